Context: an optimization exercise on an open-source flow, tuned for small area. The choices shown serve that exercise and are no tape-out recipe. The RTL was checked by simulation tests, not by an equivalence proof against the original design. Order is by start time. A run may have started before the one above it ended, and the first run may already hold edits. The series may have gaps, and a smaller design here may also do less where the tests do not look. No activity file was given, so power comes from the tool's default toggle rates.

$ cat design/flow/constraint.sdc
create_clock -name core_clock -period 30.0 [get_ports {Clock}]
set_input_delay 6.0000 -clock core_clock [delete_from_list [all_inputs] [get_ports {Clock}]]
set_output_delay 6.0000 -clock core_clock [all_outputs]
set_load 0.01 [all_outputs]
$ cat design/flow/config.mk
export PLATFORM = sky130hd
export DESIGN_NAME = tomasuloCore
export DESIGN_NICKNAME = tomasuloCore
export VERILOG_FILES = /design/flow/design.v
export SDC_FILE = /design/flow/constraint.sdc
export NUM_CORES = 4
export LEC_CHECK = 0
export CAP_MARGIN = 20
export CORE_MARGIN = 2
export CORE_UTILIZATION = 40
export SLEW_MARGIN = 20
$ cat design/flow/design.v
module tomasuloCore
(
   input  logic        Clock,
   input  logic        rst,
   input  logic        progWrite,
   input  logic [5:0]  progAddr,
   input  logic [15:0] progWord,
   input  logic        start,
   input  logic [6:0]  progLength,
   input  logic [3:0]  regAddr,
   output logic [15:0] regData,
   output logic        done
);
   logic [13:0] progMem [0:63];
   logic [3:0]  wOp;
   logic        wValid;
   logic        wSwap;
   logic [13:0] wWord;
   assign wOp    = progWord[15:12];
   assign wValid = (wOp == 4'd1) || (wOp == 4'd2) || (wOp == 4'd3) || (wOp == 4'd4);
   assign wSwap  = (progWord[7:4] == 4'hf) && (progWord[3:0] == 4'h0);
   always_comb
   begin
      wWord = {2'(wOp - 4'd1), progWord[11:0]};
      if (!wValid)
         wWord = {2'd0, progWord[11:8], 4'hf, 4'h0};
      else if (wSwap && (wOp == 4'd1))
         wWord = {2'd0, progWord[11:8], 4'h0, 4'hf};
   end
   always_ff @(posedge Clock)
   begin
      if (progWrite)
         progMem[progAddr] <= wWord;
   end
   logic [6:0]  pc;
   logic [6:0]  progLen;
   logic        running;
   logic        phase;           
   logic [3:0]  step;
   logic [13:0] instr;
   logic [1:0]  code;
   logic [3:0]  dest, srcJ, srcK;
   logic        isNop, isAddSub, isSub, isMul, isDiv;
   logic        pending;
   logic        last;
   logic        wEn;
   assign instr    = progMem[pc[5:0]];
   assign code     = instr[13:12];
   assign dest     = instr[11:8];
   assign srcJ     = instr[7:4];
   assign srcK     = instr[3:0];
   assign isNop    = (code == 2'd0) && (srcJ == 4'hf) && (srcK == 4'h0);
   assign isAddSub = !code[1];
   assign isSub    = (code == 2'd1);
   assign isMul    = (code == 2'd2);
   assign isDiv    = (code == 2'd3);
   assign pending  = running && (pc != progLen);
   assign last     = isAddSub || (step == 4'd15);
   assign wEn      = pending && phase && last;
   logic [15:0] regs [0:15];
   logic [255:0] regBits;
   logic [3:0]  rAddr;
   logic [15:0] port;
   logic [15:0] wData;
   logic [15:0] wZero, wOne;
   assign rAddr   = running ? (phase ? srcK : srcJ) : regAddr;
   for (genvar i = 0; i < 16; i++)
   begin : g_view
      assign regs[i] = regBits[16*i +: 16];
   end
   assign port    = regs[rAddr];
   assign regData = port;
   assign wZero = wData & ~{16{rst}};
   assign wOne  = wData | {16{rst}};
   for (genvar i = 0; i < 16; i++)
   begin : g_reg
      for (genvar b = 0; b < 16; b++)
      begin : g_bit
         always_ff @(posedge Clock)
         begin
            if (rst || (wEn && (dest == 4'(i))))
               regBits[16*i+b] <= ((i >> b) & 1) ? wOne[b] : wZero[b];
         end
      end
   end
   logic [15:0] acc, sh;
   logic [16:0] x;
   logic        subMode;
   logic [17:0] sum;
   logic        q;
   logic        take;
   logic [15:0] accNext;
   assign x       = {acc, sh[15] & !isMul};
   assign subMode = isSub || isDiv;
   assign sum     = {1'b0, x} + {1'b0, subMode ? ~{1'b0, port} : {1'b0, port}} + {17'd0, subMode};
   assign q       = sum[17];                          
   assign take    = isAddSub || (isMul ? sh[15] : q);
   assign accNext = take ? sum[15:0] : x[15:0];
   assign wData   = isDiv ? {sh[14:0], q} : accNext;
   always_ff @(posedge Clock)
   begin
      if (!phase)
      begin
         acc  <= isAddSub ? {1'b0, port[15:1]} : 16'd0;
         sh   <= {isAddSub ? port[0] : port[15], port[14:0]};
         step <= 4'd0;
      end
      else
      begin
         acc  <= accNext;
         sh   <= {sh[14:0], q};
         step <= step + 4'd1;
      end
   end
   always_ff @(posedge Clock)
   begin
      if (rst)
      begin
         running <= 1'b0;
         done    <= 1'b0;
      end
      else if (start)
      begin
         pc      <= 7'd0;
         progLen <= progLength;
         running <= 1'b1;
         done    <= 1'b0;
         phase   <= 1'b0;
      end
      else if (running)
      begin
         if (!pending)
         begin
            running <= 1'b0;
            done    <= 1'b1;
         end
         else if (!phase)
         begin
            if (isNop)
               pc <= pc + 7'd1;
            else
               phase <= 1'b1;
         end
         else if (last)
         begin
            pc    <= pc + 7'd1;
            phase <= 1'b0;
         end
      end
   end
endmodule
$ cat design/flow/run.sh
#!/bin/bash
# synth_recipe.tcl (not shown) runs the flow's synth.tcl, then flattens the netlist and writes it again
# the make line also repeats each setting of config.mk as NAME=value (left out here)
make -C /OpenROAD-flow-scripts/flow DESIGN_CONFIG=/design/flow/config.mk WORK_HOME=/design/flow/orfs CLKGATE_MAP_FILE= SYNTH_SCRIPT=/design/flow/synth_recipe.tcl finish
==> results of run 1 <==
[area by class of cell]
class                   instances  area share (%)
flip-flops and latches       1211           64.85
multi-input cells            1214           21.80
clock buffers                 141           5.638
well taps                    1612           3.640
repair buffers                155           2.380
clock inverters                81           1.447
inverters                      33          0.2235
diodes                          4         0.01806
[per-stage QoR]
step | area, um2 | setup slack (ns) | instances
final | 55410 | 14.02 | 4451
after global routing | 55410 | 13.93 | 4448
after CTS | 55380 | 14.15 | 4447
after detailed placement | 51450 | 14.18 | 4225
after global placement | 51440 | 14.09 | 4225
after floorplan | 48600 | 16.04 | 2586
[critical path, delay by kind of cell]
| kind | cells | cell delay [ns] |
|---|---|---|
| buffers and inverters | 3 | 1.32 |
| AND/OR/NAND/NOR | 2 | 0.30 |
| AO/OA/AOI/OAI | 5 | 2.37 |
[routing by layer]
layer | vias to the layer above | GRT usage (%) | wire length (um)
met5 | - | 0 | 99
met4 | 16 | 6.026 | 3917
met3 | 242 | 3.560 | 8920
met2 | 1088 | 32.69 | 60600
met1 | 13650 | 27.32 | 51680
li1 | 10950 | - | -
[power breakdown]
| part | internal, mW | switching, mW | leakage, nW |
|---|---|---|---|
| combinational | 0.228 | 0.403 | 4.71 |
| clock | 0.855 | 0.634 | 1.90 |
| sequential | 2.00 | 0.0572 | 11.0 |
| total | 3.08 | 1.09 | 17.7 |
[final timing paths]
path	start	endpoint	slack (ns)	cells past startpoint
setup / recovery	regAddr[3]	regData[8]	14.02	10
hold / removal	step[0]$_SDFF_PN0_	step[0]$_SDFF_PN0_	0.46	1
setup reg to reg	flop	regBits[143]$_DFFE_PP_	18.56	27
hold reg to reg	step[0]$_SDFF_PN0_	step[0]$_SDFF_PN0_	0.46	1
[kinds of logic after synthesis]
logic type	after synthesis	synth area share, %
DFF	1211	73.92
and+or+nand+nor	450	4.312
AOI/OAI and AO/OA	355	5.494
muxes	351	13.33
buffers and inverters	161	1.702
xor gates and xnor gates	35	0.6308
adders and majority gates	23	0.6076
[registers in the layout, summed over array words and instances, names as in the netlist, named ones only]
signal / cells
progLen: 7
running: 1
pc: 7
step: 4
done: 1
progMem: 896
phase: 1
regBits: 256
sh: 16
acc: 16
[cells in the final DEF (no fill, tap or decap), types with 9 or more instances in the layout]
cell	netlist	routed
edfxtp_1	1167	1167
mux4_2	209	209
nor2_1	165	136
nand2_1	123	123
clkbuf_16	0	122
buf_4	9	103
mux2i_1	77	77
a22oi_1	71	71
clkdlybuf4s50_1	0	48
mux2_2	47	47
dfxtp_1	44	41
a21oi_1	41	40
clkinv_1	2	34
o21ai_0	33	33
nand3_1	30	30
inv_1	27	27
xnor2_1	26	26
nor2_2	0	24
ha_1	22	22
a221oi_1	20	20
clkbuf_1	67	19
clkinv_2	0	19
nand4_1	18	18
mux4_1	18	18
nor2b_1	17	17
a222oi_1	16	16
a22o_1	15	15
a21o_1	19	15
or3_1	14	14
bufinv_16	0	13
o22ai_1	12	12
a221o_1	12	12
nor3_1	19	12
and2_1	11	11
nand2b_1	10	10
a211oi_1	10	10
or2_2	10	10
xor2_1	9	9
o21bai_1	12	9
==> impl_metrics.ini, run 1 <==
[floorplanning]
ios = 54
dieWidth_um = 352.6
die_area_um2 = 124300
rows = 127
die_h_um = 352.6
fp.coreArea_um2 = 120300
start_util_pct = 40.40

[yosys]
ys_async_sr_fraction_pct = 0
ys_top_cells_by_area = edfxtp_1, mux4_2, dfxtp_1
ys_ff_latch = 1211
synthFlopType = edfxtp_1
synth_top_cells_by_count = edfxtp_1, mux4_2, nor2_1, nand2_1, mux2i_1
yosys.cell_types.count = 84
ys_seq_area_share_pct = 73.92
yosysMostFrequentCell = edfxtp_1
ys_warn_count = 2
synth_top_area_cell = edfxtp_1
synth_cells = 2586
netlist.area_leader.share_pct = 72.11
synth_fp_nets = 2646
syn-cell-area_um2 = 48600
synth_edf_count = 1167
syn_avg_cell_area_um2 = 18.79

[routing]
via_per_inst = 5.829
drc_errors = 0
vias = 25950
totalWireLength_um = 125200
drt_iter0_markers = 3185
wl_per_cell_um = 28.13
firstDrtPassIters = 7
antenna_left = 0

[setup_path]
path_common_cell = clkdlybuf4s50_1
crit_path_max_incr_delay_ns = 0.94
cp_cell_sequence = clkdlybuf4s50_1 > a221oi_2 > or2_2 > nor2_1 > buf_4 > a22o_1 > a221o_1 > a2111oi_0 > a21oi_1 > clkdlybuf4s50_1
slowest_stage = a2111oi_0
cp_max_fo = 15
cp.required_ns = 24.00
critPathKind = input pin to output port
worst-endpoint-arrival_ns = 9.98
end_kind = output port
crit_path_start_kind = input pin

[layout]
regArea_um2 = 35940
syn2layout_area_growth_pct = 14.02
multi_input_area_um2 = 12080
fillers = 10190
layout-drive-gt1-share_pct = 21.76
final_util_pct = 46.07
nets = 2795

[sta]
setup_violations = 0
period_share_pct = 53.28
tightest_slew_ns = 1.195
setup_tns_ns = 0
relSlewSlack_pct = 18.27
grt_setup_unrepaired = no
period_needed_ns = 15.98
fmax_ghz = 0.06257
finalMaxSlewViolations = 0
worst_hold_slack_ns = 0.4595
hold_viol_final = 0
fin_worst_skew_ns = 0.05008

[run_status]
status = timing/DRC/antenna clean

[global_route]
grt_pass1_wl_um = 183000
grt_max_degree = 100
track_usage_pct = 19.97
antenna_found_initial = 10
grt_pass1_vias = 26230
overflow = 0

[clocking]
insertion_delay_ns = 0.73
cts_tree = done
h-tree-depth = 3
cts_setup_buffers = 0
cts_hold_buf = 0
clock_path_buffers = 3
clock-root-buffer = clkbuf_16
numCtsBuffers = 120
cts_sinks = 1211
clk_pin_slew_ns = 0.06
ctsResizeCount = 0

[job]
drv_cap = 0

[placed_design]
numPortBuffers = 53
dp.final_hpwl_um = 77370
place.gp.congestion = 0.9015

[power_and_ir_drop]
peakVddDrop_mv = 0.05280
power_mw = 4.177
power.density_nw_per_um2 = 75.38
p_leak_nw = 17.66

[worst_hold_path]
min_path_type = flop to flop
==> run 2: changes to the inputs <==
==> design/flow/design.v (replaced) <==
module tomasuloCore
(
   input  logic        Clock,
   input  logic        rst,
   input  logic        progWrite,
   input  logic [5:0]  progAddr,
   input  logic [15:0] progWord,
   input  logic        start,
   input  logic [6:0]  progLength,
   input  logic [3:0]  regAddr,
   output logic [15:0] regData,
   output logic        done
);
   logic        running;
   logic [3:0]  wOp;
   logic        wValid;
   logic        wSwap;
   logic [13:0] wWord;
   assign wOp    = progWord[15:12];
   assign wValid = (wOp == 4'd1) || (wOp == 4'd2) || (wOp == 4'd3) || (wOp == 4'd4);
   assign wSwap  = (progWord[7:4] == 4'hf) && (progWord[3:0] == 4'h0);
   always_comb
   begin
      wWord = {2'(wOp - 4'd1), progWord[11:0]};
      if (!wValid)
         wWord = {2'd0, progWord[11:8], 4'hf, 4'h0};
      else if (wSwap && (wOp == 4'd1))
         wWord = {2'd0, progWord[11:8], 4'h0, 4'hf};
   end
   logic [5:0]  ringAddr;
   logic [5:0]  wPlace;
   logic [7:0]  wLo, wHi;
   logic [13:0] ring [0:63];
   assign wPlace = ringAddr - progAddr;    
   assign wLo    = 8'd1 << wPlace[2:0];
   assign wHi    = (8'd1 << wPlace[5:3]) & {8{progWrite}};
   for (genvar p = 0; p < 64; p++)
   begin : g_place
      logic [13:0] fromPrev;
      logic [13:0] fromLoad;
      logic [13:0] nextBits;
      assign fromPrev = ring[(p + 63) % 64];
      assign fromLoad = (p % 2) ? wWord : ~wWord;
      logic sel, selN;
      assign sel  = wHi[p / 8] && wLo[p % 8];
      assign selN = !(wHi[p / 8] && wLo[p % 8]);
      for (genvar b = 0; b < 14; b++)
      begin : g_bit
         oai22 u_oai (
            .a1(fromPrev[b]), .a2(sel), .b1(fromLoad[b]), .b2(selN),
            .y(nextBits[b])
         );
      end
      always_ff @(posedge Clock)
         ring[p] <= nextBits;
   end
   always_ff @(posedge Clock)
   begin
      if (rst)
         ringAddr <= 6'd0;
      else
         ringAddr <= ringAddr + 6'd1;
   end
   logic [6:0]  fetchAddr;
   logic [6:0]  progLen;
   logic [13:0] ir;
   logic        irValid;
   logic        finish;
   logic        grab;
   logic        atHalf;
   logic [6:0]  fetchNext;
   assign fetchNext = fetchAddr + 7'd1;
   assign atHalf    = ringAddr[5] ^ fetchNext[5];
   assign grab      = running && !initBusy && (fetchAddr != progLen)
                      && (ringAddr[4:0] == fetchNext[4:0]) && (!irValid || finish);
   always_ff @(posedge Clock)
   begin
      if (grab)
         ir <= atHalf ? ring[32] : ring[0];
   end
   logic [1:0]  code;
   logic [3:0]  dest, srcJ, srcK;
   logic        isNop, isAddSub, isSub, isMul, isDiv;
   logic        phase;           
   logic        wb;              
   logic [3:0]  step;
   logic        last;
   logic        initBusy;
   assign code     = ir[13:12];
   assign dest     = ir[11:8];
   assign srcJ     = ir[7:4];
   assign srcK     = ir[3:0];
   assign isNop    = (code == 2'd0) && (srcJ == 4'hf) && (srcK == 4'h0);
   assign isAddSub = !code[1];
   assign isSub    = (code == 2'd1);
   assign isMul    = (code == 2'd2);
   assign isDiv    = (code == 2'd3);
   assign last     = (isAddSub && !wb) || (step == 4'd15);
   assign finish   = irValid && (phase ? (wb && last) : isNop);
   logic [3:0]  ph;
   assign ph = ringAddr[3:0];
   logic [15:0] ring16 [0:15];
   logic [3:0]  rAddr;
   logic [15:0] rLine;
   logic [15:0] raw;
   logic [15:0] port;
   logic [15:0] result;
   logic        wbit;
   logic [3:0]  phLine;
   assign rAddr   = running ? (phase ? srcK : srcJ) : regAddr;
   assign rLine   = 16'd1 << rAddr;
   for (genvar b = 0; b < 16; b++)
   begin : g_read
      logic [5:0] term;
      for (genvar g = 0; g < 5; g++)
      begin : g_grp
         aoi222 u_aoi (
            .a1(rLine[3*g]),   .b1(ring16[3*g][b]),
            .a2(rLine[3*g+1]), .b2(ring16[3*g+1][b]),
            .a3(rLine[3*g+2]), .b3(ring16[3*g+2][b]),
            .y(term[g])
         );
      end
      assign term[5] = !(rLine[15] && ring16[15][b]);
      assign raw[b]  = !(&term);
   end
   assign port    = (({raw, raw} << ph) >> 16);    
   assign regData = port;
   assign wbit   = result[ph];
   assign phLine = 4'd1 << ph[1:0];
   for (genvar i = 0; i < 16; i++)
   begin : g_reg
      logic resetBit;
      logic ins;
      assign resetBit = (ph[3:2] == 2'd0) && |(phLine & 4'(i));    
      assign ins = (initBusy || rst) ? resetBit
                 : ((irValid && wb && (dest == 4'(i))) ? wbit : ring16[i][0]);
      always_ff @(posedge Clock)
         ring16[i] <= {ins, ring16[i][15:1]};
   end
   always_ff @(posedge Clock)
   begin
      if (rst)
         initBusy <= 1'b1;
      else if (ph == 4'd15)
         initBusy <= 1'b0;
   end
   logic [15:0] acc, sh;
   logic [16:0] x;
   logic        subMode;
   logic [17:0] sum;
   logic        q;
   logic        take;
   logic [15:0] accNext;
   assign x       = {acc, sh[15] & !isMul};
   assign subMode = isSub || isDiv;
   assign sum     = {1'b0, x} + {1'b0, subMode ? ~{1'b0, port} : {1'b0, port}} + {17'd0, subMode};
   assign q       = sum[17];                          
   assign take    = isAddSub || (isMul ? sh[15] : q);
   assign accNext = take ? sum[15:0] : x[15:0];
   assign result  = isDiv ? sh : acc;
   always_ff @(posedge Clock)
   begin
      if (!phase)
      begin
         acc  <= isAddSub ? {1'b0, port[15:1]} : 16'd0;
         sh   <= {isAddSub ? port[0] : port[15], port[14:0]};
      end
      else if (!wb)
      begin
         acc  <= accNext;
         sh   <= {sh[14:0], q};
      end
   end
   always_ff @(posedge Clock)
   begin
      if (!phase || (last && !wb))
         step <= 4'd0;
      else
         step <= step + 4'd1;
   end
   always_ff @(posedge Clock)
   begin
      if (rst)
      begin
         running  <= 1'b0;
         done     <= 1'b0;
         irValid  <= 1'b0;
         phase    <= 1'b0;
         wb       <= 1'b0;
      end
      else if (start)
      begin
         fetchAddr <= 7'd0;
         progLen   <= progLength;
         running   <= 1'b1;
         done      <= 1'b0;
         irValid   <= 1'b0;
         phase     <= 1'b0;
         wb        <= 1'b0;
      end
      else if (running)
      begin
         if (grab)
            fetchAddr <= fetchNext;
         irValid  <= grab || (irValid && !finish);
         if (finish)
         begin
            phase <= 1'b0;
            wb    <= 1'b0;
         end
         else if (irValid && !phase)
            phase <= 1'b1;
         else if (irValid && last)
            wb    <= 1'b1;
         if ((fetchAddr == progLen) && !irValid && !initBusy)
         begin
            running <= 1'b0;
            done    <= 1'b1;
         end
      end
   end
endmodule
module aoi222
(
   input  logic a1, b1, a2, b2, a3, b3,
   output logic y
);
   assign y = !((a1 && b1) || (a2 && b2) || (a3 && b3));
endmodule
module oai22
(
   input  logic a1, a2, b1, b2,
   output logic y
);
   assign y = !((a1 || a2) && (b1 || b2));
endmodule
--- a/design/flow/config.mk
+++ b/design/flow/config.mk
@@ -6,6 +6,11 @@
 export NUM_CORES = 4
 export LEC_CHECK = 0
-export CAP_MARGIN = 20
+export CAP_MARGIN = 0
 export CORE_MARGIN = 2
-export CORE_UTILIZATION = 40
-export SLEW_MARGIN = 20
+export CORE_UTILIZATION = 75
+export CTS_BUF_LIST = sky130_fd_sc_hd__clkbuf_8
+export CTS_CLUSTER_DIAMETER = 60
+export CTS_CLUSTER_SIZE = 20
+export GPL_TIMING_DRIVEN = 0
+export SLEW_MARGIN = 0
+export SYNTH_HIERARCHICAL = 1
==> run 2 against run 1 <==
  * The layout now fails its checks (capacitance limit, slew limit)
  * Routed wire length fell by 15%
  * Sequential share of layout area fell by 2.6 points
  * Register-to-register slack improved by 3.9 ns
  * Global-route usage rose by 21 points
  * Synthesized cell count rose by 20%
  * Die area fell by 59%
  * Final area fell by 27%
  * Final cell count fell by 12%
  * Critical endpoint is now regData[15]
  * Largest power group unchanged
==> impl_metrics.ini, run 2 <==
[sta]
fin_worst_skew_ns = 0.04564
period_needed_ns = 17.12
hold_viol_final = 0
setup_violations = 0
finalMaxSlewViolations = 9
fmax_ghz = 0.05842
relSlewSlack_pct = -5.003
period_share_pct = 57.06
setup_tns_ns = 0
grt_setup_unrepaired = no
tightest_slew_ns = 1.569

[setup_path]
cp_max_fo = 16
crit_path_max_incr_delay_ns = 0.99
end_kind = output port
crit_path_start_kind = input pin
reg2reg_to = acc[14]$_DFFE_PP_
r2r-start = phase$_SDFFE_PP0P_
r2r_setup_slack_ns = 22.44
worst-endpoint-arrival_ns = 11.12
critPathKind = input pin to output port
reg2reg_depth = 28
cp.required_ns = 24.00
slowest_stage = nor2_1
cp_cell_sequence = clkdlybuf4s50_1 > nor2_1 > a21oi_2 > nand2_1 > nor2_1 > a222oi_1 > and3_1 > nand3_1 > nand2b_1 > mux4_2 > mux2i_1 > o21ai_0 > clkdlybuf4s50_1

[routing]
totalWireLength_um = 106300
drc_errors = 0
drt_iter0_markers = 3270
wl_per_cell_um = 27.03
antenna_left = 0
vias = 28130
firstDrtPassIters = 8
via_per_inst = 7.155

[layout]
regArea_um2 = 25180
nets = 3324
final_common_cell = dfxtp_1
largest_reg_flops = 896
largestRegisters = ring: 896 flops, ring16: 256 flops
fillers = 2721
multi_input_area_um2 = 11640
layout_common_cells = dfxtp_1, o22ai_1, nand2_1
syn2layout_area_growth_pct = 8.421
layout-drive-gt1-share_pct = 6.797
regMostFlops = ring

[placed_design]
numPortBuffers = 53
dp.final_hpwl_um = 67690
place.gp.congestion = 0.9485

[global_route]
grt_pass1_wl_um = 159900
track_usage_pct = 41.06
overflow = 0
antenna_found_initial = 0
grt_max_degree = 34
grt_pass1_vias = 27420

[yosys]
synth_top_area_cell = dfxtp_1
ys_warn_count = 11
ys_seq_area_share_pct = 67.50
syn-cell-area_um2 = 37310
syn_avg_cell_area_um2 = 12.05
yosys.cell_types.count = 69
yosysMostFrequentCell = dfxtp_1
synth_cells = 3096
synth_top_cells_by_count = dfxtp_1, o22ai_1, nand2_1, inv_1, nor2_1
synthFlopType = dfxtp_1
synth_fp_nets = 3166
ys_async_sr_fraction_pct = 0
ys_ff_latch = 1228
netlist.area_leader.share_pct = 62.67
ys_top_cells_by_area = dfxtp_1, o22ai_1, edfxtp_1
synth_edf_count = 60

[floorplanning]
start_util_pct = 76.06
fp.coreArea_um2 = 49050
rows = 81
dieWidth_um = 227.0
die_area_um2 = 51540
ios = 54
die_h_um = 227.0

[power_and_ir_drop]
power_mw = 4.004
peakVddDrop_mv = 0.07746
p_seq_share_pct = 62.9
p_leak_nw = 15.65
clockPowerShare_pct = 17.8
p_int_mw = 2.883
p_sw_mw = 1.121
power.share.switching_pct = 28.01
power.density_nw_per_um2 = 98.98
combPwrFrac_pct = 19.2

[worst_hold_path]
hold_path_end = ring16[15][14]$_DFF_P_
hold_depth = 0
min_path_type = flop to flop
worstHoldStart = ring16[15][15]$_DFF_P_

[clocking]
insertion_delay_ns = 0.73
cts_setup_buffers = 0
h-tree-depth = 3
clk_pin_slew_ns = 0.11
clock-root-buffer = clkbuf_8
numCtsBuffers = 74
clock_path_buffers = 3
cts_hold_buf = 0
cts_tree = done
cts_sinks = 1228
ctsResizeCount = 0

[job]
drv_cap = 2

[run_status]
status = finished with violations
so_faults = capacitance limit, slew limit
[run 2: per-module statistics from Yosys (local to each module, per instance)]
module	flops+latches	cells	copies in the design	area, um2
aoi222	0	1	80	10.01
oai22	0	1	896	6.256
tomasuloCore	1228	2120	1	30900
[run 2: cell families (layout without fill, tap and decap cells)]
family | count (synthesis) | count (layout) | share of synthesized area (%)
XOR/XNOR | 57 | 57 | 1.338
flip-flops | 1228 | 1228 | 67.50
other | 0 | 1 | 0
adder cells (fa/ha/maj) | 33 | 33 | 1.147
AO/OA/AOI/OAI | 1170 | 1170 | 20.63
buffers and inverters | 147 | 317 | 1.543
AND/OR/NAND/NOR | 387 | 387 | 4.789
multiplexers | 74 | 74 | 3.055
[run 2: worst max-delay path by stage]
stage	from	end	cells past startpoint
global route	regAddr[1]	regData[0]	15
detailed placement	regAddr[1]	regData[15]	13
CTS	regAddr[1]	regData[0]	15
finish	regAddr[2]	regData[15]	13
floorplan	regAddr[1]	regData[0]	13
global placement	progWord[13]	ring[51][0]$_DFF_P_	9
[run 2: power by group through the flow]
stage	clock, mW	combinational, mW	sequential [mW]
floorplan	0	0.539	2.43
global placement	0	0.705	2.52
detailed placement	0	0.739	2.53
CTS	0.707	0.747	2.51
global route	0.764	0.823	2.56
finish	0.714	0.770	2.52
[run 2: critical path: cells and delay by family]
kind / cells / cell delay (ns)
AO/OA/AOI/OAI: 3 / 1.49
buffers and inverters: 2 / 1.23
multiplexers: 2 / 0.41
AND/OR/NAND/NOR: 6 / 1.95
[run 2: through the flow]
stage | area (um2) | hold slack (ns) | instances | worst slack [ns] | util (%)
after floorplan | 37310 | 0.3249 | 3096 | 15.48 | -
after global placement | 38670 | 0.3304 | 3813 | 12.50 | 78.83
after detailed placement | 39280 | 0.3341 | 3840 | 13.06 | 80.07
after CTS | 40420 | 0.3324 | 3928 | 13.05 | 82.40
after global routing | 40450 | 0.3490 | 3930 | 12.69 | 82.46
final | 40450 | 0.3415 | 3931 | 12.88 | 82.46
[run 2: layout make-up]
cell class                      count  share of cell area (%)
Clock buffer                       75                   2.552
Timing Repair Buffer               82                   2.657
Multi-Input combinational cell   1721                   28.77
Inverter                          107                  0.9929
Tap cell                          664                   2.054
Antenna cell                        1                0.006186
Sequential cell                  1228                   62.26
Buffer                             40                  0.4300
Clock inverter                     13                  0.2815
[run 2: layer usage]
metal / wire length (um) / part of all wire [%] / GRT usage [%]
met4: 7812 / 7.4 / 26.61
met3: 10830 / 10 / 8.505
met2: 48600 / 46 / 65.13
met1: 39010 / 37 / 51.55
met5: 0 / 0 / 0
==> run 3: changes to the inputs <==
--- a/design/flow/config.mk
+++ b/design/flow/config.mk
@@ -6,5 +6,5 @@
 export NUM_CORES = 4
 export LEC_CHECK = 0
-export CAP_MARGIN = 0
+export CAP_MARGIN = 10
 export CORE_MARGIN = 2
 export CORE_UTILIZATION = 75
@@ -13,4 +13,4 @@
 export CTS_CLUSTER_SIZE = 20
 export GPL_TIMING_DRIVEN = 0
-export SLEW_MARGIN = 0
+export SLEW_MARGIN = 10
 export SYNTH_HIERARCHICAL = 1
==> run 3 against run 2 <==
  * Fmax shrank 0.13%
  * Register-to-register slack gained 0.07 ns
  * Routed wire length grew 2.0%
  * Now clean on timing, DRC and antenna
  * Die area is the same
  * Sequential power barely moved
==> impl_metrics.ini, run 3 <==
[clocking]
insertion_delay_ns = 0.73
cts_hold_buf = 0
clock-root-buffer = clkbuf_8
cts_tree = done
clk_pin_slew_ns = 0.12
cts_sinks = 1228
clock_path_buffers = 3
cts_setup_buffers = 0
numCtsBuffers = 74
h-tree-depth = 3
ctsResizeCount = 0

[yosys]
netlist.area_leader.share_pct = 62.67
ys_top_cells_by_area = dfxtp_1, o22ai_1, edfxtp_1
synth_cells = 3096
yosysMostFrequentCell = dfxtp_1
synthFlopType = dfxtp_1
synth_top_area_cell = dfxtp_1
ys_warn_count = 11
ys_ff_latch = 1228
syn-cell-area_um2 = 37310
synth_fp_nets = 3166
syn_avg_cell_area_um2 = 12.05
synth_edf_count = 60
ys_seq_area_share_pct = 67.50
ys_async_sr_fraction_pct = 0
yosys.cell_types.count = 69
synth_top_cells_by_count = dfxtp_1, o22ai_1, nand2_1, inv_1, nor2_1

[layout]
layout-drive-gt1-share_pct = 7.415
layout_common_cells = dfxtp_1, o22ai_1, nand2_1
finalInstanceArea_um2 = 40730
largest_reg_flops = 896
syn2layout_area_growth_pct = 9.172
regMostFlops = ring
largestRegisters = ring: 896 flops, ring16: 256 flops
nets = 3333
fin_cells = 3943
final_common_cell = dfxtp_1
final_util_pct = 83.03
fillers = 2741

[setup_path]
critPathKind = input pin to output port
worst-path-buf-inv = 2
slowest_stage = nor2_1
worst-endpoint-arrival_ns = 11.14
r2r-start = running$_SDFF_PP0_
crit_path_start_kind = input pin
cp_cell_sequence = clkdlybuf4s50_1 > nor2_1 > a21oi_2 > nand2_1 > nor2_1 > a222oi_1 > and3_1 > nand3_1 > nand2b_1 > mux4_2 > mux2i_1 > o21ai_0 > clkdlybuf4s50_1
startpoint = regAddr[2]
end_kind = output port
crit_path_max_incr_delay_ns = 0.97
crit_family = simple AND/OR/NAND/NOR gates
cp.required_ns = 24.00
cp_max_fo = 16

[routing]
totalWireLength_um = 108400
met1Wirelength_um = 39640
firstDrtPassIters = 8
wl_per_cell_um = 27.49
met2_length_um = 49470
via_per_inst = 7.183
antenna_left = 0
vias = 28320
wl_met3_um = 11090
drc_errors = 0
routed.top_layer = met5
drt_iter0_markers = 3202

[sta]
fin_worst_skew_ns = 0.05384
setup_tns_ns = 0
timing.final.ws_setup_ns = 12.86
setup_violations = 0
grt_setup_unrepaired = no
fmax_ghz = 0.05834
finalMaxSlewViolations = 0
relSlewSlack_pct = 17.19
period_needed_ns = 17.14
tightest_slew_ns = 1.238
period_share_pct = 57.14
hold_viol_final = 0

[placed_design]
place.gp.congestion = 0.9485
placed_cells = 3849
placed_cell_area_um2 = 39500
numPortBuffers = 53
post-place-ws_ns = 13.03
dp.final_hpwl_um = 69540

[floorplanning]
die_h_um = 227.0
fp.coreArea_um2 = 49050
start_util_pct = 76.06
die_area_um2 = 51540
ios = 54
dieWidth_um = 227.0
rows = 81

[power_and_ir_drop]
p_int_mw = 2.894
p_sw_mw = 1.135
power.density_nw_per_um2 = 98.91
p_leak_nw = 15.76
combPwrFrac_pct = 19.3
peakVddDrop_mv = 0.08558
power.share.switching_pct = 28.17
clockPowerShare_pct = 18.1
p_seq_share_pct = 62.6

[global_route]
antenna_found_initial = 3
grt_pass1_wl_um = 162100
grt_pass1_vias = 27730
grt_max_degree = 34
overflow = 0
track_usage_pct = 41.84

[worst_hold_path]
min_path_type = flop to flop
worstHoldStart = ring16[15][15]$_DFF_P_

[run_status]
status = timing/DRC/antenna clean

[job]
drv_cap = 0
run 3: cell counts after synthesis:
Identical to the previous run, type by type.
run 3: cells by family after synthesis:
logic type,synth area share (%)
AOI/OAI and AO/OA,20.63
xor gates and xnor gates,1.338
adders and majority gates,1.147
buffers and inverters,1.543
DFF,67.50
muxes,3.055
and+or+nand+nor,4.789
run 3: worst paths after layout:
path / to / slack [ns] / depth (start not counted)
setup / recovery: regData[15] / 12.86 / 13
hold / removal: ring16[15][14]$_DFF_P_ / 0.33 / 0
setup reg to reg: acc[14]$_DFFE_PP_ / 22.51 / 28
hold reg to reg: ring16[15][14]$_DFF_P_ / 0.33 / 0
run 3: modules after synthesis, one instance, submodules excluded:
module / flip-flops and latches / copies in the design / cells inside
tomasuloCore: 1228 / 1 / 2120
aoi222: 0 / 80 / 1
oai22: 0 / 896 / 1
run 3: area by class of cell:
| type | count | area (um2) | area share [%] |
|---|---|---|---|
| sequential | 1228 | 25180 | 61.83 |
| multi-input combinational | 1721 | 11660 | 28.63 |
| timing repair buffer | 91 | 1282 | 3.149 |
| clock buffer | 78 | 1074 | 2.636 |
| tap | 664 | 830.8 | 2.040 |
| inverter | 107 | 401.6 | 0.9861 |
| buffer | 40 | 173.9 | 0.4270 |
| clock inverter | 12 | 118.9 | 0.2918 |
| antenna | 2 | 5.005 | 0.01229 |
run 3: per-layer routing:
layer | vias up | track usage (%)
met3 | 536 | 9.551
met1 | 13560 | 51.49
met5 | - | 0
li1 | 12390 | -
met4 | 2 | 28.76
met2 | 1833 | 66.09
run 3: worst reg2reg max path, delay by kind of cell, from the launching register on:
kind	cells	cell delay, ns
fa+ha+maj	1	0.26
simple gates	8	2.15
xor+xnor	1	0.16
compound gates	15	3.79
flops	1	0.38
buf+inv	3	0.60
run 3: power by group through the flow:
stage	Sequential (mW)	Combinational (mW)	Clock [mW]
final	2.52	0.776	0.729
after global routing	2.56	0.830	0.783
after CTS	2.51	0.755	0.725
after detailed placement	2.53	0.744	0
after global placement	2.52	0.705	0
after floorplan	2.43	0.539	0
run 3: through the flow:
| step | hold slack, ns | power (mW) |
|---|---|---|
| global placement | 0.3304 | 3.229 |
| CTS | 0.3314 | 3.992 |
| global route | 0.3408 | 4.174 |
| detailed placement | 0.3341 | 3.279 |
| finish | 0.3334 | 4.029 |
| floorplan | 0.3249 | 2.969 |
==> run 4: changes to the inputs <==
==> design/flow/flow/run.sh (new file) <==
#!/bin/bash
set -euo pipefail
work=$(pwd)

bash standard.sh synth > "$work/synth.log" 2>&1

export BUFFER_PORTS_ARGS="-buffer_cell sky130_fd_sc_hd__buf_1"
for step in GLOBAL_PLACE RESIZE DETAIL_PLACE CTS GLOBAL_ROUTE; do
   export PRE_${step}_TCL="$work/flow/smallbuf.tcl"
done
bash standard.sh finish > "$work/layout.log" 2>&1
==> design/flow/flow/smallbuf.tcl (new file) <==
# Keep repair from using the large buffers; small ones suffice at this clock.
set_dont_use [get_lib_cells {sky130_fd_sc_hd__buf_6 sky130_fd_sc_hd__buf_8 sky130_fd_sc_hd__buf_12 sky130_fd_sc_hd__buf_16 sky130_fd_sc_hd__clkdlybuf4s* sky130_fd_sc_hd__bufbuf_* sky130_fd_sc_hd__bufinv_* sky130_fd_sc_hd__inv_6 sky130_fd_sc_hd__inv_8 sky130_fd_sc_hd__inv_12 sky130_fd_sc_hd__inv_16 sky130_fd_sc_hd__dlygate* sky130_fd_sc_hd__dlymetal*}]
==> design/flow/standard.sh (new file) <==
#!/bin/bash
# synth_recipe.tcl (not shown) runs the flow's synth.tcl, then flattens the netlist and writes it again
# the make line also repeats each setting of config.mk as NAME=value (left out here)
make -C /OpenROAD-flow-scripts/flow DESIGN_CONFIG=/design/flow/config.mk WORK_HOME=/design/flow/orfs CLKGATE_MAP_FILE= SYNTH_SCRIPT=/design/flow/synth_recipe.tcl "${@:-finish}"
removed: design/flow/run.sh
==> run 4 against run 3 <==
  * Utilization decreased by 1.8 points
  * Synthesized cell count stayed put
  * Setup slack better by 0.80 ns
  * Sequential share of layout area is 1.4 points higher
  * Sequential power hardly changed
  * Clock power down 3.2%
  * Routed wire length is 1.4% lower
  * Critical path type unchanged
  * Critical endpoint is now regData[0]
  * Largest cell class unchanged
  * Largest power group unchanged
  * Highest routed layer unchanged
==> impl_metrics.ini, run 4 <==
[run_status]
status = timing/DRC/antenna clean

[yosys]
synth_fp_nets = 3166
ys_top_cells_by_area = dfxtp_1, o22ai_1, edfxtp_1
ys_warn_count = 11
yosysMostFrequentCell = dfxtp_1
netlist.area_leader.share_pct = 62.67
synth_edf_count = 60
ys_async_sr_fraction_pct = 0
ys_ff_latch = 1228
synthFlopType = dfxtp_1
ys_seq_area_share_pct = 67.50
yosys.cell_types.count = 69
synth_top_area_cell = dfxtp_1
syn-cell-area_um2 = 37310
synth_cells = 3096
syn_avg_cell_area_um2 = 12.05
synth_top_cells_by_count = dfxtp_1, o22ai_1, nand2_1, inv_1, nor2_1

[setup_path]
cp.required_ns = 24.00
endpoint = regData[0]
slowest_stage = nor2_1
cp_cell_sequence = buf_1 > nor2_1 > a21oi_2 > nand2_1 > nor2_1 > a222oi_1 > and3_1 > nand3_1 > nor2_1 > a221oi_1 > a311oi_1 > o21ai_0 > nand2_1 > inv_1 > buf_1
critPathKind = input pin to output port
path_common_cell = nor2_1
reg2reg_depth = 28
cp_max_fo = 16
r2r_setup_slack_ns = 22.30
crit_path_start_kind = input pin
worst-endpoint-arrival_ns = 10.34
startpoint = regAddr[1]
crit_path_max_incr_delay_ns = 0.99
reg2reg_to = acc[14]$_DFFE_PP_
r2r-start = phase$_SDFFE_PP0P_
end_kind = output port

[global_route]
overflow = 0
grt_pass1_vias = 27290
grt_pass1_wl_um = 158900
antenna_found_initial = 1
grt_max_degree = 34
track_usage_pct = 40.92

[layout]
layout-drive-gt1-share_pct = 7.095
layout_common_cells = dfxtp_1, o22ai_1, nand2_1
largestRegisters = ring: 896 flops, ring16: 256 flops
fillers = 2920
multi_input_area_um2 = 11660
syn2layout_area_growth_pct = 6.774
final_common_cell = dfxtp_1
regArea_um2 = 25180
regMostFlops = ring
largest_reg_flops = 896
nets = 3329
finalInstanceArea_um2 = 39840
n_antenna_cell = 0

[clocking]
clock-root-buffer = clkbuf_8
h-tree-depth = 3
cts_sinks = 1228
cts_setup_buffers = 0
cts_hold_buf = 0
clk_pin_slew_ns = 0.11
ctsResizeCount = 0
clock_path_buffers = 3
insertion_delay_ns = 0.71
numCtsBuffers = 73
cts_tree = done

[sta]
grt_setup_unrepaired = no
fin_worst_skew_ns = 0.03546
setup_tns_ns = 0
timing.final.ws_setup_ns = 13.66
tightest_slew_ns = 1.375
relSlewSlack_pct = 7.634
finalMaxSlewViolations = 0
period_share_pct = 54.48
setup_violations = 0
period_needed_ns = 16.34
fmax_ghz = 0.06119
hold_viol_final = 0

[floorplanning]
die_h_um = 227.0
rows = 81
start_util_pct = 76.06
ios = 54
dieWidth_um = 227.0
die_area_um2 = 51540
fp.coreArea_um2 = 49050

[placed_design]
placed_cell_area_um2 = 38700
place.gp.congestion = 0.9380
numPortBuffers = 53
dp.final_hpwl_um = 68790
post-place-ws_ns = 13.87

[routing]
vias = 28200
drc_errors = 0
totalWireLength_um = 106800
drt_iter0_markers = 3085
firstDrtPassIters = 9
antenna_left = 0
wl_per_cell_um = 27.15
via_per_inst = 7.167

[power_and_ir_drop]
p_seq_share_pct = 63.3
p_int_mw = 2.858
p_leak_nw = 15.39
clockPowerShare_pct = 17.7
p_sw_mw = 1.121
combPwrFrac_pct = 19.0
power.share.switching_pct = 28.16
peakVddDrop_mv = 0.07474
power.density_nw_per_um2 = 99.88

[worst_hold_path]
min_path_type = flop to flop

[job]
drv_cap = 0
run 4: worst max-delay path: cells and delay by family:
kind	cells	cell delay, ns
buf+inv	3	0.56
compound gates	5	1.81
simple gates	7	1.97
run 4: cell type report:
class / count / share of cell area [%]
flip-flops and latches: 1228 / 63.22
inverters: 107 / 1.008
clock inverters: 13 / 0.2921
repair buffers: 88 / 1.165
well taps: 664 / 2.086
multi-input cells: 1721 / 29.27
plain buffers: 40 / 0.4366
clock buffers: 73 / 2.522
run 4: metal layers:
metal  up-vias  wire length [um]  GRT usage (%)
met2      1820             48210          64.52
met4         2              8482          27.79
met1     13480             39210          50.88
met5         -                13              0
li1      12370                 -              -
met3       528             10890          8.931
run 4: kinds of logic (layout without fill, tap and decap cells):
| family | count (synthesis) | count (layout) | share of synthesized area, % |
|---|---|---|---|
| mux | 74 | 74 | 3.055 |
| buf+inv | 147 | 321 | 1.543 |
| simple gates | 387 | 387 | 4.789 |
| flops | 1228 | 1228 | 67.50 |
| fa+ha+maj | 33 | 33 | 1.147 |
| xor+xnor | 57 | 57 | 1.338 |
| compound gates | 1170 | 1170 | 20.63 |
run 4: worst min path at each step:
| stage | startpoint | end | depth (start not counted) |
|---|---|---|---|
| after floorplan | ring16[15][12]$_DFF_P_ | ring16[15][11]$_DFF_P_ | 0 |
| after global placement | ring16[15][8]$_DFF_P_ | ring16[15][7]$_DFF_P_ | 0 |
| after detailed placement | ring16[15][15]$_DFF_P_ | ring16[15][14]$_DFF_P_ | 0 |
| after CTS | ring16[6][12]$_DFF_P_ | ring16[6][11]$_DFF_P_ | 0 |
| after global routing | ring16[1][6]$_DFF_P_ | ring16[1][5]$_DFF_P_ | 0 |
| final | ring16[10][12]$_DFF_P_ | ring16[10][11]$_DFF_P_ | 0 |
run 4: power by group through the flow:
| stage | combinational, mW | sequential, mW | clock [mW] |
|---|---|---|---|
| 2_1_floorplan | 0.539 | 2.43 | 0 |
| 3_5_place_dp | 0.722 | 2.53 | 0 |
| 5_1_grt | 0.802 | 2.56 | 0.758 |
| 3_3_place_gp | 0.691 | 2.52 | 0 |
| 4_1_cts | 0.731 | 2.51 | 0.705 |
| 6_report | 0.754 | 2.52 | 0.706 |
run 4: modules after synthesis, one instance, submodules excluded:
| module | flops+latches | area, um2 | cells inside | copies in the design |
|---|---|---|---|---|
| aoi222 | 0 | 10.01 | 1 | 80 |
| oai22 | 0 | 6.256 | 1 | 896 |
| tomasuloCore | 1228 | 30900 | 2120 | 1 |
run 4: stage by stage:
stage                     std cells  hold slack, ns  total power, mW  util [%]
after floorplan                3096          0.3249            2.969         -
after global placement         3813          0.3291            3.215     78.16
after detailed placement       3848          0.3339            3.255     78.90
after CTS                      3934          0.3381            3.946     81.19
after global routing           3934          0.3520            4.116     81.21
final                          3934          0.3450            3.979     81.21
==> run 5: changes to the inputs <==
--- a/design/flow/design.v
+++ b/design/flow/design.v
@@ -125,5 +125,17 @@
       assign raw[b]  = !(&term);
    end
-   assign port    = (({raw, raw} << ph) >> 16);    
+   logic [15:0] rot [0:4];
+   assign rot[0] = raw;
+   for (genvar k = 0; k < 4; k++)
+   begin : g_rot
+      for (genvar b = 0; b < 16; b++)
+      begin : g_bit
+         muxInv u_mux (
+            .a(rot[k][b]), .b(rot[k][(b + 16 - (1 << k)) % 16]), .s(ph[k]),
+            .y(rot[k+1][b])
+         );
+      end
+   end
+   assign port    = rot[4];
    assign regData = port;
    assign wbit   = result[ph];
@@ -149,5 +161,7 @@
    logic [16:0] x;
    logic        subMode;
-   logic [17:0] sum;
+   wire  [17:0] sum;
+   wire  [17:0] carry;
+   logic [16:0] addend;
    logic        q;
    logic        take;
@@ -155,5 +169,13 @@
    assign x       = {acc, sh[15] & !isMul};
    assign subMode = isSub || isDiv;
-   assign sum     = {1'b0, x} + {1'b0, subMode ? ~{1'b0, port} : {1'b0, port}} + {17'd0, subMode};
+   assign carry[0] = subMode;
+   assign addend = {1'b0, port} ^ {17{subMode}};
+   for (genvar n = 0; n < 17; n++)
+   begin : g_add
+      fullAdd u_fa (
+         .a(x[n]), .b(addend[n]), .ci(carry[n]), .s(sum[n]), .co(carry[n+1])
+      );
+   end
+   assign sum[17] = carry[17];
    assign q       = sum[17];                          
    assign take    = isAddSub || (isMul ? sh[15] : q);
@@ -236,2 +258,17 @@
    assign y = !((a1 || a2) && (b1 || b2));
 endmodule
+module muxInv
+(
+   input  logic a, b, s,
+   output logic y
+);
+   assign y = !(s ? b : a);
+endmodule
+module fullAdd
+(
+   input  logic a, b, ci,
+   output logic s, co
+);
+   assign s  = a ^ b ^ ci;
+   assign co = (a && b) || (a && ci) || (b && ci);
+endmodule
==> run 5 against run 4 <==
  * Via count shrank 4.2%
  * Setup slack got worse by 1.2 ns
  * Global-route usage decreased by 1.5 points
  * Fmax decreased by 6.6%
  * Non-clock buffer count shrank 16
  * Critical path depth increased by 20
  * Final area shrank 2.2%
  * Final cell count decreased by 5.4%
  * Combinational power shrank 14%
  * Utilization increased by 0.068 points
  * Area after synthesis down 2.1%
==> impl_metrics.ini, run 5 <==
[setup_path]
slowest_stage = nor2_1
cp.required_ns = 30.47
cp_max_fo = 16
worst-endpoint-arrival_ns = 17.97
crit_path_start_kind = input pin
crit_family = adder cells
critPathKind = input pin to flop
worst-path-buf-inv = 2
end_kind = flop
crit_path_max_incr_delay_ns = 1.09
path_common_cell = fa_1

[routing]
wl_per_cell_um = 27.21
firstDrtPassIters = 8
vias = 27020
drc_errors = 0
via_per_inst = 7.258
antenna_left = 0
drt_iter0_markers = 3622
totalWireLength_um = 101300

[power_and_ir_drop]
p_seq_share_pct = 64.3
peakVddDrop_mv = 0.06854
p_sw_mw = 1.043
clockPowerShare_pct = 18.8
power.share.switching_pct = 27.19
p_leak_nw = 14.26
power.density_nw_per_um2 = 98.41
combPwrFrac_pct = 16.9
p_int_mw = 2.792

[placed_design]
placed_cells = 3632
dp.final_hpwl_um = 63080
numPortBuffers = 53
place.gp.congestion = 0.9416

[yosys]
synth_fp_nets = 3010
ys_async_sr_fraction_pct = 0
yosys.cell_types.count = 52
yosysMostFrequentCell = dfxtp_1
syn_avg_cell_area_um2 = 12.43
synthFlopType = dfxtp_1
ys_warn_count = 13
synth_top_area_cell = dfxtp_1
synth_edf_count = 60
netlist.area_leader.share_pct = 64.01
ys_top_cells_by_area = dfxtp_1, o22ai_1, edfxtp_1
synth_top_cells_by_count = dfxtp_1, o22ai_1, nand2_1, nor2_1, a222oi_1
ys_seq_area_share_pct = 68.94
ys_ff_latch = 1228
syn-cell-area_um2 = 36530
synth_cells = 2940

[layout]
final_common_cell = dfxtp_1
fin_cells = 3723
layout-drive-gt1-share_pct = 7.113
regMostFlops = ring
largest_reg_flops = 896
layout_common_cells = dfxtp_1, o22ai_1, nand2_1
largestRegisters = ring: 896 flops, ring16: 256 flops
nets = 3162
syn2layout_area_growth_pct = 6.675

[global_route]
overflow = 0
track_usage_pct = 39.38
antenna_found_initial = 1
grt_max_degree = 34
grt_pass1_vias = 26250
grt_pass1_wl_um = 152200

[floorplanning]
fp.coreArea_um2 = 47950
dieWidth_um = 224.7
die_area_um2 = 50490
start_util_pct = 76.19
rows = 80
ios = 54
die_h_um = 224.7

[clocking]
cts_setup_buffers = 0
insertion_delay_ns = 0.73
cts_hold_buf = 0
ctsResizeCount = 0
clock-root-buffer = clkbuf_8
clock_path_buffers = 3
h-tree-depth = 3
numCtsBuffers = 73
clk_pin_slew_ns = 0.11
cts_tree = done
cts_sinks = 1228

[sta]
fin_worst_skew_ns = 0.03667
fmax_ghz = 0.05714
tightest_slew_ns = 1.374
setup_tns_ns = 0
period_needed_ns = 17.50
period_share_pct = 58.34
setup_violations = 0
relSlewSlack_pct = 8.070
grt_setup_unrepaired = no
hold_viol_final = 0
finalMaxSlewViolations = 0

[job]
drv_cap = 0

[run_status]
status = timing/DRC/antenna clean

[worst_hold_path]
min_path_type = flop to flop
## run 5: cell count changes after synthesis, moves of 16 or more
cell	before	now
inv_1	104	27
mux2i_1	16	74
mux2_2	28	44
xnor2_1	37	11
nor2_1	92	129
fa_1	2	18
ha_1	31	15
nor3_1	29	12
a21oi_1	31	9
a21o_1	26	6
o21ai_0	58	9
mux4_2	28	6
## run 5: area by class of cell
class / count / area [um2]
sequential: 1228 / 25180
multi-input combinational: 1650 / 11210
fill: 2796 / 8976
clock buffer: 78 / 1074
tap: 615 / 769.5
timing repair buffer: 77 / 384.1
buffer: 35 / 151.4
inverter: 27 / 101.3
clock inverter: 12 / 97.59
antenna: 1 / 2.502
## run 5: power by group through the flow
stage          Clock (mW)  Combinational [mW]  Sequential [mW]
2_1_floorplan           0               0.452             2.40
5_1_grt             0.773               0.690             2.51
3_3_place_gp            0               0.587             2.48
3_5_place_dp            0               0.617             2.48
6_report            0.720               0.648             2.47
4_1_cts             0.717               0.626             2.46
## run 5: metal layers
metal / routed length [um] / global-route usage, %
met4: 5740 / 20.02
met3: 10830 / 9.014
met1: 38420 / 51.61
met2: 46290 / 61.91
met5: 13 / 0
## run 5: worst paths after layout
check / from / endpoint / slack (ns) / cells after the start
setup reg to reg: running$_SDFF_PP0_ / acc[10]$_DFFE_PP_ / 17.12 / 35
hold / removal: ring16[0][6]$_DFF_P_ / ring16[0][5]$_DFF_P_ / 0.35 / 0
setup / recovery: regAddr[0] / acc[10]$_DFFE_PP_ / 12.50 / 35
hold reg to reg: ring16[0][6]$_DFF_P_ / ring16[0][5]$_DFF_P_ / 0.35 / 0
## run 5: worst register-to-register path, delay by kind of cell, from the launching register on
family | cells | cell delay [ns]
fa+ha+maj | 17 | 6.94
buf+inv | 3 | 0.98
simple gates | 5 | 1.94
compound gates | 3 | 0.64
xor+xnor | 1 | 0.16
flops | 1 | 0.32
mux | 6 | 1.66
## run 5: logic make-up after synthesis
kind of cell    Yosys count  synth area share, %
compound gates         1062                19.28
xor+xnor                 44                1.055
fa+ha+maj                33                1.500
buf+inv                  62               0.6918
flops                  1228                68.94
mux                     124                3.754
simple gates            387                4.781
## run 5: Yosys stat by module (local to each module, per instance)
module / cells inside / copies in the design / cell area, um2 / flip-flops and latches
oai22: 1 / 896 / 6.256 / 0
fullAdd: 1 / 17 / 20.02 / 0
aoi222: 1 / 80 / 10.01 / 0
tomasuloCore: 1883 / 1 / 29140 / 1228
muxInv: 1 / 64 / 10.01 / 0
## run 5: stage by stage
stage	cell area, um2	total power [mW]	util [%]	worst slack, ns	hold WS (ns)
floorplan	36530	2.851	-	13.92	0.3298
global placement	37500	3.063	78.21	12.36	0.3317
detailed placement	37780	3.100	78.79	12.04	0.3354
CTS	38950	3.802	81.23	12.77	0.3471
global route	38970	3.970	81.27	12.16	0.3585
finish	38970	3.835	81.28	12.50	0.3461
==> run 6: changes to the inputs <==
--- a/design/flow/config.mk
+++ b/design/flow/config.mk
@@ -10,6 +10,6 @@
 export CORE_UTILIZATION = 75
 export CTS_BUF_LIST = sky130_fd_sc_hd__clkbuf_8
-export CTS_CLUSTER_DIAMETER = 60
-export CTS_CLUSTER_SIZE = 20
+export CTS_CLUSTER_DIAMETER = 50
+export CTS_CLUSTER_SIZE = 18
 export GPL_TIMING_DRIVEN = 0
 export SLEW_MARGIN = 10
==> run 6 against run 5 <==
  * First-iteration DRC count grew 0.39%
  * Area after synthesis is the same
  * Die area is the same
  * Clock power grew 6.0%
  * Hold slack gained 0.0074 ns
  * Synthesized cell count is the same
  * Setup slack gained 0.046 ns
  * Register-to-register slack lost 0.02 ns
  * Still clean
==> impl_metrics.ini, run 6 <==
[run_status]
status = timing/DRC/antenna clean

[routing]
drt_iter0_markers = 3636
antenna_left = 0
firstDrtPassIters = 7
totalWireLength_um = 101800
via_per_inst = 7.256
wl_per_cell_um = 27.18
drc_errors = 0
vias = 27170

[worst_hold_path]
min_path_type = flop to flop
hold_path_end = ring16[15][14]$_DFF_P_
hold_depth = 0
worstHoldStart = ring16[15][15]$_DFF_P_

[yosys]
synth_compound_area_share_pct = 19.28
ys_ff_latch = 1228
synth_top_cells_by_count = dfxtp_1, o22ai_1, nand2_1, nor2_1, a222oi_1
muxShareOfSynthArea_pct = 3.754
yosys.cell_types.count = 52
ys_top_cells_by_area = dfxtp_1, o22ai_1, edfxtp_1
synth_top_area_cell = dfxtp_1
ys_async_sr_fraction_pct = 0
syn-cell-area_um2 = 36530
syn_avg_cell_area_um2 = 12.43
synth-simple-area-share_pct = 4.781
synth_xor_area_share_pct = 1.055
synth_edf_count = 60
synth_cells = 2940
synth_comb_area_leader = compound AO/OA/AOI/OAI gates
ys_seq_area_share_pct = 68.94
yosysMostFrequentCell = dfxtp_1
synthAdderAreaFrac_pct = 1.500
netlist.area_leader.share_pct = 64.01
synthFlopType = dfxtp_1
synth_fp_nets = 3010
ys_warn_count = 13

[setup_path]
cp_max_fo = 16
reg2reg_to = acc[7]$_DFFE_PP_
critPathKind = input pin to flop
reg2reg_depth = 35
worst-path-buf-inv = 2
crit_path_max_incr_delay_ns = 0.99
path_common_cell = fa_1
r2r-start = running$_SDFF_PP0_
cp.required_ns = 30.46
end_kind = flop
r2r_setup_slack_ns = 17.10
slowest_stage = nor2_1
crit_path_start_kind = input pin
crit_family = adder cells
worst-endpoint-arrival_ns = 17.92

[floorplanning]
die_area_um2 = 50490
die_h_um = 224.7
start_util_pct = 76.19
dieWidth_um = 224.7
rows = 80
fp.coreArea_um2 = 47950
ios = 54

[global_route]
grt_max_degree = 34
overflow = 0
grt_pass1_vias = 26340
grt_pass1_wl_um = 152700
track_usage_pct = 39.61
antenna_found_initial = 2

[sta]
finalMaxSlewViolations = 0
fmax_ghz = 0.05729
tightest_slew_ns = 1.403
hold_viol_final = 0
period_needed_ns = 17.45
setup_tns_ns = 0
timing.final.ws_setup_ns = 12.55
fin_worst_skew_ns = 0.02878
relSlewSlack_pct = 6.122
grt_setup_unrepaired = no
period_share_pct = 58.18
setup_violations = 0

[job]
drv_cap = 0

[power_and_ir_drop]
power.density_nw_per_um2 = 99.04
power_mw = 3.881
p_leak_nw = 14.37
peakVddDrop_mv = 0.07322

[clocking]
h-tree-depth = 3
cts_tree = done
numCtsBuffers = 82
clk_pin_slew_ns = 0.10
insertion_delay_ns = 0.73
ctsResizeCount = 0
cts_setup_buffers = 0
clock_path_buffers = 3
cts_sinks = 1228
clock-root-buffer = clkbuf_8
cts_hold_buf = 0

[layout]
layout-drive-gt1-share_pct = 7.609
regMostFlops = ring
largestRegisters = ring: 896 flops, ring16: 256 flops
largest_reg_flops = 896
syn2layout_area_growth_pct = 7.275
nets = 3174
final_common_cell = dfxtp_1
layout_common_cells = dfxtp_1, o22ai_1, nand2_1
finalInstanceArea_um2 = 39190

[placed_design]
dp.final_hpwl_um = 63080
place.gp.congestion = 0.9416
placed_cell_area_um2 = 37780
post-place-ws_ns = 12.04
numPortBuffers = 53
## run 6: final cells by class
class / count / area [um2]
inverter: 27 / 101.3
timing repair buffer: 80 / 406.6
clock inverter: 21 / 167.7
fill: 2768 / 8757
tap: 615 / 769.5
sequential: 1228 / 25180
buffer: 35 / 151.4
clock buffer: 87 / 1197
multi-input combinational: 1650 / 11210
antenna: 2 / 5.005
## run 6: cell families (layout without fill, tap and decap cells)
kind of cell / after synthesis / after routing
flip-flops: 1228 / 1228
AO/OA/AOI/OAI: 1062 / 1062
AND/OR/NAND/NOR: 387 / 387
multiplexers: 124 / 124
buffers and inverters: 62 / 250
XOR/XNOR: 44 / 44
adder cells (fa/ha/maj): 33 / 33
other: 0 / 2
## run 6: modules after synthesis (local to each module, per instance)
module        flip-flops and latches  copies in the design  cell area (um2)  cells inside
tomasuloCore                    1228                     1            29140          1883
muxInv                             0                    64            10.01             1
oai22                              0                   896            6.256             1
fullAdd                            0                    17            20.02             1
aoi222                             0                    80            10.01             1
## run 6: where the power goes
group	switching, mW	leakage, nW	internal (mW)
registers	0.227	10.7	2.24
clock network	0.492	0.729	0.271
logic	0.339	2.92	0.310
total	1.06	14.4	2.82
## run 6: metrics by stage
stage	instances	hold WS, ns	util, %
after floorplan	2940	0.3298	-
after global placement	3608	0.3317	78.21
after detailed placement	3632	0.3354	78.79
after CTS	3740	0.3489	81.64
after global routing	3744	0.3505	81.73
final	3745	0.3535	81.74
## run 6: how the worst max path moves through the flow
stage / startpoint / to / cells after the start
6_report: regAddr[3] / acc[7]$_DFFE_PP_ / 35
5_1_grt: regAddr[0] / acc[6]$_DFFE_PP_ / 35
4_1_cts: regAddr[1] / acc[10]$_DFFE_PP_ / 35
3_5_place_dp: regAddr[1] / acc[10]$_DFFE_PP_ / 35
3_3_place_gp: regAddr[1] / acc[11]$_DFFE_PP_ / 35
2_1_floorplan: regAddr[0] / acc[10]$_DFFE_PP_ / 34
## run 6: routing by layer
| metal | part of all wire, % | routed length, um | track usage, % | vias up |
|---|---|---|---|---|
| met4 | 6.0 | 6111 | 21.45 | 2 |
| met5 | 0.067 | 68 | 1.075 | - |
| met2 | 45 | 46080 | 62.03 | 1792 |
| li1 | - | - | - | 11840 |
| met1 | 38 | 38670 | 51.61 | 13080 |
| met3 | 11 | 10860 | 8.896 | 454 |
## run 6: worst reg2reg max path: cells and delay by family (launching register included)
| kind | cells | cell delay (ns) |
|---|---|---|
| buf+inv | 3 | 1.00 |
| mux | 6 | 1.56 |
| compound gates | 3 | 0.72 |
| flops | 1 | 0.32 |
| simple gates | 5 | 1.95 |
| fa+ha+maj | 17 | 6.92 |
| xor+xnor | 1 | 0.16 |
==> run 7: changes to the inputs <==
--- a/design/flow/design.v
+++ b/design/flow/design.v
@@ -35,4 +35,7 @@
    assign wLo    = 8'd1 << wPlace[2:0];
    assign wHi    = (8'd1 << wPlace[5:3]) & {8{progWrite}};
+   logic [7:0]  wLoN, wHiN;
+   assign wLoN   = ~wLo;
+   assign wHiN   = ~wHi;
    for (genvar p = 0; p < 64; p++)
    begin : g_place
@@ -43,6 +46,6 @@
       assign fromLoad = (p % 2) ? wWord : ~wWord;
       logic sel, selN;
-      assign sel  = wHi[p / 8] && wLo[p % 8];
-      assign selN = !(wHi[p / 8] && wLo[p % 8]);
+      nor2Cell  u_sel  (.a(wHiN[p / 8]), .b(wLoN[p % 8]), .y(sel));
+      nand2Cell u_selN (.a(wHi[p / 8]),  .b(wLo[p % 8]),  .y(selN));
       for (genvar b = 0; b < 14; b++)
       begin : g_bit
@@ -96,5 +99,5 @@
    assign isMul    = (code == 2'd2);
    assign isDiv    = (code == 2'd3);
-   assign last     = (isAddSub && !wb) || (step == 4'd15);
+   assign last     = (step == 4'd15);
    assign finish   = irValid && (phase ? (wb && last) : isNop);
    logic [3:0]  ph;
@@ -179,23 +182,18 @@
    assign sum[17] = carry[17];
    assign q       = sum[17];                          
-   assign take    = isAddSub || (isMul ? sh[15] : q);
+   assign take    = isAddSub ? last : (isMul ? sh[15] : q);
    assign accNext = take ? sum[15:0] : x[15:0];
    assign result  = isDiv ? sh : acc;
    always_ff @(posedge Clock)
    begin
+      if (!wb)
+      begin
+         acc  <= accNext & {16{phase}};
+         sh   <= phase ? {sh[14:0], q} : port;
+      end
+   end
+   always_ff @(posedge Clock)
+   begin
       if (!phase)
-      begin
-         acc  <= isAddSub ? {1'b0, port[15:1]} : 16'd0;
-         sh   <= {isAddSub ? port[0] : port[15], port[14:0]};
-      end
-      else if (!wb)
-      begin
-         acc  <= accNext;
-         sh   <= {sh[14:0], q};
-      end
-   end
-   always_ff @(posedge Clock)
-   begin
-      if (!phase || (last && !wb))
          step <= 4'd0;
       else
@@ -273,2 +271,16 @@
    assign co = (a && b) || (a && ci) || (b && ci);
 endmodule
+module nor2Cell
+(
+   input  logic a, b,
+   output logic y
+);
+   assign y = !(a || b);
+endmodule
+module nand2Cell
+(
+   input  logic a, b,
+   output logic y
+);
+   assign y = !(a && b);
+endmodule
--- a/design/flow/config.mk
+++ b/design/flow/config.mk
@@ -10,6 +10,6 @@
 export CORE_UTILIZATION = 75
 export CTS_BUF_LIST = sky130_fd_sc_hd__clkbuf_8
-export CTS_CLUSTER_DIAMETER = 50
-export CTS_CLUSTER_SIZE = 18
+export CTS_CLUSTER_DIAMETER = 60
+export CTS_CLUSTER_SIZE = 20
 export GPL_TIMING_DRIVEN = 0
 export SLEW_MARGIN = 10
==> run 7 against run 6 <==
  * Highest routed layer unchanged
  * Setup slack got worse by 0.025 ns
  * Count of clock-buffer cells in the layout fell by 12
  * Utilization fell by 0.47 points
  * Flip-flop and latch count did not move
  * Routed wire length rose by 2.1%
  * Hold slack got worse by 0.053 ns
==> impl_metrics.ini, run 7 <==
[power_and_ir_drop]
p_leak_nw = 14.24
peakVddDrop_mv = 0.08430
power_mw = 3.772
power.density_nw_per_um2 = 97.02

[yosys]
synth_top_area_cell = dfxtp_1
syn_avg_cell_area_um2 = 12.47
yosys.cell_types.count = 56
yosysMostFrequentCell = dfxtp_1
ys_top_cells_by_area = dfxtp_1, o22ai_1, edfxtp_1
ys_seq_area_share_pct = 69.15
syn-cell-area_um2 = 36420
synth_top_cells_by_count = dfxtp_1, o22ai_1, nor2_1, nand2_1, mux2i_1
ys_ff_latch = 1228
synth_fp_nets = 2990
synthFlopType = dfxtp_1
synth_cells = 2920
ys_warn_count = 13
netlist.area_leader.share_pct = 64.20
ys_async_sr_fraction_pct = 0
synth_edf_count = 60

[setup_path]
end_kind = flop
worst-endpoint-arrival_ns = 17.91
r2r-start = phase$_SDFFE_PP0P_
slowest_stage = nor2_1
crit_path_max_incr_delay_ns = 1.03
path_common_cell = fa_1
crit_path_start_kind = input pin
r2r_setup_slack_ns = 17.06
cp.required_ns = 30.43
reg2reg_depth = 36
cp_max_fo = 16
reg2reg_to = acc[8]$_DFFE_PN_
critPathKind = input pin to flop

[sta]
timing.final.ws_setup_ns = 12.52
fin_worst_skew_ns = 0.05516
setup_tns_ns = 0
setup_violations = 0
finalMaxSlewViolations = 0
grt_setup_unrepaired = no
relSlewSlack_pct = 12.29
hold_viol_final = 0
fmax_ghz = 0.05721
tightest_slew_ns = 1.311
period_share_pct = 58.27
period_needed_ns = 17.48

[routing]
antenna_left = 0
drt_iter0_markers = 3344
vias = 27070
wl_per_cell_um = 28.02
totalWireLength_um = 103900
via_per_inst = 7.298
drc_errors = 0
firstDrtPassIters = 10

[layout]
regMostFlops = ring
finalInstanceArea_um2 = 38880
final_common_cell = dfxtp_1
layout_common_cells = dfxtp_1, o22ai_1, nor2_1
nets = 3151
largest_reg_flops = 896
layout-drive-gt1-share_pct = 6.723
largestRegisters = ring: 896 flops, ring16: 256 flops
syn2layout_area_growth_pct = 6.757
fillers = 2684
n_antenna_cell = 0

[clocking]
cts_hold_buf = 0
cts_tree = done
ctsResizeCount = 0
clock_path_buffers = 3
insertion_delay_ns = 0.71
clock-root-buffer = clkbuf_8
numCtsBuffers = 73
cts_sinks = 1228
clk_pin_slew_ns = 0.11
h-tree-depth = 3
cts_setup_buffers = 0

[global_route]
grt_max_degree = 33
antenna_found_initial = 1
grt_pass1_vias = 26630
overflow = 0
track_usage_pct = 40.63
grt_pass1_wl_um = 155700

[placed_design]
placed_cell_area_um2 = 37730
dp.final_hpwl_um = 66680
numPortBuffers = 53
post-place-ws_ns = 12.05
place.gp.congestion = 0.9479

[floorplanning]
die_h_um = 224.4
rows = 80
dieWidth_um = 224.4
ios = 54
fp.coreArea_um2 = 47850
die_area_um2 = 50340
start_util_pct = 76.12

[worst_hold_path]
min_path_type = flop to flop
hold_path_end = ring16[5][0]$_DFF_P_
hold_depth = 0
worstHoldStart = ring16[5][1]$_DFF_P_

[job]
drv_cap = 0

[run_status]
status = timing/DRC/antenna clean
run 7: cell count changes after synthesis, sizes merged, moves of 8 or more:
cell	delta
mux2i	+13
nand3	+8
nand2	-22
inv	+10
clkbuf	-11
o31ai	-14
o41ai	+14
a22o	-14
mux2	-9
run 7: worst max path at each step:
stage                     from                 to  slack [ns]
finish              regAddr[0]   acc[8]$_DFFE_PN_       12.52
global route        regAddr[0]  acc[12]$_DFFE_PN_       12.20
CTS                 regAddr[0]   acc[5]$_DFFE_PN_       12.78
detailed placement  regAddr[0]  acc[14]$_DFFE_PN_       12.05
global placement    regAddr[0]  acc[14]$_DFFE_PN_       12.27
floorplan           regAddr[0]  acc[10]$_DFFE_PN_       13.88
run 7: cells by family after synthesis:
group,share of synthesized area (%)
buffers and inverters,0.7523
multiplexers,3.844
XOR/XNOR,1.082
adder cells (fa/ha/maj),1.505
AND/OR/NAND/NOR,4.614
flip-flops,69.15
AO/OA/AOI/OAI,19.06
run 7: per-module statistics from Yosys, one instance, submodules excluded:
module	times used	cells inside	flip-flops and latches
nand2Cell	64	1	0
oai22	896	1	0
nor2Cell	64	1	0
muxInv	64	1	0
aoi222	80	1	0
fullAdd	17	1	0
tomasuloCore	1	1735	1228
run 7: power by group:
group / switching (mW) / leakage [nW] / total (mW) / internal, mW
sequential: 0.226 / 10.7 / 2.46 / 2.24
clock: 0.476 / 0.590 / 0.709 / 0.233
combinational: 0.318 / 2.91 / 0.602 / 0.284
run 7: layer usage:
| metal | share of wire, % | global-route usage, % | up-vias |
|---|---|---|---|
| met5 | 0.016 | 0 | - |
| li1 | - | - | 11750 |
| met2 | 47 | 66.40 | 1814 |
| met4 | 6.8 | 23.48 | 2 |
| met3 | 10 | 8.961 | 517 |
| met1 | 36 | 50.10 | 12990 |
run 7: per-stage QoR:
stage               cells  utilization [%]  hold slack [ns]
CTS                  3708            81.24           0.3093
floorplan            2920                -           0.3298
finish               3709            81.27           0.3005
global placement     3588            78.15           0.3315
detailed placement   3620            78.86           0.3364
global route         3709            81.27           0.3073
run 7: critical path, delay by kind of cell:
family	cells	cell delay, ns
AO/OA/AOI/OAI	2	0.46
XOR/XNOR	1	0.15
adder cells (fa/ha/maj)	17	6.93
buffers and inverters	2	0.44
multiplexers	7	1.96
AND/OR/NAND/NOR	6	1.95
run 7: layout make-up:
cell class,instances,area [um2],area share [%]
clock inverters,13,107.6,0.2767
plain buffers,28,130.1,0.3347
well taps,615,769.5,1.979
repair buffers,86,449.2,1.155
multi-input cells,1627,11070,28.46
inverters,37,143.9,0.3701
flip-flops and latches,1228,25180,64.77
clock buffers,75,1032,2.655
==> run 8: changes to the inputs <==
--- a/design/flow/design.v
+++ b/design/flow/design.v
@@ -142,5 +142,5 @@
    assign port    = rot[4];
    assign regData = port;
-   assign wbit   = result[ph];
+   assign wbit   = result[4'(ph + step)];    
    assign phLine = 4'd1 << ph[1:0];
    for (genvar i = 0; i < 16; i++)
@@ -170,5 +170,5 @@
    logic        take;
    logic [15:0] accNext;
-   assign x       = {acc, sh[15] & !isMul};
+   assign x       = {acc, wb ? acc[15] : (sh[15] & !isMul)};
    assign subMode = isSub || isDiv;
    assign carry[0] = subMode;
@@ -182,14 +182,11 @@
    assign sum[17] = carry[17];
    assign q       = sum[17];                          
-   assign take    = isAddSub ? last : (isMul ? sh[15] : q);
+   assign take    = !wb && (isAddSub ? last : (isMul ? sh[15] : q));
    assign accNext = take ? sum[15:0] : x[15:0];
    assign result  = isDiv ? sh : acc;
    always_ff @(posedge Clock)
    begin
-      if (!wb)
-      begin
-         acc  <= accNext & {16{phase}};
-         sh   <= phase ? {sh[14:0], q} : port;
-      end
+      acc  <= accNext & {16{phase}};
+      sh   <= phase ? {sh[14:0], wb ? sh[15] : q} : port;
    end
    always_ff @(posedge Clock)
==> run 8 against run 7 <==
  * Non-clock buffer count fell by 8
  * Die area fell by 0.79%
  * Combinational power rose by 3.7%
  * Critical path type unchanged
  * Utilization fell by 0.33 points
  * Hold slack improved by 0.052 ns
  * First-iteration DRC count rose by 6.5%
  * Clock skew rose by 0.00059 ns
  * Final area fell by 0.82%
  * Power rose by 1.4%
==> impl_metrics.ini, run 8 <==
[run_status]
status = timing/DRC/antenna clean

[worst_hold_path]
hold_depth = 0
worstHoldStart = ring16[9][13]$_DFF_P_
hold_path_end = ring16[9][12]$_DFF_P_
min_path_type = flop to flop

[floorplanning]
die_h_um = 223.5
fp.coreArea_um2 = 47650
dieWidth_um = 223.5
start_util_pct = 75.83
rows = 80
ios = 54
die_area_um2 = 49940

[power_and_ir_drop]
power.density_nw_per_um2 = 99.17
power.share.switching_pct = 27.35
power_mw = 3.824
p_int_mw = 2.778
p_seq_share_pct = 65.1
peakVddDrop_mv = 0.07877
p_leak_nw = 14.27
combPwrFrac_pct = 16.3
clockPowerShare_pct = 18.6
p_sw_mw = 1.046

[layout]
largest_reg_flops = 896
nets = 3176
regMostFlops = ring
layout-drive-gt1-share_pct = 6.639
fin_cells = 3733
layout_common_cells = dfxtp_1, o22ai_1, nand2_1
syn2layout_area_growth_pct = 6.743
final_util_pct = 80.94
largestRegisters = ring: 896 flops, ring16: 256 flops
final_common_cell = dfxtp_1
n_antenna_cell = 0
finalInstanceArea_um2 = 38560

[clocking]
h-tree-depth = 3
cts_sinks = 1228
clock-root-buffer = clkbuf_8
insertion_delay_ns = 0.73
numCtsBuffers = 73
cts_hold_buf = 0
cts_setup_buffers = 0
ctsResizeCount = 0
cts_tree = done
clk_pin_slew_ns = 0.11
clock_path_buffers = 3

[yosys]
synth_top_area_cell = dfxtp_1
synth_edf_count = 28
netlist.area_leader.share_pct = 66.49
yosysMostFrequentCell = dfxtp_1
synthFlopType = dfxtp_1
synth_top_cells_by_count = dfxtp_1, o22ai_1, nand2_1, nor2_1, mux2i_1
ys_top_cells_by_area = dfxtp_1, o22ai_1, mux2i_1
ys_warn_count = 13
ys_async_sr_fraction_pct = 0
syn_avg_cell_area_um2 = 12.28
ys_seq_area_share_pct = 68.82
yosys.cell_types.count = 48
ys_ff_latch = 1228
syn-cell-area_um2 = 36130
synth_cells = 2943
synth_fp_nets = 3017

[setup_path]
cp.required_ns = 30.58
crit_family = adder cells
worst-path-buf-inv = 2
end_kind = flop
r2r_setup_slack_ns = 17.75
slowest_stage = nor2_1
reg2reg_to = acc[10]$_DFF_P_
worst-endpoint-arrival_ns = 17.48
critPathKind = input pin to flop
path_common_cell = fa_1
crit_path_start_kind = input pin
reg2reg_depth = 35
r2r-start = running$_SDFF_PP0_
crit_path_max_incr_delay_ns = 1.02
cp_max_fo = 16

[sta]
relSlewSlack_pct = 12.56
period_share_pct = 56.35
timing.final.ws_setup_ns = 13.10
hold_viol_final = 0
worst_hold_slack_ns = 0.3525
fmax_ghz = 0.05915
setup_violations = 0
period_needed_ns = 16.90
finalMaxSlewViolations = 0
tightest_slew_ns = 1.307
fin_worst_skew_ns = 0.05574
grt_setup_unrepaired = no
setup_tns_ns = 0

[global_route]
grt_use_met3_pct = 8.837
met2_usage_pct = 64.62
overflow = 0
antenna_found_initial = 0
grt_pass1_vias = 26280
grt_pass1_wl_um = 155100
grt_use_met1_pct = 51.80
grt_most_used_layer = met2
track_usage_pct = 41.16
grt_max_degree = 33

[routing]
drt_iter0_markers = 3562
firstDrtPassIters = 8
wl_per_cell_um = 27.79
antenna_left = 0
via_per_inst = 7.128
totalWireLength_um = 103700
drc_errors = 0
vias = 26610

[placed_design]
place.gp.congestion = 0.9441
post-place-ws_ns = 12.68
placed_cells = 3639
placed_cell_area_um2 = 37380
numPortBuffers = 53
dp.final_hpwl_um = 66350

[job]
drv_cap = 0
run 8: area by class of cell:
| class | instances | area [um2] |
|---|---|---|
| multi-input combinational | 1657 | 11090 |
| clock inverter | 17 | 137.6 |
| fill | 2825 | 9081 |
| timing repair buffer | 84 | 431.7 |
| clock buffer | 74 | 1018 |
| buffer | 22 | 116.4 |
| tap | 615 | 769.5 |
| inverter | 36 | 135.1 |
| sequential | 1228 | 24870 |
run 8: cells by family (layout without fill, tap and decap cells):
logic type	count (synthesis)	after routing	share of synthesized area, %
DFF	1228	1228	68.82
AOI/OAI and AO/OA	1049	1049	19.20
and+or+nand+nor	401	401	4.935
muxes	119	119	3.397
buffers and inverters	58	233	0.6961
xor gates and xnor gates	51	51	1.278
adders and majority gates	37	37	1.676
run 8: per-layer routing:
layer	share of wire [%]	vias up
met4	7.5	0
met5	0	-
met1	36	12690
met3	11	481
li1	-	11720
met2	45	1718
run 8: worst max-delay path by stage:
stage / cells past startpoint / end / start / slack (ns)
floorplan: 33 / acc[0]$_DFF_P_ / regAddr[0] / 14.32
global placement: 34 / acc[0]$_DFF_P_ / regAddr[0] / 12.94
detailed placement: 35 / acc[7]$_DFF_P_ / regAddr[3] / 12.68
CTS: 35 / acc[10]$_DFF_P_ / regAddr[3] / 13.33
global route: 35 / acc[10]$_DFF_P_ / regAddr[0] / 12.78
finish: 35 / acc[10]$_DFF_P_ / regAddr[0] / 13.10
run 8: per-module statistics from Yosys (local to each module, per instance):
module        area [um2]  copies in the design  cells inside  flops+latches
aoi222             10.01                    80             1              0
fullAdd            20.02                    17             1              0
muxInv             10.01                    64             1              0
nand2Cell          3.754                    64             1              0
nor2Cell           3.754                    64             1              0
oai22              6.256                   896             1              0
tomasuloCore       28260                     1          1758           1228
run 8: power by group through the flow:
stage | combinational (mW) | sequential (mW) | clock (mW)
2_1_floorplan | 0.431 | 2.41 | 0
3_3_place_gp | 0.570 | 2.50 | 0
3_5_place_dp | 0.596 | 2.51 | 0
4_1_cts | 0.604 | 2.48 | 0.710
5_1_grt | 0.664 | 2.53 | 0.765
6_report | 0.624 | 2.49 | 0.712
==> run 9: changes to the inputs <==
--- a/design/flow/config.mk
+++ b/design/flow/config.mk
@@ -10,6 +10,6 @@
 export CORE_UTILIZATION = 75
 export CTS_BUF_LIST = sky130_fd_sc_hd__clkbuf_8
-export CTS_CLUSTER_DIAMETER = 60
-export CTS_CLUSTER_SIZE = 20
+export CTS_CLUSTER_DIAMETER = 50
+export CTS_CLUSTER_SIZE = 18
 export GPL_TIMING_DRIVEN = 0
 export SLEW_MARGIN = 10
==> run 9 against run 8 <==
  * Hold slack worse by 0.0018 ns
  * Fmax is 0.47% higher
  * Sequential power hardly changed
  * Still clean on timing, DRC and antenna
  * Synthesized cell count stayed put
  * Final cell count is 0.62% higher
  * Critical endpoint is now acc[7]$_DFF_P_
  * Combinational power hardly changed
  * Final area is 0.73% higher
  * Flip-flop and latch count stayed put
  * Global-route usage is 0.32 points higher
  * Setup slack better by 0.079 ns
  * Clock skew is 0.019 ns lower
==> impl_metrics.ini, run 9 <==
[global_route]
overflow = 0
grt_max_degree = 33
antenna_found_initial = 1
grt_pass1_vias = 26400
track_usage_pct = 41.48
grt_pass1_wl_um = 156200

[yosys]
synth_cells = 2943
yosysMostFrequentCell = dfxtp_1
synth_top_area_cell = dfxtp_1
syn_avg_cell_area_um2 = 12.28
synthFlopType = dfxtp_1
netlist.area_leader.share_pct = 66.49
ys_top_cells_by_area = dfxtp_1, o22ai_1, mux2i_1
syn-cell-area_um2 = 36130
ys_seq_area_share_pct = 68.82
synth_fp_nets = 3017
synth_top_cells_by_count = dfxtp_1, o22ai_1, nand2_1, nor2_1, mux2i_1
ys_warn_count = 13
ys_ff_latch = 1228
synth_edf_count = 28
ys_async_sr_fraction_pct = 0
yosys.cell_types.count = 48

[clocking]
cts_sinks = 1228
numCtsBuffers = 83
cts_hold_buf = 0
cts_setup_buffers = 0
clk_pin_slew_ns = 0.10
h-tree-depth = 3
ctsResizeCount = 0
clock-root-buffer = clkbuf_8
cts_tree = done
insertion_delay_ns = 0.73
clock_path_buffers = 3

[routing]
wl_per_cell_um = 27.84
firstDrtPassIters = 9
drc_errors = 0
drt_iter0_markers = 3352
antenna_left = 0
via_per_inst = 7.148
totalWireLength_um = 104600
vias = 26850

[sta]
fmax_ghz = 0.05943
grt_setup_unrepaired = no
relSlewSlack_pct = 14.61
period_share_pct = 56.08
timing.final.ws_setup_ns = 13.17
tightest_slew_ns = 1.276
finalMaxSlewViolations = 0
period_needed_ns = 16.83
hold_viol_final = 0
setup_tns_ns = 0
setup_violations = 0
fin_worst_skew_ns = 0.03695

[placed_design]
post-place-ws_ns = 12.68
place.gp.congestion = 0.9441
dp.final_hpwl_um = 66350
numPortBuffers = 53

[setup_path]
r2r-start = running$_SDFF_PP0_
cp_max_fo = 16
end_kind = flop
slowest_stage = nor2_1
cp.required_ns = 30.58
path_common_cell = fa_1
startpoint = regAddr[0]
r2r_setup_slack_ns = 17.80
reg2reg_depth = 35
crit_path_max_incr_delay_ns = 1.00
crit_path_start_kind = input pin
critPathKind = input pin to flop
reg2reg_to = acc[7]$_DFF_P_
worst-endpoint-arrival_ns = 17.41

[floorplanning]
die_area_um2 = 49940
ios = 54
dieWidth_um = 223.5
start_util_pct = 75.83
rows = 80
fp.coreArea_um2 = 47650
die_h_um = 223.5

[power_and_ir_drop]
p_leak_nw = 14.42
power.density_nw_per_um2 = 100.2
peakVddDrop_mv = 0.08042

[worst_hold_path]
worstHoldStart = ring16[10][7]$_DFF_P_
hold_depth = 0
min_path_type = flop to flop
hold_path_end = ring16[10][6]$_DFF_P_

[layout]
n_antenna_cell = 0
largestRegisters = ring: 896 flops, ring16: 256 flops
layout-drive-gt1-share_pct = 7.323
largest_reg_flops = 896
nets = 3188
syn2layout_area_growth_pct = 7.526
final_common_cell = dfxtp_1
layout_common_cells = dfxtp_1, o22ai_1, nand2_1
regMostFlops = ring

[job]
drv_cap = 0

[run_status]
status = timing/DRC/antenna clean
-- run 9: cell counts after synthesis --
Identical to the previous run, type by type.
-- run 9: worst max path at each step --
stage | endpoint | slack, ns | cells past startpoint
6_report | acc[7]$_DFF_P_ | 13.17 | 35
3_5_place_dp | acc[7]$_DFF_P_ | 12.68 | 35
4_1_cts | acc[7]$_DFF_P_ | 13.34 | 35
3_3_place_gp | acc[0]$_DFF_P_ | 12.94 | 34
5_1_grt | acc[7]$_DFF_P_ | 12.78 | 35
2_1_floorplan | acc[0]$_DFF_P_ | 14.32 | 33
-- run 9: Yosys stat by module, one instance, submodules excluded --
module,cell area (um2),flip-flops and latches
tomasuloCore,28260,1228
fullAdd,20.02,0
aoi222,10.01,0
muxInv,10.01,0
oai22,6.256,0
nand2Cell,3.754,0
nor2Cell,3.754,0
-- run 9: critical path: cells and delay by family --
family	cells	cell delay, ns
AO/OA/AOI/OAI	3	0.68
XOR/XNOR	1	0.17
adder cells (fa/ha/maj)	17	6.87
buffers and inverters	2	0.37
multiplexers	6	1.38
AND/OR/NAND/NOR	6	1.92
-- run 9: layout make-up --
cell class / instances / area (um2)
timing repair buffer: 86 / 449.2
fill: 2784 / 8798
clock inverter: 24 / 209.0
clock buffer: 88 / 1211
buffer: 22 / 116.4
inverter: 36 / 135.1
sequential: 1228 / 24870
multi-input combinational: 1657 / 11090
tap: 615 / 769.5
-- run 9: kinds of logic (layout without fill, tap and decap cells) --
family / after synthesis / count (layout) / share of synthesized area (%)
flip-flops: 1228 / 1228 / 68.82
AO/OA/AOI/OAI: 1049 / 1049 / 19.20
AND/OR/NAND/NOR: 401 / 401 / 4.935
multiplexers: 119 / 119 / 3.397
buffers and inverters: 58 / 256 / 0.6961
XOR/XNOR: 51 / 51 / 1.278
adder cells (fa/ha/maj): 37 / 37 / 1.676
-- run 9: report_power, final --
group | switching [mW] | internal, mW
registers | 0.239 | 2.25
clock network | 0.501 | 0.276
logic | 0.330 | 0.295
-- run 9: per-layer routing --
metal  global-route usage (%)  vias up  routed length (um)  share of wire (%)
met5                        0        -                  13              0.012
met4                    28.86        2                7957                7.6
met3                    10.23      487               11230                 11
met2                    64.28     1752               46760                 45
met1                    51.44    12850               38590                 37
li1                         -    11760                   -                  -
-- run 9: stage by stage --
stage	area, um2	hold slack [ns]	total power, mW	cells	util (%)
after global routing	38850	0.3484	4.026	3756	81.53
final	38850	0.3507	3.893	3756	81.53
after detailed placement	37380	0.3345	3.102	3639	78.45
after floorplan	36130	0.3298	2.842	2943	-
after CTS	38800	0.3503	3.860	3751	81.43
after global placement	37100	0.3313	3.069	3611	77.86
==> run 10: changes to the inputs <==
--- a/design/flow/design.v
+++ b/design/flow/design.v
@@ -29,8 +29,15 @@
    end
    logic [5:0]  ringAddr;
-   logic [5:0]  wPlace;
+   wire  [5:0]  wPlace;
    logic [7:0]  wLo, wHi;
    logic [13:0] ring [0:63];
-   assign wPlace = ringAddr - progAddr;    
+   wire  [6:0]  wBorrow;
+   assign wBorrow[0] = 1'b1;
+   for (genvar n = 0; n < 6; n++)
+   begin : g_sub
+      fullAdd u_fa (
+         .a(ringAddr[n]), .b(!progAddr[n]), .ci(wBorrow[n]), .s(wPlace[n]), .co(wBorrow[n+1])
+      );
+   end
    assign wLo    = 8'd1 << wPlace[2:0];
    assign wHi    = (8'd1 << wPlace[5:3]) & {8{progWrite}};
==> run 10 against run 9 <==
  * Still clean on timing, DRC and antenna
  * First-iteration DRC count shrank 3.0%
  * Fmax shrank 0.90%
  * Sequential power is essentially flat
  * Synthesized cell count grew 2.7%
  * Critical path depth is the same
  * Area after synthesis grew 1.1%
  * Final cell count grew 1.8%
  * Clock skew grew 0.0058 ns
  * Power shrank 0.40%
  * Critical path type unchanged
  * Highest routed layer unchanged
==> impl_metrics.ini, run 10 <==
[routing]
wl_per_cell_um = 26.68
firstDrtPassIters = 6
drt_iter0_markers = 3253
antenna_left = 0
drc_errors = 0
vias = 27140
totalWireLength_um = 102000
via_per_inst = 7.098

[yosys]
yosysMostFrequentCell = dfxtp_1
ys_async_sr_fraction_pct = 0
synth_top_area_cell = dfxtp_1
synth_cells = 3021
ys_warn_count = 13
netlist.area_leader.share_pct = 65.76
yosys.cell_types.count = 53
synth_top_cells_by_count = dfxtp_1, o22ai_1, nor2_1, nand2_1, mux2i_1
syn_avg_cell_area_um2 = 12.09
synthFlopType = dfxtp_1
ys_top_cells_by_area = dfxtp_1, o22ai_1, mux2i_1
ys_seq_area_share_pct = 68.06
ys_ff_latch = 1228
synth_fp_nets = 3095
synth_edf_count = 28
syn-cell-area_um2 = 36530

[setup_path]
slowest_stage = nor2_1
r2r_setup_slack_ns = 17.48
end_kind = flop
reg2reg_depth = 35
cp.required_ns = 30.58
worst-endpoint-arrival_ns = 17.55
path_common_cell = fa_1
critPathKind = input pin to flop
reg2reg_to = acc[14]$_DFF_P_
crit_path_max_incr_delay_ns = 0.98
r2r-start = running$_SDFF_PP0_
crit_path_start_kind = input pin
cp_max_fo = 16

[clocking]
insertion_delay_ns = 0.72
numCtsBuffers = 84
h-tree-depth = 3
clock-root-buffer = clkbuf_8
cts_sinks = 1228
clock_path_buffers = 3
cts_hold_buf = 0
cts_tree = done
clk_pin_slew_ns = 0.10
ctsResizeCount = 0
cts_setup_buffers = 0

[power_and_ir_drop]
clockPowerShare_pct = 19.9
power.density_nw_per_um2 = 98.87
peakVddDrop_mv = 0.07930
power_mw = 3.878
p_int_mw = 2.812
power.share.switching_pct = 27.47
p_leak_nw = 14.58
combPwrFrac_pct = 16.2
p_seq_share_pct = 63.9
p_sw_mw = 1.065

[global_route]
antenna_found_initial = 2
track_usage_pct = 39.76
overflow = 0
grt_max_degree = 33
grt_pass1_wl_um = 153600
grt_pass1_vias = 26600

[floorplanning]
start_util_pct = 76.19
fp.coreArea_um2 = 47950
ios = 54
rows = 80
dieWidth_um = 224.7
die_h_um = 224.7
die_area_um2 = 50490

[sta]
period_needed_ns = 16.98
period_share_pct = 56.59
hold_viol_final = 0
grt_setup_unrepaired = no
relSlewSlack_pct = 16.78
finalMaxSlewViolations = 0
setup_violations = 0
setup_tns_ns = 0
fmax_ghz = 0.05890
tightest_slew_ns = 1.244
timing.final.ws_setup_ns = 13.02
fin_worst_skew_ns = 0.04280

[layout]
largest_reg_flops = 896
regArea_um2 = 24870
multi_input_area_um2 = 11390
finalInstanceArea_um2 = 39220
final_common_cell = dfxtp_1
layout_common_cells = dfxtp_1, o22ai_1, nor2_1
fillers = 2705
nets = 3261
syn2layout_area_growth_pct = 7.354
layout-drive-gt1-share_pct = 6.796
regMostFlops = ring
largestRegisters = ring: 896 flops, ring16: 256 flops
fin_cells = 3824

[placed_design]
post-place-ws_ns = 12.44
place.gp.congestion = 0.9560
placed_cells = 3713
placed_cell_area_um2 = 37750
numPortBuffers = 53
dp.final_hpwl_um = 66120

[job]
drv_cap = 0

[run_status]
status = timing/DRC/antenna clean

[worst_hold_path]
min_path_type = flop to flop
worstHoldStart = ring16[4][6]$_DFF_P_
hold_path_end = ring16[4][5]$_DFF_P_
hold_depth = 0
run 10: how the worst max path moves through the flow:
stage / startpoint / end / slack, ns / depth (start not counted)
2_1_floorplan: regAddr[0] / acc[10]$_DFF_P_ / 14.38 / 34
6_report: regAddr[2] / acc[14]$_DFF_P_ / 13.02 / 35
4_1_cts: regAddr[0] / acc[14]$_DFF_P_ / 13.15 / 35
5_1_grt: regAddr[2] / acc[14]$_DFF_P_ / 12.65 / 35
3_5_place_dp: regAddr[2] / acc[10]$_DFF_P_ / 12.44 / 35
3_3_place_gp: regAddr[1] / acc[10]$_DFF_P_ / 12.65 / 35
run 10: worst max-delay path: cells and delay by family:
| family | cells | cell delay [ns] |
|---|---|---|
| compound gates | 3 | 0.74 |
| xor+xnor | 1 | 0.18 |
| fa+ha+maj | 17 | 6.89 |
| buf+inv | 2 | 0.38 |
| mux | 6 | 1.45 |
| simple gates | 6 | 1.88 |
run 10: kinds of logic after synthesis:
kind of cell | Yosys count | synth area share [%]
flops | 1228 | 68.06
compound gates | 1068 | 19.17
fa+ha+maj | 37 | 1.761
simple gates | 432 | 5.374
xor+xnor | 45 | 1.079
other cells | 1 | 0.01027
mux | 125 | 3.524
buf+inv | 85 | 1.014
run 10: layout make-up:
| cell class | count | share of cell area, % |
|---|---|---|
| well taps | 615 | 1.962 |
| diodes | 1 | 0.006381 |
| clock inverters | 21 | 0.5392 |
| inverters | 47 | 0.4499 |
| repair buffers | 80 | 1.082 |
| flip-flops and latches | 1228 | 63.40 |
| plain buffers | 38 | 0.4945 |
| clock buffers | 86 | 3.018 |
| multi-input cells | 1708 | 29.04 |
run 10: through the flow:
step	hold slack (ns)	util (%)
5_1_grt	0.3505	81.79
2_1_floorplan	0.3298	-
6_report	0.3525	81.79
4_1_cts	0.3470	81.65
3_3_place_gp	0.3312	78.21
3_5_place_dp	0.3357	78.74
run 10: power by group through the flow:
stage,registers (mW),logic (mW),clock network [mW]
2_1_floorplan,2.40,0.435,0
3_3_place_gp,2.49,0.571,0
3_5_place_dp,2.50,0.601,0
4_1_cts,2.47,0.609,0.769
5_1_grt,2.52,0.668,0.827
6_report,2.48,0.630,0.772
run 10: per-module statistics from Yosys, one instance, submodules excluded:
module | flip-flops and latches | cells inside | times used | cell area, um2
fullAdd | 0 | 1 | 23 | 20.02
tomasuloCore | 1228 | 1830 | 1 | 28540
nor2Cell | 0 | 1 | 64 | 3.754
muxInv | 0 | 1 | 64 | 10.01
oai22 | 0 | 1 | 896 | 6.256
nand2Cell | 0 | 1 | 64 | 3.754
aoi222 | 0 | 1 | 80 | 10.01
run 10: per-layer routing:
layer / wire (um) / GRT usage (%) / vias to the layer above
met1: 37580 / 48.56 / 13050
met3: 9075 / 7.106 / 466
met2: 48030 / 65.90 / 1630
met4: 7346 / 24.67 / 2
li1: - / - / 12000
met5: 7 / 0 / -
==> run 11: changes to the inputs <==
--- a/design/flow/design.v
+++ b/design/flow/design.v
@@ -29,15 +29,8 @@
    end
    logic [5:0]  ringAddr;
-   wire  [5:0]  wPlace;
+   logic [5:0]  wPlace;
    logic [7:0]  wLo, wHi;
    logic [13:0] ring [0:63];
-   wire  [6:0]  wBorrow;
-   assign wBorrow[0] = 1'b1;
-   for (genvar n = 0; n < 6; n++)
-   begin : g_sub
-      fullAdd u_fa (
-         .a(ringAddr[n]), .b(!progAddr[n]), .ci(wBorrow[n]), .s(wPlace[n]), .co(wBorrow[n+1])
-      );
-   end
+   assign wPlace = ringAddr - progAddr;    
    assign wLo    = 8'd1 << wPlace[2:0];
    assign wHi    = (8'd1 << wPlace[5:3]) & {8{progWrite}};
==> design/flow/config.mk (replaced) <==
export PLATFORM = sky130hd
export DESIGN_NAME = tomasuloCore
export DESIGN_NICKNAME = tomasuloCore
export VERILOG_FILES = /design/flow/design.v
export SDC_FILE = /design/flow/constraint.sdc
export NUM_CORES = 4
export LEC_CHECK = 0
export CAP_MARGIN = 20
export CORE_MARGIN = 2
export CORE_UTILIZATION = 75
export CTS_BUF_LIST = sky130_fd_sc_hd__clkbuf_8
export CTS_CLUSTER_DIAMETER = 55
export CTS_CLUSTER_SIZE = 19
export GPL_TIMING_DRIVEN = 0
export SLEW_MARGIN = 20
export SYNTH_HIERARCHICAL = 1
==> run 11 against run 10 <==
  * Still clean on timing, DRC and antenna
  * Via count is 1.1% lower
  * Clock power fell by 5.3%
  * Synthesized cell count fell by 2.6%
  * Largest cell class unchanged
==> impl_metrics.ini, run 11 <==
[setup_path]
path_common_cell = fa_1
slowest_stage = nor2_2
critPathKind = input pin to flop
end_kind = flop
worst-endpoint-arrival_ns = 16.98
cp_max_fo = 16
crit_path_max_incr_delay_ns = 0.67
cp.required_ns = 30.60
crit_path_start_kind = input pin

[layout]
layout_common_cells = dfxtp_1, o22ai_1, nand2_1
regArea_um2 = 24870
layout-drive-gt1-share_pct = 7.086
fillers = 2773
final_util_pct = 81.18
nets = 3179
regMostFlops = ring
largest_reg_flops = 896
syn2layout_area_growth_pct = 7.061
largestRegisters = ring: 896 flops, ring16: 256 flops
final_common_cell = dfxtp_1
multi_input_area_um2 = 11140

[yosys]
synth-simple-area-share_pct = 4.935
synth_top_area_cell = dfxtp_1
ys_async_sr_fraction_pct = 0
synthFlopType = dfxtp_1
syn_avg_cell_area_um2 = 12.28
synth_cells = 2943
synth_compound_area_share_pct = 19.20
muxShareOfSynthArea_pct = 3.397
ys_ff_latch = 1228
syn-cell-area_um2 = 36130
synthAdderAreaFrac_pct = 1.676
synth_edf_count = 28
netlist.area_leader.share_pct = 66.49
synth_fp_nets = 3017
synth_top_cells_by_count = dfxtp_1, o22ai_1, nand2_1, nor2_1, mux2i_1
ys_seq_area_share_pct = 68.82
ys_warn_count = 13
synth_xor_area_share_pct = 1.278
yosys.cell_types.count = 48
synth_comb_area_leader = compound AO/OA/AOI/OAI gates
ys_top_cells_by_area = dfxtp_1, o22ai_1, mux2i_1
yosysMostFrequentCell = dfxtp_1

[clocking]
insertion_delay_ns = 0.73
cts_tree = done
cts_sinks = 1228
cts_setup_buffers = 0
ctsResizeCount = 0
clk_pin_slew_ns = 0.11
clock_path_buffers = 3
cts_hold_buf = 0
h-tree-depth = 3
numCtsBuffers = 76
clock-root-buffer = clkbuf_8

[global_route]
track_usage_pct = 41.55
grt_max_degree = 34
grt_pass1_wl_um = 156200
grt_pass1_vias = 26410
overflow = 0
antenna_found_initial = 2

[sta]
setup_tns_ns = 0
finalMaxSlewViolations = 0
setup_violations = 0
grt_setup_unrepaired = no
period_needed_ns = 16.39
hold_viol_final = 0
fin_worst_skew_ns = 0.03631
relSlewSlack_pct = 20.35
tightest_slew_ns = 1.186
fmax_ghz = 0.06102
period_share_pct = 54.62

[floorplanning]
dieWidth_um = 223.5
ios = 54
rows = 80
fp.coreArea_um2 = 47650
start_util_pct = 75.83
die_h_um = 223.5
die_area_um2 = 49940

[routing]
drc_errors = 0
drt_iter0_markers = 3504
via_per_inst = 7.187
vias = 26840
antenna_left = 0
wl_per_cell_um = 28.01
totalWireLength_um = 104600
firstDrtPassIters = 7

[power_and_ir_drop]
p_sw_mw = 1.056
clockPowerShare_pct = 19.0
p_leak_nw = 14.33
peakVddDrop_mv = 0.08868
power.share.switching_pct = 27.43
p_seq_share_pct = 64.8
power.density_nw_per_um2 = 99.54
power_mw = 3.850
p_int_mw = 2.794
combPwrFrac_pct = 16.2

[worst_hold_path]
min_path_type = flop to flop

[placed_design]
numPortBuffers = 53
place.gp.congestion = 0.9441
dp.final_hpwl_um = 65800

[run_status]
status = timing/DRC/antenna clean

[job]
drv_cap = 0
## run 11: cell types whose count changed after synthesis, moves of 5 or more
cell      previous run  this run
and3_1              24        17
buf_1                8         3
clkbuf_1            20         9
fa_1                24        19
ha_1                13        18
inv_1               47        36
mux2i_1             96        90
nand2_1            129       157
nand3_1             50        30
nor2_1             149       113
nor3_1               8        18
o21ai_0             32        12
o21ai_1             10         0
o21ai_2              0        10
## run 11: cells by family (layout without fill, tap and decap cells)
logic type                 Yosys count  count (layout)
and+or+nand+nor                    401             401
muxes                              119             119
other                                0               1
buffers and inverters               58             234
DFF                               1228            1228
adders and majority gates           37              37
xor gates and xnor gates            51              51
AOI/OAI and AO/OA                 1049            1049
## run 11: final cells by class
type                       instances  area share [%]
buffer                            22          0.3008
timing repair buffer              84           1.122
multi-input combinational       1657           28.81
inverter                          36          0.3558
clock buffer                      80           2.847
antenna                            1        0.006470
sequential                      1228           64.29
tap                              615           1.989
clock inverter                    12          0.2814
## run 11: per-layer routing
layer  track usage [%]  wire [um]
met1             51.25      38090
met4             27.98       8266
met5                 0          0
met3             10.38      11180
met2             65.03      47080
## run 11: worst paths after layout
| kind | startpoint | slack, ns | cells after the start | to |
|---|---|---|---|---|
| worst max register to register | running$_SDFF_PP0_ | 18.18 | 35 | acc[7]$_DFF_P_ |
| worst min-delay path | ring16[13][10]$_DFF_P_ | 0.35 | 0 | ring16[13][9]$_DFF_P_ |
| worst min register to register | ring16[13][10]$_DFF_P_ | 0.35 | 0 | ring16[13][9]$_DFF_P_ |
| worst max-delay path | regAddr[0] | 13.61 | 35 | acc[7]$_DFF_P_ |
## run 11: stage by stage
step                cell area (um2)  setup slack, ns  hold WS, ns  instances
global placement              37100            12.94       0.3313       3611
detailed placement            37440            12.71       0.3348       3642
finish                        38680            13.61       0.3501       3735
CTS                           38650            13.38       0.3526       3734
global route                  38680            13.21       0.3534       3734
floorplan                     36130            14.32       0.3298       2943
## run 11: Yosys stat by module (local to each module, per instance)
module | cell area (um2) | cells | flops+latches | copies in the design
muxInv | 10.01 | 1 | 0 | 64
oai22 | 6.256 | 1 | 0 | 896
nand2Cell | 3.754 | 1 | 0 | 64
tomasuloCore | 28260 | 1758 | 1228 | 1
aoi222 | 10.01 | 1 | 0 | 80
fullAdd | 20.02 | 1 | 0 | 17
nor2Cell | 3.754 | 1 | 0 | 64
## run 11: critical path: cells and delay by family
family                   cells  cell delay (ns)
multiplexers                 6             1.42
buffers and inverters        2             0.38
AO/OA/AOI/OAI                3             0.61
adder cells (fa/ha/maj)     17             6.89
XOR/XNOR                     1             0.16
AND/OR/NAND/NOR              6             1.50
## run 11: power groups by stage
stage | logic (mW) | clock network (mW) | registers (mW)
2_1_floorplan | 0.431 | 0 | 2.41
3_3_place_gp | 0.570 | 0 | 2.50
3_5_place_dp | 0.596 | 0 | 2.51
4_1_cts | 0.603 | 0.728 | 2.48
5_1_grt | 0.663 | 0.780 | 2.53
6_report | 0.624 | 0.731 | 2.50

[what the ideal ports hide]
The flow's constraints put no driver on any port. The routed layouts listed below were extracted and timed again, unchanged, in two steps. Step 1: set_driving_cell puts a clkbuf_16 on Clock and a buf_2 on each other input, an assumption about the parent block. Step 2, shift: input delay + t, output delay - t, t = (earliest + latest rising clock arrival at the registers) / 2. This alone moves slack from input paths to output paths. Slacks: no drivers / after step 1 / after step 2; pairs: no drivers / after step 1.
run	shift t [ns]	setup slack, ns	worst register clock-pin slew, ns	pins driven straight from the clock port
run 1	0.778	14.017 / 13.952 / 13.952	0.07 / 0.07	1
run 2	0.763	12.882 / 12.856 / 12.856	0.12 / 0.12	1
run 3	0.766	12.859 / 12.833 / 12.833	0.12 / 0.12	1
run 4	0.757	13.657 / 13.636 / 13.636	0.12 / 0.12	1
run 5	0.768	12.499 / 12.529 / 11.760	0.12 / 0.12	1
run 6	0.777	12.546 / 12.569 / 11.792	0.11 / 0.11	1
run 7	0.755	12.521 / 12.551 / 11.796	0.12 / 0.12	1
run 8	0.754	13.095 / 13.130 / 12.376	0.12 / 0.12	1
run 9	0.774	13.175 / 13.207 / 12.434	0.11 / 0.11	1
run 10	0.762	13.022 / 13.063 / 12.301	0.11 / 0.11	1
run 11	0.776	13.613 / 13.644 / 12.868	0.12 / 0.12	1
For run 6, which loses most, drivers alone change the setup slack by +0.023 ns; drivers and shift together by -0.754 ns.
